This is an optimization exercise on Yosys and OpenROAD, whose aim is small area, a short achievable clock period and few clock cycles per item, not a production implementation.
In this exercise RTL edits were held to simulation tests only and were not proved equivalent to the original.
Runs are listed by start time; runs that overlapped did not see each other's results, and the first one shown may already differ from the original design.
Some runs may be left out. An edit can pass the tests and still lose a function that they never use.
Power figures rest on the tool's default switching activity, not on a simulated workload.

## design/flow/run.sh

```bash
#!/bin/bash
# synth_recipe.tcl (not shown) runs the flow's synth.tcl, then flattens the netlist and writes it again
# the make line also repeats each setting of config.mk as NAME=value (left out here)
make -C /OpenROAD-flow-scripts/flow DESIGN_CONFIG=/design/flow/config.mk WORK_HOME=/design/flow/orfs CLKGATE_MAP_FILE= SYNTH_SCRIPT=/design/flow/synth_recipe.tcl finish
```

## design/flow/config.mk

```make
export PLATFORM = sky130hd
export DESIGN_NAME = code_occurrence_counter_table
export DESIGN_NICKNAME = code_occurrence_counter_table
export VERILOG_FILES = /design/flow/design.v
export SDC_FILE = /design/flow/constraint.sdc
export NUM_CORES = 4
export LEC_CHECK = 0
export CAP_MARGIN = 20
export CORE_MARGIN = 2
export CORE_UTILIZATION = 40
export PLACE_DENSITY = 0.6
export SLEW_MARGIN = 20
```

## design/flow/constraint.sdc

```tcl
create_clock -name core_clock -period 5.0 [get_ports {clock}]
set_input_delay 1.0000 -clock core_clock [delete_from_list [all_inputs] [get_ports {clock}]]
set_output_delay 1.0000 -clock core_clock [all_outputs]
set_load 0.01 [all_outputs]
```

## design/flow/design.v

```verilog
package cocnt_pkg;
   localparam int unsigned REQ_CODE_BITS = 16;
   localparam int unsigned RSP_COUNT_BITS = 16;
   typedef struct packed {
      logic act;
      logic done;
      logic is_new;
   } tok_ctl_type;
endpackage
module cocnt_cell
#(
   parameter int unsigned CODE_BITS  = 16,
   parameter int unsigned COUNT_BITS = 16
) (
   input  logic                  clock,
   input  logic [CODE_BITS-1:0]  cmp_code,
   output logic                  eq,
   input  logic                  we_code,
   input  logic [CODE_BITS-1:0]  wr_code,
   input  logic                  we_count,
   input  logic [COUNT_BITS-1:0] wr_count,
   output logic [COUNT_BITS-1:0] count
);
   logic [CODE_BITS-1:0]  code_ff;
   logic [COUNT_BITS-1:0] count_ff;
   assign eq    = (code_ff == cmp_code);
   assign count = count_ff;
   always_ff @(posedge clock) begin
      if (we_code)  code_ff  <= wr_code;
      if (we_count) count_ff <= wr_count;
   end
endmodule
module code_occurrence_counter_table
#(
   parameter int unsigned TABLE_ENTRIES = 64,
   parameter int unsigned CODE_BITS     = 16,
   parameter int unsigned COUNT_BITS    = 16
) (
   input  logic                      clock,
   input  logic                      reset,
   input  logic                      req_valid,
   output logic                      req_stall,
   input  logic [cocnt_pkg::REQ_CODE_BITS-1:0]  req_event_code,
   output logic                      rsp_valid,
   input  logic                      rsp_stall,
   output logic [cocnt_pkg::RSP_COUNT_BITS-1:0] rsp_occurrences,
   output logic                      rsp_new_entry,
   output logic                      rsp_table_flushed
);
   localparam int unsigned N      = TABLE_ENTRIES;
   localparam int unsigned FILL_W = $clog2(TABLE_ENTRIES + 1);
   localparam int unsigned RW     = COUNT_BITS + 2;    
   localparam logic [COUNT_BITS-1:0] COUNT_ONE = COUNT_BITS'(1);
   logic [N-1:0]                  eq, valid, slot, we_code, we_count;
   logic [N-1:0][COUNT_BITS-1:0]  count;
   logic [FILL_W-1:0]             fill_ff;
   logic                          full;
   logic                  s2_valid_ff;
   logic [CODE_BITS-1:0]  s2_code_ff;
   logic [N-1:0]          s2_match_ff;
   logic                  s2_hit, s2_flush, s2_ins;
   logic [N-1:0]          s2_use;           
   logic [COUNT_BITS-1:0] s2_rd, s2_inc, s2_cnt;
   logic                  req_take, same_prev;
   logic [N-1:0]          s1_match;
   logic [2:0]            q_v_ff;
   logic [2:0][RW-1:0]    q_d_ff;
   logic [RW-1:0]         res;
   logic                  req_stall_ff, rsp_take;
   genvar gi;
   generate
      for (gi = 0; gi < N; gi++) begin : g_cell
         assign valid[gi] = fill_ff > FILL_W'(gi);
         assign slot[gi]  = fill_ff == FILL_W'(gi);
         cocnt_cell #(
            .CODE_BITS  (CODE_BITS),
            .COUNT_BITS (COUNT_BITS)
         ) u_cell (
            .clock    (clock),
            .cmp_code (req_event_code),
            .eq       (eq[gi]),
            .we_code  (we_code[gi]),
            .wr_code  (s2_code_ff),
            .we_count (we_count[gi]),
            .wr_count (s2_cnt),
            .count    (count[gi])
         );
      end
   endgenerate
   assign full = fill_ff[FILL_W-1];
   assign s2_hit   = |s2_match_ff;
   assign s2_flush = s2_valid_ff & ~s2_hit & full;
   assign s2_ins   = s2_valid_ff & ~s2_hit & ~full;
   always_comb begin
      s2_rd = '0;
      for (int i = 0; i < N; i++) begin
         s2_rd = s2_rd | (count[i] & {COUNT_BITS{s2_match_ff[i]}});
      end
   end
   assign s2_inc = (&s2_rd) ? s2_rd : s2_rd + COUNT_ONE;
   assign s2_cnt = s2_hit ? s2_inc : COUNT_ONE;
   always_comb begin
      for (int i = 0; i < N; i++) begin
         s2_use[i] = s2_hit ? s2_match_ff[i] : (full ? (i == 0) : slot[i]);
      end
   end
   assign we_count = s2_valid_ff ? s2_use : '0;
   assign we_code  = (s2_valid_ff & ~s2_hit) ? s2_use : '0;
   assign res = {s2_cnt, ~s2_hit, full & ~s2_hit};
   assign req_take  = req_valid & ~req_stall_ff;
   assign same_prev = s2_valid_ff & (req_event_code == s2_code_ff);
   always_comb begin
      for (int i = 0; i < N; i++) begin
         s1_match[i] = same_prev ? s2_use[i]
                                 : (eq[i] & valid[i] & ~s2_flush);
      end
   end
   assign rsp_take = q_v_ff[0] & ~rsp_stall;
   logic [2:0]         q_v_sh, q_v_in;
   logic [2:0][RW-1:0] q_d_sh, q_d_in;
   logic [2:0]         n_occ;
   always_comb begin
      if (rsp_take) begin
         q_v_sh = {1'b0, q_v_ff[2:1]};
         q_d_sh = {q_d_ff[2], q_d_ff[2:1]};
      end else begin
         q_v_sh = q_v_ff;
         q_d_sh = q_d_ff;
      end
      q_v_in = q_v_sh;
      q_d_in = q_d_sh;
      if (s2_valid_ff) begin
         if (!q_v_sh[0]) begin
            q_v_in[0] = 1'b1;
            q_d_in[0] = res;
         end else if (!q_v_sh[1]) begin
            q_v_in[1] = 1'b1;
            q_d_in[1] = res;
         end else begin
            q_v_in[2] = 1'b1;
            q_d_in[2] = res;
         end
      end
   end
   assign n_occ = 3'(q_v_in[0]) + 3'(q_v_in[1]) + 3'(q_v_in[2]) + 3'(req_take);
   always_ff @(posedge clock) begin
      s2_code_ff  <= req_event_code;
      s2_match_ff <= s1_match;
      q_d_ff      <= q_d_in;
      if (reset) begin
         fill_ff      <= '0;
         s2_valid_ff  <= 1'b0;
         q_v_ff       <= '0;
         req_stall_ff <= 1'b0;
      end else begin
         if (s2_flush) begin
            fill_ff <= FILL_W'(1);
         end else if (s2_ins) begin
            fill_ff <= fill_ff + FILL_W'(1);
         end
         s2_valid_ff  <= req_take;
         q_v_ff       <= q_v_in;
         req_stall_ff <= n_occ >= 3'd3;
      end
   end
   assign req_stall         = req_stall_ff;
   assign rsp_valid         = q_v_ff[0];
   assign {rsp_occurrences, rsp_new_entry, rsp_table_flushed} = q_d_ff[0];
endmodule
```

==> results.sh, run 1 <==
export IMPL_yosys_cell_types_count=67
export IMPL_die_h_um=471
export IMPL_first_iter_violations=9639
export IMPL_grt_start_max_net_pins=66
export IMPL_core_sq_mm=0.217
export IMPL_layout_commonest_cell="edfxtp_1"
export IMPL_ys_seq_elements=2194
export IMPL_drv_slew=0
export IMPL_crit_fanout=31
export IMPL_synthCells=5331
export IMPL_antenna_left=0
export IMPL_cts_root_buffer="clkbuf_16"
export IMPL_routed_wl_um=314000
export IMPL_slew_headroom_pct=4.73
export IMPL_yosysWarningCount=2
export IMPL_cts_hold_buf=0
export IMPL_seq_area_sq_mm=0.0647
export IMPL_synth_flop_cell="edfxtp_1"
export IMPL_syn_area_sq_mm=0.0871
export IMPL_drive_gt1_share_pct=16.1
export IMPL_synthesis_nets=5360
export IMPL_status="timing/DRC/antenna clean"
export IMPL_synthToLayoutAreaGrowth_pct=16.2
export IMPL_grt_pass1_vias=51000
export IMPL_finalClockSkew_ns=0.0658
export IMPL_holdWs_ns=0.422
export IMPL_post_cts_buffers=0
export IMPL_antenna_found_initial=13
export IMPL_nFillCells=18300
export IMPL_cts_clk_slew_worst_paths_ns=0.06
export IMPL_peakVddDrop_mv=0.376
export IMPL_track_usage_pct=27.8
export IMPL_cts_max_level=4
export IMPL_num_io_pins=40
export IMPL_post_cts_resized=0
export IMPL_period_needed_ns=4.83
export IMPL_maxCapViolCount=0
export IMPL_finalSetupViolations=0
export IMPL_cp_required_ns=5.69
export IMPL_multi_input_area_sq_mm=0.0210
export IMPL_avgSynthCellArea_sq_um=16.3
export IMPL_yosysSeqAreaShare_pct=74.2
export IMPL_dp_hpwl_um=187000
export IMPL_power_leakage_uw=0.0306
export IMPL_rows=171
export IMPL_io_buffers=39
export IMPL_rsz0062_at_grt="false"
export IMPL_clockBufferDepth=3
export IMPL_routed_via_density=6.22
export IMPL_final_cell_mix="edfxtp_1 (2,066), xnor2_1 (556), xor2_1 (498), buf_4 (339), nand4_1 (238)"
export IMPL_die_x_um=471
export IMPL_worst_pin_slew_ns=1.43
export IMPL_hold_viol=0
export IMPL_setup_tns_ns=0
export IMPL_critPathLaunchType="register"
export IMPL_fmax_mhz=207
export IMPL_cts_tree="built"
export IMPL_crit_type="register to register"
export IMPL_drc=0
export IMPL_power_density_mw_per_mm2=375
export IMPL_cts_sinks=2194
export IMPL_initial_utilization_pct=40.2
export IMPL_clkLatencyLatePin_ns=0.91
export IMPL_drtPass1Iterations=6
export IMPL_num_vias=54300
export IMPL_ys_async_sr_fraction_pct=0
export IMPL_synth_edf_count=2066
export IMPL_cp_end_kind="register"
export IMPL_cts_buffers_inserted=220
export IMPL_dieArea_sq_mm=0.222
export IMPL_hold_path_class="input port to register"
export IMPL_grt_remaining_overflow=0
export IMPL_grt_pass1_wl_um=427000
export IMPL_place_congestion=0.990
export IMPL_period_share_pct=96.6
export IMPL_layout_nets=5711
export IMPL_cp_arrival_ns=5.52
export IMPL_wl_per_cell_um=36.0
==> final timing paths <==
path                                         startpoint                                       end  slack (ns)  depth (start not counted)
worst min register to register        q_d_ff[1]$_DFF_P_                         q_d_ff[1]$_DFF_P_        0.48                          2
worst min-delay path                  req_event_code[5]                     s2_code_ff[5]$_DFF_P_        0.42                          1
worst max-delay path            s2_match_ff[30]$_DFF_P_  g_cell[45].u_cell.count_ff[14]$_DFFE_PP_        0.17                         11
worst max register to register  s2_match_ff[30]$_DFF_P_  g_cell[45].u_cell.count_ff[14]$_DFFE_PP_        0.17                         11
==> state kept, by name, indices dropped and copies added, names as in the netlist <==
signal,cells
q_d_ff,54
fill_ff,7
q_v_ff,3
g_cell.u_cell.code_ff,1024
s2_match_ff,64
s2_code_ff,16
s2_valid_ff,1
g_cell.u_cell.count_ff,1024
req_stall_ff,1
==> logic make-up after synthesis <==
kind of cell	after synthesis	synth area share [%]
AND/OR/NAND/NOR	966	6.07
adder cells (fa/ha/maj)	9	0.138
AO/OA/AOI/OAI	749	6.72
XOR/XNOR	1054	10.6
flip-flops	2194	74.2
buffers and inverters	354	2.24
multiplexers	5	0.0718
==> metrics by stage <==
stage	utilization (%)	power, uW	worst slack [ns]	cell area [sq um]	instances
finish	46.7	38000	0.172	101000	8732
global route	46.7	38900	0.293	101000	8729
CTS	46.7	38100	0.433	101000	8729
detailed placement	43.4	21800	0.447	94100	8314
global placement	43.4	21800	0.296	94000	8313
floorplan	-	21200	0.445	87100	5331
==> worst max-delay path, cell delays in order (launching register included) <==
cell	delay, ns
dfxtp_1	1.27
a22o_1	0.27
a221oi_1	0.06
nand4_1	0.16
or4_1	0.28
ha_1	0.30
nand3_2	0.12
nor4b_2	0.53
buf_4	0.27
nor2b_1	0.24
a2bb2oi_4	0.82
buf_12	0.27
==> cell type report <==
| cell class | instances | share of cell area [%] |
|---|---|---|
| diodes | 3 | 0.00741 |
| clock buffers | 283 | 5.75 |
| multi-input cells | 2783 | 20.8 |
| repair buffers | 465 | 4.65 |
| inverters | 18 | 0.0667 |
| flip-flops and latches | 2194 | 63.9 |
| well taps | 2854 | 3.53 |
| clock inverters | 132 | 1.35 |
==> report_power, final <==
part / switching (uW) / internal, uW
logic: 827 / 437
clock network: 7220 / 9340
registers: 151 / 20000
==> synth_stat cells (4+ instances only) <==
| cell type | count | area share [%] |
|---|---|---|
| a41oi_1 | 5 | 0.050 |
| mux2i_1 | 4 | 0.046 |
| nand2b_1 | 6 | 0.043 |
| a22o_1 | 212 | 2.1 |
| a22oi_2 | 5 | 0.072 |
| a21oi_1 | 83 | 0.48 |
| o311ai_0 | 4 | 0.040 |
| a32oi_1 | 4 | 0.040 |
| edfxtp_1 | 2066 | 71 |
| a221oi_2 | 5 | 0.086 |
| ha_1 | 8 | 0.11 |
| buf_1 | 47 | 0.20 |
| and2_1 | 12 | 0.086 |
| inv_1 | 18 | 0.078 |
| nor3_1 | 82 | 0.47 |
| buf_4 | 26 | 0.22 |
| nor4_1 | 155 | 1.1 |
| a221oi_1 | 211 | 2.1 |
| and3_1 | 31 | 0.22 |
| clkbuf_1 | 134 | 0.58 |
| dfxtp_1 | 128 | 2.9 |
| nand4_1 | 238 | 1.7 |
| a22oi_1 | 79 | 0.68 |
| a31oi_1 | 33 | 0.24 |
| o22ai_1 | 33 | 0.24 |
| or4_4 | 8 | 0.10 |
| buf_6 | 54 | 0.70 |
| nand3_1 | 58 | 0.33 |
| or4_1 | 9 | 0.078 |
| o21ai_0 | 45 | 0.26 |
| xnor2_1 | 556 | 5.6 |
| o31ai_1 | 4 | 0.034 |
| nor2_1 | 104 | 0.45 |
| nor2b_1 | 72 | 0.52 |
| nand2_1 | 163 | 0.70 |
| or3_1 | 12 | 0.086 |
| xor2_1 | 498 | 5.0 |
| o32ai_1 | 4 | 0.040 |
| buf_2 | 72 | 0.41 |
==> layer usage <==
metal  up-vias  GRT usage [%]  part of all wire, %
met5         -              0                0.024
met4        10           14.0                  6.3
met3      1001           8.27                   13
met2      4088           41.7                   44
li1      21400              -                    -
met1     27800           36.6                   37
Testbench counts, summed over its fixed seeds: cycles 3,216, items 3,200.
==> run 2, diff against run 1 <==
--- a/design/flow/design.v
+++ b/design/flow/design.v
@@ -59,4 +59,6 @@
    logic [CODE_BITS-1:0]  s2_code_ff;
    logic [N-1:0]          s2_match_ff;
+   logic                  s2_hit_ff, s2_same_ff;
+   logic [COUNT_BITS-1:0] s2_rd_ff, last_cnt_ff;
    logic                  s2_hit, s2_flush, s2_ins;
    logic [N-1:0]          s2_use;           
@@ -64,4 +66,5 @@
    logic                  req_take, same_prev;
    logic [N-1:0]          s1_match;
+   logic [COUNT_BITS-1:0] s1_rd;
    logic [2:0]            q_v_ff;
    logic [2:0][RW-1:0]    q_d_ff;
@@ -89,13 +92,8 @@
    endgenerate
    assign full = fill_ff[FILL_W-1];
-   assign s2_hit   = |s2_match_ff;
+   assign s2_hit   = s2_hit_ff;
    assign s2_flush = s2_valid_ff & ~s2_hit & full;
    assign s2_ins   = s2_valid_ff & ~s2_hit & ~full;
-   always_comb begin
-      s2_rd = '0;
-      for (int i = 0; i < N; i++) begin
-         s2_rd = s2_rd | (count[i] & {COUNT_BITS{s2_match_ff[i]}});
-      end
-   end
+   assign s2_rd  = s2_same_ff ? last_cnt_ff : s2_rd_ff;
    assign s2_inc = (&s2_rd) ? s2_rd : s2_rd + COUNT_ONE;
    assign s2_cnt = s2_hit ? s2_inc : COUNT_ONE;
@@ -114,4 +112,10 @@
          s1_match[i] = same_prev ? s2_use[i]
                                  : (eq[i] & valid[i] & ~s2_flush);
+      end
+   end
+   always_comb begin
+      s1_rd = '0;
+      for (int i = 0; i < N; i++) begin
+         s1_rd = s1_rd | (count[i] & {COUNT_BITS{eq[i] & valid[i]}});
       end
    end
@@ -147,4 +151,8 @@
       s2_code_ff  <= req_event_code;
       s2_match_ff <= s1_match;
+      s2_hit_ff   <= |s1_match;
+      s2_same_ff  <= same_prev;
+      s2_rd_ff    <= s1_rd;
+      if (s2_valid_ff) last_cnt_ff <= s2_cnt;
       q_d_ff      <= q_d_in;
       if (reset) begin
--- a/design/flow/config.mk
+++ b/design/flow/config.mk
@@ -10,3 +10,4 @@
 export CORE_UTILIZATION = 40
 export PLACE_DENSITY = 0.6
+export SETUP_SLACK_MARGIN = 2.5
 export SLEW_MARGIN = 20
==> run 2 against run 1 <==
Against the previous run:
- synthesized cell count rose by 3.5%
- design area rose by 16%
- utilization rose by 6.6 points
- first-iteration DRC count rose by 21%
- largest cell class unchanged
- non-clock buffer count rose by 587
- via count rose by 15%
- sequential share of layout area fell by 7.9 points
- global-route usage rose by 4.4 points
- hold slack got worse by 0.097 ns
==> results.sh, run 2 <==
export IMPL_status="timing/DRC/antenna clean"
export IMPL_core_sq_mm=0.219
export IMPL_cp_required_ns=5.78
export IMPL_setup_tns_ns=0
export IMPL_finalSetupViolations=0
export IMPL_min_to="s2_code_ff[2]$_DFF_P_"
export IMPL_cts_hold_buf=0
export IMPL_cts_max_level=4
export IMPL_io_buffers=39
export IMPL_synthCells=5520
export IMPL_internal_power_uw=30300
export IMPL_critPathLaunchType="register"
export IMPL_first_iter_violations=11600
export IMPL_synthTopCellsByCount="edfxtp_1 (2,082), xor2_1 (718), xnor2_1 (329)"
export IMPL_crit_fanout=12
export IMPL_die_x_um=473
export IMPL_hold_path_class="input port to register"
export IMPL_place_congestion=0.955
export IMPL_period_needed_ns=3.44
export IMPL_holdWs_ns=0.325
export IMPL_yosysWarningCount=2
export IMPL_drv_slew=0
export IMPL_grt_pass1_wl_um=492000
export IMPL_synth_area_top_cells="edfxtp_1 (71%), xor2_1 (7.1%), dfxtp_1 (3.3%)"
export IMPL_grt_remaining_overflow=0
export IMPL_avgSynthCellArea_sq_um=16.0
export IMPL_cts_tree="built"
export IMPL_yosysSeqAreaShare_pct=74.2
export IMPL_ys_seq_elements=2228
export IMPL_regToRegEndpoint="s2_rd_ff[8]$_DFF_P_"
export IMPL_clkLatencyLatePin_ns=0.94
export IMPL_p_sw_share_pct=22.2
export IMPL_crit_type="register to register"
export IMPL_maxCapViolCount=0
export IMPL_r2r_cells=12
export IMPL_r2r_start="fill_ff[2]$_SDFFE_PP0P_"
export IMPL_synthToLayoutAreaGrowth_pct=32.7
export IMPL_yosys_cell_types_count=69
export IMPL_dieArea_sq_mm=0.224
export IMPL_synth_area_leader_cell="edfxtp_1"
export IMPL_num_vias=62200
export IMPL_antenna_found_initial=28
export IMPL_track_usage_pct=32.2
export IMPL_worst_pin_slew_ns=1.16
export IMPL_pwr_share_comb_pct=4.3
export IMPL_pwr_share_seq_pct=52.3
export IMPL_ys_async_sr_fraction_pct=0
export IMPL_final_cell_mix="edfxtp_1 (2,082), xor2_1 (716), buf_4 (416), xnor2_1 (315), clkbuf_16 (247)"
export IMPL_worstHoldStart="req_event_code[2]"
export IMPL_switchingPower_uw=8670
export IMPL_routed_via_density=6.48
export IMPL_layout_commonest_cell="edfxtp_1"
export IMPL_reg_top3="g_cell.u_cell.code_ff (1024), g_cell.u_cell.count_ff (1024), s2_match_ff (64)"
export IMPL_slew_headroom_pct=22.4
export IMPL_synth_edf_count=2082
export IMPL_drtPass1Iterations=10
export IMPL_cp_end_kind="register"
export IMPL_power_density_mw_per_mm2=333
export IMPL_cts_clk_slew_worst_paths_ns=0.06
export IMPL_clkPwrFrac_pct=43.4
export IMPL_cts_root_buffer="clkbuf_16"
export IMPL_rsz0062_at_grt="true"
export IMPL_drc=0
export IMPL_dp_hpwl_um=192000
export IMPL_utilization_pct=53.4
export IMPL_cts_buffers_inserted=221
export IMPL_wl_per_cell_um=39.3
export IMPL_yosysTopAreaCellShare_pct=70.9
export IMPL_holdPathStages=1
export IMPL_rows=172
export IMPL_synth_flop_cell="edfxtp_1"
export IMPL_period_share_pct=68.8
export IMPL_clockBufferDepth=3
export IMPL_cts_sinks=2228
export IMPL_yosysMostFrequentCell="edfxtp_1"
export IMPL_grt_start_max_net_pins=67
export IMPL_antenna_left=0
export IMPL_power_uw=39000
export IMPL_die_h_um=473
export IMPL_hold_viol=0
export IMPL_num_io_pins=40
export IMPL_initial_utilization_pct=40.2
export IMPL_synthesis_nets=5549
export IMPL_cp_arrival_ns=4.22
export IMPL_layout_nets=6542
export IMPL_grt_pass1_vias=57700
export IMPL_routed_wl_um=377000
export IMPL_syn_area_sq_mm=0.0882
export IMPL_finalClockSkew_ns=0.0975
export IMPL_drive_gt1_share_pct=29.1
export IMPL_peakVddDrop_mv=0.345
export IMPL_fmax_mhz=291
export IMPL_power_leakage_uw=0.0377
export IMPL_r2r_slack_ns=1.56
-- run 2: cell type report --
type / instances / area [sq um]
multi-input combinational: 2935 / 24900
antenna: 13 / 32.5
tap: 2871 / 3590
inverter: 66 / 363
sequential: 2228 / 65500
timing repair buffer: 1052 / 15100
clock buffer: 316 / 6120
timing repair inverter: 9 / 154
fill: 16700 / 102000
clock inverter: 103 / 1210
-- run 2: cells by family (layout without fill, tap and decap cells) --
| family | Yosys count | count (layout) | share of synthesized area [%] |
|---|---|---|---|
| xor+xnor | 1047 | 1047 | 10.4 |
| buf+inv | 362 | 1546 | 1.83 |
| fa+ha+maj | 9 | 9 | 0.136 |
| flops | 2228 | 2228 | 74.2 |
| other cells | 0 | 13 | 0 |
| simple gates | 1076 | 1081 | 6.37 |
| mux | 27 | 27 | 0.309 |
| compound gates | 771 | 771 | 6.72 |
-- run 2: layer usage --
| layer | part of all wire, % | wire length [um] | vias up | global-route usage (%) |
|---|---|---|---|---|
| met1 | 33 | 126000 | 31100 | 40.1 |
| met5 | 0.19 | 704 | - | 0 |
| met3 | 16 | 58700 | 1764 | 11.7 |
| met2 | 42 | 159000 | 5871 | 47.0 |
| met4 | 8.8 | 33100 | 27 | 21.3 |
| li1 | - | - | 23400 | - |
-- run 2: how the worst max path moves through the flow --
stage	slack (ns)	endpoint	depth (start not counted)	startpoint
6_report	1.56	s2_rd_ff[8]$_DFF_P_	12	fill_ff[2]$_SDFFE_PP0P_
5_1_grt	1.63	s2_rd_ff[8]$_DFF_P_	11	fill_ff[2]$_SDFFE_PP0P_
4_1_cts	1.88	s2_rd_ff[5]$_DFF_P_	12	fill_ff[3]$_SDFFE_PP0P_
3_5_place_dp	-0.17	s2_hit_ff$_DFF_P_	12	req_event_code[5]
3_3_place_gp	-0.31	s2_hit_ff$_DFF_P_	13	req_event_code[8]
2_1_floorplan	1.87	g_cell[0].u_cell.count_ff[8]$_DFFE_PP_	9	s2_same_ff$_DFF_P_
-- run 2: timing repair --
item,CTS,global route
gates cloned,128,31
setup buffers,373,84
pin swaps,172,107
resized for setup,1022,296
endpoints found under the setup margin,3144,2016
-- run 2: stage by stage --
stage	std cells	area [sq um]	setup slack [ns]
after CTS	9464	114000	1.88
after floorplan	5520	88800	1.87
after global placement	8540	95700	-0.309
after global routing	9583	117000	1.63
final	9593	117000	1.56
after detailed placement	8544	95800	-0.172
-- run 2: power groups by stage --
stage	logic, uW	clock network, uW	registers [uW]
2_1_floorplan	736	0	20800
6_report	1680	16900	20400
5_1_grt	1740	17600	20400
3_3_place_gp	1340	0	20800
4_1_cts	1620	16900	20400
3_5_place_dp	1350	0	20800
-- run 2: critical path, stage by stage (launching register included) --
cell,delay (ns)
dfxtp_4,0.43
buf_4,0.21
nand3_4,0.16
buf_6,0.22
o21ai_2,0.20
nor3_4,0.06
buf_6,0.21
buf_12,0.22
a22o_1,0.23
a221oi_4,0.22
nand4_1,0.61
nor3_2,0.33
nand4_1,0.18
Testbench counts for the RTL of run 2, summed over its fixed seeds: cycles 3,216, items 3,200.
==> run 3, diff against run 2 <==
--- a/design/flow/design.v
+++ b/design/flow/design.v
@@ -49,10 +49,9 @@
 );
    localparam int unsigned N      = TABLE_ENTRIES;
-   localparam int unsigned FILL_W = $clog2(TABLE_ENTRIES + 1);
    localparam int unsigned RW     = COUNT_BITS + 2;    
    localparam logic [COUNT_BITS-1:0] COUNT_ONE = COUNT_BITS'(1);
    logic [N-1:0]                  eq, valid, slot, we_code, we_count;
    logic [N-1:0][COUNT_BITS-1:0]  count;
-   logic [FILL_W-1:0]             fill_ff;
+   logic [N-1:0]                  valid_ff;         
    logic                          full;
    logic                  s2_valid_ff;
@@ -74,6 +73,10 @@
    generate
       for (gi = 0; gi < N; gi++) begin : g_cell
-         assign valid[gi] = fill_ff > FILL_W'(gi);
-         assign slot[gi]  = fill_ff == FILL_W'(gi);
+         assign valid[gi] = valid_ff[gi];
+         if (gi == 0) begin : g_s0
+            assign slot[gi] = ~valid_ff[gi];
+         end else begin : g_sn
+            assign slot[gi] = valid_ff[gi-1] & ~valid_ff[gi];
+         end
          cocnt_cell #(
             .CODE_BITS  (CODE_BITS),
@@ -91,5 +94,5 @@
       end
    endgenerate
-   assign full = fill_ff[FILL_W-1];
+   assign full = valid_ff[N-1];
    assign s2_hit   = s2_hit_ff;
    assign s2_flush = s2_valid_ff & ~s2_hit & full;
@@ -157,5 +160,5 @@
       q_d_ff      <= q_d_in;
       if (reset) begin
-         fill_ff      <= '0;
+         valid_ff     <= '0;
          s2_valid_ff  <= 1'b0;
          q_v_ff       <= '0;
@@ -163,7 +166,7 @@
       end else begin
          if (s2_flush) begin
-            fill_ff <= FILL_W'(1);
+            valid_ff <= N'(1);
          end else if (s2_ins) begin
-            fill_ff <= fill_ff + FILL_W'(1);
+            valid_ff <= {valid_ff[N-2:0], 1'b1};
          end
          s2_valid_ff  <= req_take;
==> run 3 against run 2 <==
Against the previous run:
- still clean on timing, DRC and antenna
- hold slack got worse by 0.061 ns
- sequential share of layout area fell by 1.4 points
- first-iteration DRC count barely moved
- largest power group unchanged
==> results.sh, run 3 <==
export IMPL_status="timing/DRC/antenna clean"
export IMPL_slew_headroom_pct=18.8
export IMPL_grt_pass1_vias=59700
export IMPL_crit_type="register to register"
export IMPL_yosysTopAreaCellShare_pct=68.5
export IMPL_cts_sinks=2285
export IMPL_seq_area_sq_mm=0.0667
export IMPL_synthToLayoutAreaGrowth_pct=33.7
export IMPL_die_h_um=482
export IMPL_maxCapViolCount=0
export IMPL_dieArea_sq_mm=0.232
export IMPL_r2r_slack_ns=1.91
export IMPL_core_sq_mm=0.227
export IMPL_antenna_left=0
export IMPL_cpMaxStageDelayCell="dfxtp_1"
export IMPL_cts_buffers_inserted=226
export IMPL_period_needed_ns=3.09
export IMPL_synth_edf_count=2082
export IMPL_worst_pin_slew_ns=1.22
export IMPL_peakVddDrop_mv=0.401
export IMPL_synthMuxAreaShare_pct=0.258
export IMPL_setup_tns_ns=0
export IMPL_cp_arrival_ns=3.75
export IMPL_finalSetupViolations=0
export IMPL_ys_seq_elements=2285
export IMPL_cts_root_buffer="clkbuf_16"
export IMPL_final_cell_mix="edfxtp_1 (2,082), xnor2_1 (853), buf_4 (562), a22oi_1 (275), buf_12 (250)"
export IMPL_synth_flop_cell="edfxtp_1"
export IMPL_r2r_start="s2_rd_ff[4]$_DFF_P_"
export IMPL_critPathMaxStageDelay_ns=0.60
export IMPL_rows=175
export IMPL_rsz0062_at_grt="true"
export IMPL_grt_pass1_wl_um=502000
export IMPL_path_buf_inv=7
export IMPL_reg_top3="g_cell.u_cell.code_ff (1024), g_cell.u_cell.count_ff (1024)"
export IMPL_period_share_pct=61.8
export IMPL_clkLatencyLatePin_ns=0.96
export IMPL_layout_nets=7051
export IMPL_drc=0
export IMPL_track_usage_pct=31.6
export IMPL_synth_simple_gate_area_share_pct=8.89
export IMPL_routed_via_density=6.32
export IMPL_synthTopCellsByCount="edfxtp_1 (2,082), xnor2_1 (899), a22oi_1 (352)"
export IMPL_nFillCells=17500
export IMPL_dp_cells=8987
export IMPL_num_vias=64900
export IMPL_critPathLaunchType="register"
export IMPL_crit_top_cell="buf_6"
export IMPL_drive_gt1_share_pct=30.1
export IMPL_initial_utilization_pct=40.2
export IMPL_fin_cells=10300
export IMPL_synthCells=5902
export IMPL_dp_hpwl_um=195000
export IMPL_clockBufferDepth=3
export IMPL_synth_compound_area_share_pct=5.25
export IMPL_grt_start_max_net_pins=73
export IMPL_synthXorXnorAreaFrac_pct=10.1
export IMPL_power_leakage_uw=0.0407
export IMPL_crit_family="buffers and inverters"
export IMPL_num_io_pins=40
export IMPL_fmax_mhz=324
export IMPL_wl_per_cell_um=37.2
export IMPL_avgSynthCellArea_sq_um=15.5
export IMPL_synth_fa_ha_area_share_pct=0.0768
export IMPL_place_congestion=0.960
export IMPL_cts_clk_slew_worst_paths_ns=0.07
export IMPL_worstHoldStart="req_event_code[14]"
export IMPL_synthesis_nets=5927
export IMPL_yosysMostFrequentCell="edfxtp_1"
export IMPL_hold_path_class="input port to register"
export IMPL_drv_slew=0
export IMPL_cts_max_level=4
export IMPL_routed_wl_um=382000
export IMPL_yosysSeqAreaShare_pct=73.0
export IMPL_crit_path_start="s2_rd_ff[4]$_DFF_P_"
export IMPL_synth_area_top_cells="edfxtp_1 (69%), xnor2_1 (8.6%), dfxtp_1 (4.5%)"
export IMPL_crit_fanout=20
export IMPL_yosys_cell_types_count=60
export IMPL_power_density_mw_per_mm2=338
export IMPL_first_iter_violations=11600
export IMPL_synth_area_leader_cell="edfxtp_1"
export IMPL_hold_viol=0
export IMPL_io_buffers=39
export IMPL_synth_comb_area_leader="XOR/XNOR gates"
export IMPL_yosysWarningCount=2
export IMPL_ys_async_sr_fraction_pct=0
export IMPL_cp_end_kind="register"
export IMPL_drtPass1Iterations=8
export IMPL_cp_required_ns=5.66
export IMPL_path_cells="nand3b_1 > a2111oi_4 > nand4_1 > buf_6 > buf_4 > buf_6 > buf_6 > and3_4 > o21ai_4 > buf_4 > buf_8 > inv_12"
export IMPL_layout_commonest_cell="edfxtp_1"
export IMPL_cts_tree="built"
export IMPL_multi_input_area_sq_mm=0.0265
export IMPL_grt_remaining_overflow=0
export IMPL_antenna_found_initial=31
export IMPL_syn_area_sq_mm=0.0913
export IMPL_die_x_um=482
export IMPL_finalClockSkew_ns=0.121
[run 3: routing by layer]
metal / vias up / wire length [um] / GRT usage (%)
li1: 24900 / - / -
met1: 32500 / 133000 / 40.6
met2: 5806 / 160000 / 45.6
met3: 1658 / 58000 / 11.6
met4: 26 / 30400 / 19.1
met5: - / 391 / 0.0207
[run 3: final timing paths]
path	end	depth (start not counted)
hold reg to reg	q_d_ff[13]$_DFF_P_	2
setup / recovery	g_cell[20].u_cell.count_ff[4]$_DFFE_PP_	12
setup reg to reg	g_cell[20].u_cell.count_ff[4]$_DFFE_PP_	12
hold / removal	s2_code_ff[14]$_DFF_P_	1
[run 3: worst reg2reg max path, stage by stage (launching register included)]
cell and delay, ns:
dfxtp_1 0.60, nand3b_1 0.24, a2111oi_4 0.41, nand4_1 0.21, buf_6 0.18, buf_4 0.13
buf_6 0.11, buf_6 0.11, and3_4 0.17, o21ai_4 0.22, buf_4 0.17, buf_8 0.16
inv_12 0.10
[run 3: repair_timing]
item                                    in CTS  in global routing
hold buffers                                 0                  0
cloned                                     141                 23
setup buffers                              540                115
endpoints found under the setup margin    3195               1635
gates resized for setup                   1003                221
pin swaps                                  233                129
[run 3: layout make-up]
cell class,instances,share of cell area (%)
Inverter,48,0.212
Sequential cell,2285,54.6
Clock inverter,121,1.03
Tap cell,3009,3.09
Multi-Input combinational cell,3240,21.7
Timing Repair Buffer,1217,14.1
Antenna cell,25,0.0513
Clock buffer,307,5.06
Timing Repair inverter,8,0.0872
[run 3: cells by family (layout without fill, tap and decap cells)]
logic type                 after synthesis  count (layout)
xor gates and xnor gates              1049            1049
DFF                                   2285            2285
adders and majority gates                5               5
buffers and inverters                  383            1701
AOI/OAI and AO/OA                      668             668
muxes                                   23              23
and+or+nand+nor                       1489            1495
other                                    0              25
[run 3: power by group]
group          switching (uW)  internal (uW)  leakage [uW]  total [uW]
combinational            1580           1030        0.0171        2620
clock                    7670           9510       0.00362       17200
sequential                282          21100        0.0201       21400
[run 3: through the flow]
stage	instance area [sq um]	setup slack [ns]	util, %	total power (uW)	hold WS, ns
after CTS	119000	2.08	52.5	41000	0.221
after detailed placement	98400	0.337	43.3	23800	0.467
after global placement	98300	0.265	43.3	23800	0.457
final	122000	1.91	53.7	41200	0.264
after floorplan	92100	1.62	-	23000	0.449
after global routing	122000	1.88	53.7	42000	0.233
Testbench counts for the RTL of run 3, summed over its fixed seeds: cycles 3,216, items 3,200.
==> run 4, diff against run 3 <==
--- a/design/flow/design.v
+++ b/design/flow/design.v
@@ -51,5 +51,5 @@
    localparam int unsigned RW     = COUNT_BITS + 2;    
    localparam logic [COUNT_BITS-1:0] COUNT_ONE = COUNT_BITS'(1);
-   logic [N-1:0]                  eq, valid, slot, we_code, we_count;
+   logic [N-1:0]                  eq, valid, slot, we_code;
    logic [N-1:0][COUNT_BITS-1:0]  count;
    logic [N-1:0]                  valid_ff;         
@@ -59,11 +59,11 @@
    logic [N-1:0]          s2_match_ff;
    logic                  s2_hit_ff, s2_same_ff;
-   logic [COUNT_BITS-1:0] s2_rd_ff, last_cnt_ff;
-   logic                  s2_hit, s2_flush, s2_ins;
+   logic                  s2_flush, s2_ins;
    logic [N-1:0]          s2_use;           
-   logic [COUNT_BITS-1:0] s2_rd, s2_inc, s2_cnt;
+   logic [COUNT_BITS-1:0] s2_rd, s2_inc, s2_fwd_inc, s2_cnt;
+   logic [N-1:0]          s3_we_ff;
+   logic [COUNT_BITS-1:0] s3_cnt_ff;
    logic                  req_take, same_prev;
-   logic [N-1:0]          s1_match;
-   logic [COUNT_BITS-1:0] s1_rd;
+   logic [N-1:0]          s1_eq, s1_match;
    logic [2:0]            q_v_ff;
    logic [2:0][RW-1:0]    q_d_ff;
@@ -88,6 +88,6 @@
             .we_code  (we_code[gi]),
             .wr_code  (s2_code_ff),
-            .we_count (we_count[gi]),
-            .wr_count (s2_cnt),
+            .we_count (s3_we_ff[gi]),
+            .wr_count (s3_cnt_ff),
             .count    (count[gi])
          );
@@ -95,30 +95,29 @@
    endgenerate
    assign full = valid_ff[N-1];
-   assign s2_hit   = s2_hit_ff;
-   assign s2_flush = s2_valid_ff & ~s2_hit & full;
-   assign s2_ins   = s2_valid_ff & ~s2_hit & ~full;
-   assign s2_rd  = s2_same_ff ? last_cnt_ff : s2_rd_ff;
-   assign s2_inc = (&s2_rd) ? s2_rd : s2_rd + COUNT_ONE;
-   assign s2_cnt = s2_hit ? s2_inc : COUNT_ONE;
+   assign s2_flush = s2_valid_ff & ~s2_hit_ff & full;
+   assign s2_ins   = s2_valid_ff & ~s2_hit_ff & ~full;
+   always_comb begin
+      s2_rd = '0;
+      for (int i = 0; i < N; i++) begin
+         s2_rd = s2_rd | (count[i] & {COUNT_BITS{s2_match_ff[i]}});
+      end
+   end
+   assign s2_inc     = (&s2_rd) ? s2_rd : s2_rd + COUNT_ONE;
+   assign s2_fwd_inc = (&s3_cnt_ff) ? s3_cnt_ff : s3_cnt_ff + COUNT_ONE;
+   assign s2_cnt     = ~s2_hit_ff ? COUNT_ONE :
+                       s2_same_ff ? s2_fwd_inc : s2_inc;
    always_comb begin
       for (int i = 0; i < N; i++) begin
-         s2_use[i] = s2_hit ? s2_match_ff[i] : (full ? (i == 0) : slot[i]);
+         s2_use[i] = s2_hit_ff ? s2_match_ff[i] : (full ? (i == 0) : slot[i]);
       end
    end
-   assign we_count = s2_valid_ff ? s2_use : '0;
-   assign we_code  = (s2_valid_ff & ~s2_hit) ? s2_use : '0;
-   assign res = {s2_cnt, ~s2_hit, full & ~s2_hit};
+   assign we_code  = (s2_valid_ff & ~s2_hit_ff) ? s2_use : '0;
+   assign res = {s2_cnt, ~s2_hit_ff, full & ~s2_hit_ff};
    assign req_take  = req_valid & ~req_stall_ff;
    assign same_prev = s2_valid_ff & (req_event_code == s2_code_ff);
+   assign s1_eq     = eq & valid;
    always_comb begin
       for (int i = 0; i < N; i++) begin
-         s1_match[i] = same_prev ? s2_use[i]
-                                 : (eq[i] & valid[i] & ~s2_flush);
-      end
-   end
-   always_comb begin
-      s1_rd = '0;
-      for (int i = 0; i < N; i++) begin
-         s1_rd = s1_rd | (count[i] & {COUNT_BITS{eq[i] & valid[i]}});
+         s1_match[i] = same_prev ? s2_use[i] : (s1_eq[i] & ~s2_flush);
       end
    end
@@ -154,8 +153,8 @@
       s2_code_ff  <= req_event_code;
       s2_match_ff <= s1_match;
-      s2_hit_ff   <= |s1_match;
+      s2_hit_ff   <= same_prev | ((|s1_eq) & ~s2_flush);
       s2_same_ff  <= same_prev;
-      s2_rd_ff    <= s1_rd;
-      if (s2_valid_ff) last_cnt_ff <= s2_cnt;
+      s3_cnt_ff   <= s2_cnt;
+      s3_we_ff    <= s2_valid_ff ? s2_use : '0;
       q_d_ff      <= q_d_in;
       if (reset) begin
--- a/design/flow/config.mk
+++ b/design/flow/config.mk
@@ -8,6 +8,8 @@
 export CAP_MARGIN = 20
 export CORE_MARGIN = 2
-export CORE_UTILIZATION = 40
-export PLACE_DENSITY = 0.6
+export CORE_UTILIZATION = 60
+export CTS_CLUSTER_DIAMETER = 60
+export CTS_CLUSTER_SIZE = 20
+export PLACE_DENSITY = 0.7
 export SETUP_SLACK_MARGIN = 2.5
 export SLEW_MARGIN = 20
==> run 4 against run 3 <==
Against the previous run:
- still clean
- utilization is 17 points higher
- highest routed layer unchanged
- largest cell class unchanged
- hold slack improved by 0.13 ns
- combinational power decreased by 22%
- critical path type unchanged
- fmax is 16% lower
- clock power down 23%
- clock skew fell by 0.071 ns
- area after synthesis shrank 0.80%
- global-route usage rose by 7.1 points
==> results.sh, run 4 <==
export IMPL_status="timing/DRC/antenna clean"
export IMPL_layout_nets=6054
export IMPL_ys_seq_elements=2333
export IMPL_core_sq_mm=0.150
export IMPL_cp_arrival_ns=4.40
export IMPL_finalSetupViolations=0
export IMPL_dp_hpwl_um=173000
export IMPL_peakVddDrop_mv=0.344
export IMPL_wl_per_cell_um=37.2
export IMPL_track_usage_pct=38.7
export IMPL_setup_tns_ns=0
export IMPL_io_buffers=39
export IMPL_power_density_mw_per_mm2=349
export IMPL_worst_pin_slew_ns=1.19
export IMPL_cts_buffers_inserted=151
export IMPL_die_x_um=392
export IMPL_first_iter_violations=9510
export IMPL_antenna_found_initial=8
export IMPL_grt_start_max_net_pins=131
export IMPL_place_congestion=0.974
export IMPL_r2r_cells=12
export IMPL_seq_area_sq_mm=0.0677
export IMPL_synthCells=5577
export IMPL_multi_input_area_sq_mm=0.0232
export IMPL_slew_headroom_pct=20.7
export IMPL_cts_max_level=4
export IMPL_place_area_sq_mm=0.0948
export IMPL_grt_remaining_overflow=0
export IMPL_clkLatencyLatePin_ns=0.84
export IMPL_layout_commonest_cell="edfxtp_1"
export IMPL_synth_edf_count=2066
export IMPL_period_needed_ns=3.66
export IMPL_dp_cells=7557
export IMPL_routed_via_density=6.94
export IMPL_final_cell_mix="edfxtp_1 (2,066), xor2_1 (927), buf_4 (405), a22o_1 (195), nor4_1 (187)"
export IMPL_drv_slew=0
export IMPL_avgSynthCellArea_sq_um=16.2
export IMPL_initial_utilization_pct=60.4
export IMPL_synth_area_leader_cell="edfxtp_1"
export IMPL_cts_tree="built"
export IMPL_synthToLayoutAreaGrowth_pct=17.3
export IMPL_drive_gt1_share_pct=21.0
export IMPL_hold_path_class="input port to register"
export IMPL_cts_clk_slew_worst_paths_ns=0.08
export IMPL_synthesis_nets=5603
export IMPL_grt_pass1_wl_um=410000
export IMPL_crit_fanout=6
export IMPL_yosys_cell_types_count=68
export IMPL_synthTopCellsByCount="edfxtp_1 (2,066), xor2_1 (935), dfxtp_1 (267)"
export IMPL_yosysTopAreaCellShare_pct=68.5
export IMPL_finalClockSkew_ns=0.0496
export IMPL_dieArea_sq_mm=0.154
export IMPL_grt_pass1_vias=52500
export IMPL_cp_end_kind="register"
export IMPL_maxCapViolCount=0
export IMPL_clockBufferDepth=3
export IMPL_yosysWarningCount=2
export IMPL_utilization_pct=70.9
export IMPL_num_vias=56700
export IMPL_holdPathStages=1
export IMPL_num_io_pins=40
export IMPL_crit_type="register to register"
export IMPL_reg_top3="g_cell.u_cell.code_ff (1024), g_cell.u_cell.count_ff (1024)"
export IMPL_synth_area_top_cells="edfxtp_1 (69%), xor2_1 (9.0%), dfxtp_1 (5.9%)"
export IMPL_nFillCells=9423
export IMPL_antenna_left=0
export IMPL_drc=0
export IMPL_rsz0062_at_grt="true"
export IMPL_cts_hold_buf=0
export IMPL_cp_required_ns=5.74
export IMPL_power_uw=37100
export IMPL_syn_area_sq_mm=0.0905
export IMPL_ys_async_sr_fraction_pct=0
export IMPL_period_share_pct=73.3
export IMPL_fin_cells=8173
export IMPL_cts_root_buffer="clkbuf_16"
export IMPL_yosysMostFrequentCell="edfxtp_1"
export IMPL_rows=142
export IMPL_drtPass1Iterations=9
export IMPL_final_area_sq_mm=0.106
export IMPL_cts_sinks=2333
export IMPL_hold_viol=0
export IMPL_fmax_mhz=273
export IMPL_routed_wl_um=304000
export IMPL_critPathLaunchType="register"
export IMPL_yosysSeqAreaShare_pct=74.4
export IMPL_synth_flop_cell="edfxtp_1"
export IMPL_die_h_um=392
export IMPL_power_leakage_uw=0.0363
-- run 4: final cells by class --
cell class,instances,area share (%)
flip-flops and latches,2333,63.8
repair buffers,641,7.01
well taps,2016,2.37
clock buffers,197,3.90
clock inverters,71,0.797
multi-input cells,2829,21.9
inverters,72,0.254
diodes,14,0.0330
-- run 4: layer usage --
layer | global-route usage, % | routed length [um] | up-vias
li1 | - | - | 22500
met1 | 51.6 | 105000 | 28500
met2 | 58.4 | 136000 | 4657
met3 | 9.72 | 41200 | 1040
met4 | 22.3 | 22100 | 4
met5 | 0 | 24 | -
-- run 4: cell families after synthesis --
family	Yosys count	synth area share, %
AOI/OAI and AO/OA	788	6.87
xor gates and xnor gates	1054	10.2
adders and majority gates	6	0.0912
buffers and inverters	419	2.38
DFF	2333	74.4
muxes	39	0.457
and+or+nand+nor	938	5.57
-- run 4: path summary, 6_finish.rpt --
check | from | endpoint | slack (ns)
setup / recovery | s2_match_ff[11]$_DFF_P_ | q_d_ff[13]$_DFF_P_ | 1.34
hold reg to reg | s2_match_ff[45]$_DFF_P_ | s3_we_ff[45]$_SDFF_PN0_ | 0.54
setup reg to reg | s2_match_ff[11]$_DFF_P_ | q_d_ff[13]$_DFF_P_ | 1.34
hold / removal | req_event_code[10] | s2_code_ff[10]$_DFF_P_ | 0.39
-- run 4: where the power goes --
| part | internal, uW | total (uW) | switching [uW] |
|---|---|---|---|
| clock network | 6650 | 13300 | 6630 |
| registers | 21400 | 21700 | 350 |
| logic | 770 | 2040 | 1270 |
-- run 4: worst max-delay path: stages (launching register included) --
cell	delay (ns)
dfxtp_4	0.38
buf_4	0.14
buf_6	0.13
buf_8	0.14
a22o_4	0.27
a221oi_4	0.21
nand4_1	0.43
or4_4	0.76
nand3_4	0.17
nor4_4	0.08
or4_1	0.40
a211o_1	0.32
o21ai_1	0.14
-- run 4: timing repair --
| item | CTS | global route |
|---|---|---|
| gates resized for setup | 427 | 150 |
| setup buffers | 141 | 162 |
| setup endpoints to repair | 1206 | 176 |
| pin swaps | 128 | 74 |
| gates cloned | 12 | 19 |
-- run 4: metrics by stage --
stage | setup slack, ns | hold slack (ns)
2_1_floorplan | 2.04 | 0.486
3_3_place_gp | 0.395 | 0.490
3_5_place_dp | 0.377 | 0.500
4_1_cts | 1.63 | 0.395
5_1_grt | 1.36 | 0.367
6_report | 1.34 | 0.395
Testbench counts for the RTL of run 4, summed over its fixed seeds: cycles 3,216, items 3,200.
==> run 5, diff against run 4 <==
--- a/design/flow/design.v
+++ b/design/flow/design.v
@@ -48,25 +48,35 @@
    output logic                      rsp_table_flushed
 );
-   localparam int unsigned N      = TABLE_ENTRIES;
-   localparam int unsigned RW     = COUNT_BITS + 2;    
+   localparam int unsigned N   = TABLE_ENTRIES;
+   localparam int unsigned IW  = $clog2(TABLE_ENTRIES);
+   localparam int unsigned RW  = COUNT_BITS + 2;    
+   localparam int unsigned QD  = 4;                 
+   localparam int unsigned QCW = $clog2(QD + 3);
    localparam logic [COUNT_BITS-1:0] COUNT_ONE = COUNT_BITS'(1);
-   logic [N-1:0]                  eq, valid, slot, we_code;
+   logic [N-1:0]                  eq, valid, slot, we_code, we_count;
    logic [N-1:0][COUNT_BITS-1:0]  count;
    logic [N-1:0]                  valid_ff;         
    logic                          full;
+   logic                  req_take, same_s2, same_s3;
+   logic [N-1:0]          s1_eq, s1_match;
    logic                  s2_valid_ff;
    logic [CODE_BITS-1:0]  s2_code_ff;
    logic [N-1:0]          s2_match_ff;
-   logic                  s2_hit_ff, s2_same_ff;
+   logic                  s2_hit_ff, s2_same1_ff, s2_same2_ff;
    logic                  s2_flush, s2_ins;
    logic [N-1:0]          s2_use;           
-   logic [COUNT_BITS-1:0] s2_rd, s2_inc, s2_fwd_inc, s2_cnt;
-   logic [N-1:0]          s3_we_ff;
-   logic [COUNT_BITS-1:0] s3_cnt_ff;
-   logic                  req_take, same_prev;
-   logic [N-1:0]          s1_eq, s1_match;
-   logic [2:0]            q_v_ff;
-   logic [2:0][RW-1:0]    q_d_ff;
+   logic [IW-1:0]         s2_idx;
+   logic [COUNT_BITS-1:0] s2_rd;
+   logic                  s3_valid_ff;
+   logic [CODE_BITS-1:0]  s3_code_ff;
+   logic                  s3_hit_ff, s3_flush_ff, s3_same1_ff, s3_same2_ff;
+   logic [IW-1:0]         s3_idx_ff;
+   logic [COUNT_BITS-1:0] s3_rd_ff, s3_inc_rd, s3_inc_1, s3_inc_2, s3_cnt;
    logic [RW-1:0]         res;
+   logic                  s4_valid_ff;
+   logic [IW-1:0]         s4_idx_ff;
+   logic [COUNT_BITS-1:0] s4_cnt_ff, s5_cnt_ff;
+   logic [QD-1:0]         q_v_ff;
+   logic [QD-1:0][RW-1:0] q_d_ff;
    logic                  req_stall_ff, rsp_take;
    genvar gi;
@@ -79,4 +89,5 @@
             assign slot[gi] = valid_ff[gi-1] & ~valid_ff[gi];
          end
+         assign we_count[gi] = s4_valid_ff & (s4_idx_ff == IW'(gi));
          cocnt_cell #(
             .CODE_BITS  (CODE_BITS),
@@ -88,6 +99,6 @@
             .we_code  (we_code[gi]),
             .wr_code  (s2_code_ff),
-            .we_count (s3_we_ff[gi]),
-            .wr_count (s3_cnt_ff),
+            .we_count (we_count[gi]),
+            .wr_count (s4_cnt_ff),
             .count    (count[gi])
          );
@@ -95,4 +106,13 @@
    endgenerate
    assign full = valid_ff[N-1];
+   assign req_take = req_valid & ~req_stall_ff;
+   assign same_s2  = s2_valid_ff & (req_event_code == s2_code_ff);
+   assign same_s3  = s3_valid_ff & (req_event_code == s3_code_ff);
+   assign s1_eq    = eq & valid;
+   always_comb begin
+      for (int i = 0; i < N; i++) begin
+         s1_match[i] = same_s2 ? s2_use[i] : (s1_eq[i] & ~s2_flush);
+      end
+   end
    assign s2_flush = s2_valid_ff & ~s2_hit_ff & full;
    assign s2_ins   = s2_valid_ff & ~s2_hit_ff & ~full;
@@ -103,8 +123,4 @@
       end
    end
-   assign s2_inc     = (&s2_rd) ? s2_rd : s2_rd + COUNT_ONE;
-   assign s2_fwd_inc = (&s3_cnt_ff) ? s3_cnt_ff : s3_cnt_ff + COUNT_ONE;
-   assign s2_cnt     = ~s2_hit_ff ? COUNT_ONE :
-                       s2_same_ff ? s2_fwd_inc : s2_inc;
    always_comb begin
       for (int i = 0; i < N; i++) begin
@@ -112,22 +128,27 @@
       end
    end
-   assign we_code  = (s2_valid_ff & ~s2_hit_ff) ? s2_use : '0;
-   assign res = {s2_cnt, ~s2_hit_ff, full & ~s2_hit_ff};
-   assign req_take  = req_valid & ~req_stall_ff;
-   assign same_prev = s2_valid_ff & (req_event_code == s2_code_ff);
-   assign s1_eq     = eq & valid;
-   always_comb begin
-      for (int i = 0; i < N; i++) begin
-         s1_match[i] = same_prev ? s2_use[i] : (s1_eq[i] & ~s2_flush);
-      end
-   end
+   always_comb begin
+      s2_idx = '0;
+      for (int i = 0; i < N; i++) begin
+         s2_idx = s2_idx | (IW'(i) & {IW{s2_use[i]}});
+      end
+   end
+   assign we_code = (s2_valid_ff & ~s2_hit_ff) ? s2_use : '0;
+   assign s3_inc_rd = (&s3_rd_ff)  ? s3_rd_ff  : s3_rd_ff  + COUNT_ONE;
+   assign s3_inc_1  = (&s4_cnt_ff) ? s4_cnt_ff : s4_cnt_ff + COUNT_ONE;
+   assign s3_inc_2  = (&s5_cnt_ff) ? s5_cnt_ff : s5_cnt_ff + COUNT_ONE;
+   assign s3_cnt    = ~s3_hit_ff  ? COUNT_ONE :
+                      s3_same1_ff ? s3_inc_1  :
+                      s3_same2_ff ? s3_inc_2  : s3_inc_rd;
+   assign res = {s3_cnt, ~s3_hit_ff, s3_flush_ff};
    assign rsp_take = q_v_ff[0] & ~rsp_stall;
-   logic [2:0]         q_v_sh, q_v_in;
-   logic [2:0][RW-1:0] q_d_sh, q_d_in;
-   logic [2:0]         n_occ;
+   logic [QD-1:0]         q_v_sh, q_v_in;
+   logic [QD-1:0][RW-1:0] q_d_sh, q_d_in;
+   logic                  pushed;
+   logic [QCW-1:0]        n_occ;
    always_comb begin
       if (rsp_take) begin
-         q_v_sh = {1'b0, q_v_ff[2:1]};
-         q_d_sh = {q_d_ff[2], q_d_ff[2:1]};
+         q_v_sh = {1'b0, q_v_ff[QD-1:1]};
+         q_d_sh = {q_d_ff[QD-1], q_d_ff[QD-1:1]};
       end else begin
          q_v_sh = q_v_ff;
@@ -136,29 +157,41 @@
       q_v_in = q_v_sh;
       q_d_in = q_d_sh;
-      if (s2_valid_ff) begin
-         if (!q_v_sh[0]) begin
-            q_v_in[0] = 1'b1;
-            q_d_in[0] = res;
-         end else if (!q_v_sh[1]) begin
-            q_v_in[1] = 1'b1;
-            q_d_in[1] = res;
-         end else begin
-            q_v_in[2] = 1'b1;
-            q_d_in[2] = res;
+      pushed = 1'b0;
+      for (int k = 0; k < QD; k++) begin
+         if (s3_valid_ff && !pushed && !q_v_sh[k]) begin
+            q_v_in[k] = 1'b1;
+            q_d_in[k] = res;
+            pushed    = 1'b1;
          end
       end
    end
-   assign n_occ = 3'(q_v_in[0]) + 3'(q_v_in[1]) + 3'(q_v_in[2]) + 3'(req_take);
+   always_comb begin
+      n_occ = QCW'(req_take) + QCW'(s2_valid_ff);
+      for (int k = 0; k < QD; k++) begin
+         n_occ = n_occ + QCW'(q_v_in[k]);
+      end
+   end
    always_ff @(posedge clock) begin
       s2_code_ff  <= req_event_code;
       s2_match_ff <= s1_match;
-      s2_hit_ff   <= same_prev | ((|s1_eq) & ~s2_flush);
-      s2_same_ff  <= same_prev;
-      s3_cnt_ff   <= s2_cnt;
-      s3_we_ff    <= s2_valid_ff ? s2_use : '0;
+      s2_hit_ff   <= same_s2 | ((|s1_eq) & ~s2_flush);
+      s2_same1_ff <= same_s2;
+      s2_same2_ff <= same_s3;
+      s3_code_ff  <= s2_code_ff;
+      s3_hit_ff   <= s2_hit_ff;
+      s3_flush_ff <= s2_flush;
+      s3_same1_ff <= s2_same1_ff;
+      s3_same2_ff <= s2_same2_ff;
+      s3_idx_ff   <= s2_idx;
+      s3_rd_ff    <= s2_rd;
+      s4_idx_ff   <= s3_idx_ff;
+      s4_cnt_ff   <= s3_cnt;
+      s5_cnt_ff   <= s4_cnt_ff;
       q_d_ff      <= q_d_in;
       if (reset) begin
          valid_ff     <= '0;
          s2_valid_ff  <= 1'b0;
+         s3_valid_ff  <= 1'b0;
+         s4_valid_ff  <= 1'b0;
          q_v_ff       <= '0;
          req_stall_ff <= 1'b0;
@@ -170,6 +203,8 @@
          end
          s2_valid_ff  <= req_take;
+         s3_valid_ff  <= s2_valid_ff;
+         s4_valid_ff  <= s3_valid_ff;
          q_v_ff       <= q_v_in;
-         req_stall_ff <= n_occ >= 3'd3;
+         req_stall_ff <= n_occ >= QCW'(QD);
       end
    end
==> run 5 against run 4 <==
Against the previous run:
- global-route usage up 0.97 points
- routed wire length is 3.9% higher
- synthesized cell count increased by 4.6%
- via count rose by 2.5%
- clock skew is 0.0017 ns lower
- largest cell class unchanged
- largest power group unchanged
==> results.sh, run 5 <==
export IMPL_yosysTopAreaCellShare_pct=68.8
export IMPL_finalSetupViolations=0
export IMPL_clkLatencyLatePin_ns=0.83
export IMPL_cts_clk_slew_worst_paths_ns=0.08
export IMPL_wl_per_cell_um=38.2
export IMPL_multi_input_area_sq_mm=0.0241
export IMPL_die_h_um=397
export IMPL_seq_area_sq_mm=0.0686
export IMPL_yosysMostFrequentCell="edfxtp_1"
export IMPL_ys_async_sr_fraction_pct=0
export IMPL_clockBufferDepth=3
export IMPL_cp_arrival_ns=3.28
export IMPL_critPathLaunchType="register"
export IMPL_antenna_left=0
export IMPL_hold_viol=0
export IMPL_drive_gt1_share_pct=16.8
export IMPL_cts_buffers_inserted=154
export IMPL_rows=144
export IMPL_synthesis_nets=5859
export IMPL_synthTopCellsByCount="edfxtp_1 (2,120), xor2_1 (582), xnor2_1 (506)"
export IMPL_fmax_mhz=385
export IMPL_grt_pass1_vias=54900
export IMPL_drv_slew=0
export IMPL_io_buffers=39
export IMPL_r2r_slack_ns=2.40
export IMPL_finalClockSkew_ns=0.0479
export IMPL_cts_root_buffer="clkbuf_16"
export IMPL_cts_tree="built"
export IMPL_cts_sinks=2355
export IMPL_layout_commonest_cell="edfxtp_1"
export IMPL_worst_pin_slew_ns=1.26
export IMPL_first_iter_violations=9570
export IMPL_status="timing/DRC/antenna clean"
export IMPL_synth_area_top_cells="edfxtp_1 (69%), xor2_1 (5.5%), dfxtp_1 (5.1%)"
export IMPL_grt_start_max_net_pins=131
export IMPL_grt_pass1_wl_um=430000
export IMPL_reg_top3="g_cell.u_cell.code_ff (1024), g_cell.u_cell.count_ff (1024), q_d_ff (72)"
export IMPL_slew_headroom_pct=16.0
export IMPL_power_uw=35900
export IMPL_synth_edf_count=2120
export IMPL_cp_required_ns=5.68
export IMPL_antenna_found_initial=8
export IMPL_synthToLayoutAreaGrowth_pct=14.8
export IMPL_hold_path_class="register to register"
export IMPL_path_buf_inv=0
export IMPL_path_cells="a22o_1 > a221oi_1 > nand4_1 > or4_4"
export IMPL_layout_nets=6128
export IMPL_critPathMaxStageDelay_ns=0.74
export IMPL_yosys_cell_types_count=56
export IMPL_cpMaxStageDelayCell="a221oi_1"
export IMPL_rsz0062_at_grt="true"
export IMPL_place_congestion=0.959
export IMPL_power_leakage_uw=0.0356
export IMPL_die_x_um=397
export IMPL_power_density_mw_per_mm2=338
export IMPL_crit_type="register to register"
export IMPL_cts_max_level=4
export IMPL_routed_via_density=7.03
export IMPL_num_io_pins=40
export IMPL_num_vias=58100
export IMPL_core_sq_mm=0.154
export IMPL_synth_flop_cell="edfxtp_1"
export IMPL_syn_area_sq_mm=0.0925
export IMPL_yosysWarningCount=2
export IMPL_cp_end_kind="register"
export IMPL_grt_remaining_overflow=0
export IMPL_period_share_pct=52.0
export IMPL_avgSynthCellArea_sq_um=15.9
export IMPL_utilization_pct=69.1
export IMPL_nFillCells=9883
export IMPL_period_needed_ns=2.60
export IMPL_ys_seq_elements=2355
export IMPL_crit_family="compound AO/OA/AOI/OAI gates"
export IMPL_crit_fanout=17
export IMPL_setup_tns_ns=0
export IMPL_routed_wl_um=316000
export IMPL_drtPass1Iterations=8
export IMPL_dp_hpwl_um=179000
export IMPL_synthCells=5833
export IMPL_final_cell_mix="edfxtp_1 (2,120), xor2_1 (575), xnor2_1 (505), buf_4 (282), a22o_1 (256)"
export IMPL_peakVddDrop_mv=0.378
export IMPL_dieArea_sq_mm=0.157
export IMPL_synth_area_leader_cell="edfxtp_1"
export IMPL_drc=0
export IMPL_yosysSeqAreaShare_pct=73.9
export IMPL_track_usage_pct=39.7
export IMPL_initial_utilization_pct=60.2
export IMPL_maxCapViolCount=0
run 5: area by class of cell:
class	count	share of cell area [%]
clock inverter	72	0.677
clock buffer	202	4.01
timing repair buffer	484	5.54
sequential	2355	64.5
antenna	4	0.00942
inverter	52	0.184
multi-input combinational	3055	22.7
tap	2044	2.41
run 5: report_power, final:
| part | internal [uW] | total [uW] | switching (uW) |
|---|---|---|---|
| Clock | 6510 | 13200 | 6730 |
| Sequential | 21300 | 21400 | 84.1 |
| Combinational | 466 | 1320 | 850 |
| Total | 28200 | 35900 | 7670 |
run 5: final timing paths:
check	start	endpoint	depth (start not counted)
setup / recovery	s2_match_ff[7]$_DFF_P_	s3_rd_ff[7]$_DFF_P_	4
hold / removal	s3_idx_ff[5]$_DFF_P_	s4_idx_ff[5]$_DFF_P_	0
setup reg to reg	s2_match_ff[7]$_DFF_P_	s3_rd_ff[7]$_DFF_P_	4
hold reg to reg	s3_idx_ff[5]$_DFF_P_	s4_idx_ff[5]$_DFF_P_	0
run 5: kinds of logic after synthesis:
group           synth area share [%]
xor+xnor                        10.3
mux                            0.207
compound gates                  6.72
buf+inv                         2.11
fa+ha+maj                     0.0974
flops                           73.9
simple gates                    6.69
run 5: metal layers:
metal | vias up | global-route usage (%) | part of all wire (%)
li1 | 23000 | - | -
met1 | 29000 | 52.7 | 34
met2 | 4934 | 58.7 | 44
met3 | 1165 | 10.8 | 14
met4 | 6 | 24.4 | 8.0
met5 | - | 0 | 0.012
run 5: what timing repair did:
item,CTS,global route
hold buffers,0,0
hold endpoints to repair,0,0
endpoints found under the setup margin,1603,819
pin swaps,98,60
resized for setup,249,116
setup buffers,119,68
gates cloned,8,6
run 5: stage by stage:
stage	worst slack [ns]	area [sq um]	hold slack, ns	std cells
after detailed placement	0.866	96900	0.313	7789
after global routing	2.34	106000	0.337	8264
after CTS	2.40	105000	0.330	8190
after floorplan	2.01	93200	0.310	5833
after global placement	0.786	96900	0.311	7788
final	2.40	106000	0.330	8268
Testbench counts for the RTL of run 5, summed over its fixed seeds: cycles 3,224, items 3,200.
==> run 6, diff against run 5 <==
--- a/design/flow/config.mk
+++ b/design/flow/config.mk
@@ -8,8 +8,8 @@
 export CAP_MARGIN = 20
 export CORE_MARGIN = 2
-export CORE_UTILIZATION = 60
+export CORE_UTILIZATION = 70
 export CTS_CLUSTER_DIAMETER = 60
 export CTS_CLUSTER_SIZE = 20
-export PLACE_DENSITY = 0.7
+export PLACE_DENSITY = 0.8
 export SETUP_SLACK_MARGIN = 2.5
 export SLEW_MARGIN = 20
==> run 6 against run 5 <==
Against the previous run:
- die area fell by 14%
- largest power group unchanged
- setup slack got worse by 0.38 ns
- combinational power fell by 5%
- non-clock buffer count fell by 69
- clock power fell by 7%
==> results.sh, run 6 <==
export IMPL_synth_simple_gate_area_share_pct=6.69
export IMPL_fin_cells=7898
export IMPL_path_cells="buf_4 > a22o_1 > a221oi_2 > nand4_1 > or4_1"
export IMPL_worst_pin_slew_ns=1.31
export IMPL_pwr_share_comb_pct=3.6
export IMPL_io_buffers=39
export IMPL_final_cell_mix="edfxtp_1 (2,120), xor2_1 (582), xnor2_1 (506), a22o_1 (255), nand4_1 (241)"
export IMPL_synth_area_top_cells="edfxtp_1 (69%), xor2_1 (5.5%), dfxtp_1 (5.1%)"
export IMPL_yosys_cell_types_count=56
export IMPL_r2r_slack_ns=2.02
export IMPL_synthMuxAreaShare_pct=0.207
export IMPL_synth_compound_area_share_pct=6.72
export IMPL_grt_start_max_net_pins=131
export IMPL_synth_fa_ha_area_share_pct=0.0973
export IMPL_maxCapViolCount=0
export IMPL_pwr_share_seq_pct=61.2
export IMPL_cp_required_ns=5.62
export IMPL_initial_utilization_pct=70.5
export IMPL_finalSetupViolations=0
export IMPL_cts_root_buffer="clkbuf_16"
export IMPL_cts_buffers_inserted=146
export IMPL_drtPass1Iterations=13
export IMPL_grt_pass1_wl_um=427000
export IMPL_ys_seq_elements=2355
export IMPL_power_leakage_uw=0.0347
export IMPL_setup_tns_ns=0
export IMPL_period_needed_ns=2.98
export IMPL_dieArea_sq_mm=0.135
export IMPL_critPathLaunchType="register"
export IMPL_syn_area_sq_mm=0.0925
export IMPL_yosysTopAreaCellShare_pct=68.8
export IMPL_crit_type="register to register"
export IMPL_hold_viol=0
export IMPL_cts_sinks=2355
export IMPL_slew_headroom_pct=12.6
export IMPL_num_io_pins=40
export IMPL_critPathMaxStageDelay_ns=0.72
export IMPL_dp_hpwl_um=173000
export IMPL_routed_via_density=7.59
export IMPL_crit_path_start="s2_match_ff[14]$_DFF_P_"
export IMPL_internal_power_uw=27400
export IMPL_cts_tree="built"
export IMPL_ys_async_sr_fraction_pct=0
export IMPL_layout_nets=6052
export IMPL_fmax_mhz=335
export IMPL_seq_area_sq_mm=0.0685
export IMPL_status="timing/DRC/antenna clean"
export IMPL_synth_comb_area_leader="XOR/XNOR gates"
export IMPL_yosysWarningCount=2
export IMPL_num_vias=60000
export IMPL_synthTopCellsByCount="edfxtp_1 (2,120), xor2_1 (582), xnor2_1 (506)"
export IMPL_first_iter_violations=12300
export IMPL_routed_wl_um=313000
export IMPL_synthesis_nets=5859
export IMPL_path_buf_inv=1
export IMPL_cts_clk_slew_worst_paths_ns=0.08
export IMPL_r2r_start="s2_match_ff[14]$_DFF_P_"
export IMPL_synth_edf_count=2120
export IMPL_grt_remaining_overflow=0
export IMPL_path_depth=5
export IMPL_hold_path_class="register to register"
export IMPL_period_share_pct=59.6
export IMPL_drive_gt1_share_pct=14.8
export IMPL_clkPwrFrac_pct=35.2
export IMPL_reg_top3="g_cell.u_cell.code_ff (1024), g_cell.u_cell.count_ff (1024), q_d_ff (72)"
export IMPL_place_area_sq_mm=0.0966
export IMPL_rows=133
export IMPL_antenna_found_initial=13
export IMPL_grt_pass1_vias=56700
export IMPL_crit_fanout=13
export IMPL_crit_family="simple AND/OR/NAND/NOR gates"
export IMPL_yosysMostFrequentCell="edfxtp_1"
export IMPL_final_area_sq_mm=0.104
export IMPL_cts_max_level=4
export IMPL_regToRegEndpoint="s3_rd_ff[9]$_DFF_P_"
export IMPL_drc=0
export IMPL_synthCells=5833
export IMPL_clockBufferDepth=3
export IMPL_r2r_cells=5
export IMPL_synth_flop_cell="edfxtp_1"
export IMPL_cpMaxStageDelayCell="or4_1"
export IMPL_finalClockSkew_ns=0.0299
export IMPL_clkLatencyLatePin_ns=0.82
export IMPL_p_sw_share_pct=21.4
export IMPL_avgSynthCellArea_sq_um=15.9
export IMPL_nFillCells=6723
export IMPL_switchingPower_uw=7450
export IMPL_die_x_um=368
export IMPL_dp_cells=7507
export IMPL_rsz0062_at_grt="true"
export IMPL_cp_arrival_ns=3.60
export IMPL_synthXorXnorAreaFrac_pct=10.3
export IMPL_antenna_left=0
export IMPL_core_sq_mm=0.131
export IMPL_peakVddDrop_mv=0.362
export IMPL_die_h_um=368
export IMPL_yosysSeqAreaShare_pct=73.9
export IMPL_cp_end_kind="register"
export IMPL_track_usage_pct=45.8
export IMPL_wl_per_cell_um=39.6
export IMPL_place_congestion=0.992
export IMPL_power_density_mw_per_mm2=335
export IMPL_synth_area_leader_cell="edfxtp_1"
export IMPL_multi_input_area_sq_mm=0.0239
export IMPL_synthToLayoutAreaGrowth_pct=12.6
export IMPL_layout_commonest_cell="edfxtp_1"
export IMPL_endpoint="s3_rd_ff[9]$_DFF_P_"
export IMPL_drv_slew=0
==> run 6: final cells by class <==
class,instances,area share [%]
antenna,13,0.0312
clock inverter,53,0.458
sequential,2355,65.8
tap,1755,2.11
timing repair buffer,415,4.72
inverter,52,0.187
clock buffer,199,3.79
multi-input combinational,3056,22.9
==> run 6: worst min-delay path by stage <==
stage	cells past startpoint	start	slack, ns	to
6_report	0	s3_idx_ff[2]$_DFF_P_	0.33	s4_idx_ff[2]$_DFF_P_
5_1_grt	0	s3_idx_ff[0]$_DFF_P_	0.34	s4_idx_ff[0]$_DFF_P_
4_1_cts	0	s3_idx_ff[0]$_DFF_P_	0.33	s4_idx_ff[0]$_DFF_P_
3_5_place_dp	0	s3_idx_ff[2]$_DFF_P_	0.31	s4_idx_ff[2]$_DFF_P_
3_3_place_gp	0	s3_idx_ff[0]$_DFF_P_	0.31	s4_idx_ff[0]$_DFF_P_
2_1_floorplan	0	s2_same1_ff$_DFF_P_	0.31	s3_same1_ff$_DFF_P_
==> run 6: timing repair <==
| action | 4_1_cts | 5_1_grt |
|---|---|---|
| endpoints found under the setup margin | 1417 | 229 |
| gates resized for setup | 184 | 100 |
| hold buffers | 0 | 0 |
| setup buffers | 87 | 28 |
| pin swaps | 68 | 41 |
| gates cloned | 7 | 2 |
==> run 6: worst register-to-register path, stage by stage, from the launching register on <==
cell	delay, ns
dfxtp_1	0.51
buf_4	0.35
a22o_1	0.27
a221oi_2	0.68
nand4_1	0.25
or4_1	0.72
==> run 6: logic make-up (layout without fill, tap and decap cells) <==
kind of cell / Yosys count / count (layout)
AO/OA/AOI/OAI: 817 / 817
XOR/XNOR: 1088 / 1088
adder cells (fa/ha/maj): 6 / 6
buffers and inverters: 425 / 719
flip-flops: 2355 / 2355
multiplexers: 18 / 18
other: 0 / 13
AND/OR/NAND/NOR: 1124 / 1127
==> run 6: power by group through the flow <==
stage / sequential (uW) / combinational (uW) / clock, uW
detailed placement: 21800 / 1120 / 0
floorplan: 21800 / 667 / 0
finish: 21300 / 1260 / 12300
global route: 21400 / 1300 / 12900
global placement: 21800 / 1100 / 0
CTS: 21400 / 1210 / 12200
==> run 6: per-layer routing <==
metal  routed length (um)  vias to the layer above  GRT usage (%)  part of all wire (%)
li1                     -                    22800              -                     -
met1                94600                    29000           57.7                    30
met2               135000                     6322           67.2                    43
met3                52500                     1763           15.0                    17
met4                30200                       18           33.6                   9.6
met5                  295                        -              0                 0.094
==> run 6: through the flow <==
| step | total power (uW) | util [%] | setup WS, ns | hold slack (ns) |
|---|---|---|---|---|
| final | 34900 | 79.3 | 2.02 | 0.330 |
| after global routing | 35500 | 79.3 | 2.32 | 0.335 |
| after CTS | 34700 | 78.7 | 2.50 | 0.327 |
| after detailed placement | 22900 | 73.6 | 0.991 | 0.313 |
| after global placement | 22900 | 73.6 | 1.06 | 0.312 |
| after floorplan | 22500 | - | 2.01 | 0.310 |
==> run 7, diff against run 6 <==
--- a/design/flow/config.mk
+++ b/design/flow/config.mk
@@ -8,8 +8,8 @@
 export CAP_MARGIN = 20
 export CORE_MARGIN = 2
-export CORE_UTILIZATION = 70
+export CORE_UTILIZATION = 65
 export CTS_CLUSTER_DIAMETER = 60
 export CTS_CLUSTER_SIZE = 20
-export PLACE_DENSITY = 0.8
-export SETUP_SLACK_MARGIN = 2.5
+export PLACE_DENSITY = 0.75
+export SETUP_SLACK_MARGIN = 2.6
 export SLEW_MARGIN = 20
==> run 7 against run 6 <==
Against the previous run:
- area after synthesis unchanged
- critical path depth down 1
- largest power group unchanged
- utilization fell by 3.8 points
- still clean on timing, DRC and antenna
- die area increased by 7.6%
- via count shrank 1.3%
- largest cell class unchanged
- combinational power rose by 5%
- sequential cell count is the same
- clock skew increased by 0.011 ns
==> results.sh, run 7 <==
export IMPL_status="timing/DRC/antenna clean"
export IMPL_drt_met1_wl_um=101000
export IMPL_yosys_cell_types_count=56
export IMPL_finalClockSkew_ns=0.0408
export IMPL_synthCells=5833
export IMPL_clockBufferDepth=3
export IMPL_rows=138
export IMPL_maxCapViolCount=0
export IMPL_place_congestion=0.979
export IMPL_top_layer="met5"
export IMPL_yosysMostFrequentCell="edfxtp_1"
export IMPL_layout_commonest_cell="edfxtp_1"
export IMPL_fmax_mhz=373
export IMPL_synthMuxAreaShare_pct=0.207
export IMPL_cts_sinks=2355
export IMPL_synthTopCellsByCount="edfxtp_1 (2,120), xor2_1 (582), xnor2_1 (506)"
export IMPL_synthesis_nets=5859
export IMPL_grt_remaining_overflow=0
export IMPL_grt_pass1_wl_um=432000
export IMPL_seq_area_sq_mm=0.0686
export IMPL_syn_area_sq_mm=0.0925
export IMPL_cts_buffers_inserted=149
export IMPL_dp_hpwl_um=175000
export IMPL_place_area_sq_mm=0.0967
export IMPL_synth_area_top_cells="edfxtp_1 (69%), xor2_1 (5.5%), dfxtp_1 (5.1%)"
export IMPL_synth_edf_count=2120
export IMPL_hold_viol=0
export IMPL_num_vias=59200
export IMPL_yosysSeqAreaShare_pct=73.9
export IMPL_cp_arrival_ns=3.36
export IMPL_power_leakage_uw=0.0357
export IMPL_synth_compound_area_share_pct=6.72
export IMPL_first_iter_violations=12100
export IMPL_track_usage_pct=43.4
export IMPL_met3RoutedLength_um=52100
export IMPL_clkLatencyLatePin_ns=0.85
export IMPL_num_io_pins=40
export IMPL_synth_flop_cell="edfxtp_1"
export IMPL_hold_path_class="register to register"
export IMPL_drtPass1Iterations=9
export IMPL_drive_gt1_share_pct=17.7
export IMPL_synth_comb_area_leader="XOR/XNOR gates"
export IMPL_setup_tns_ns=0
export IMPL_ys_seq_elements=2355
export IMPL_routed_wl_um=320000
export IMPL_r2r_cells=4
export IMPL_r2r_start="s2_match_ff[59]$_DFF_P_"
export IMPL_drv_slew=0
export IMPL_ys_async_sr_fraction_pct=0
export IMPL_layout_nets=6120
export IMPL_multi_input_area_sq_mm=0.0246
export IMPL_core_sq_mm=0.141
export IMPL_synthXorXnorAreaFrac_pct=10.3
export IMPL_regToRegEndpoint="s3_rd_ff[10]$_DFF_P_"
export IMPL_wl_per_cell_um=39.5
export IMPL_crit_fanout=12
export IMPL_synthToLayoutAreaGrowth_pct=15.5
export IMPL_cts_max_level=4
export IMPL_cp_required_ns=5.68
export IMPL_final_area_sq_mm=0.107
export IMPL_synth_fa_ha_area_share_pct=0.0973
export IMPL_critPathLaunchType="register"
export IMPL_yosysWarningCount=2
export IMPL_rsz0062_at_grt="true"
export IMPL_min_to="s4_idx_ff[4]$_DFF_P_"
export IMPL_wl_met2_um=138000
export IMPL_r2r_slack_ns=2.32
export IMPL_yosysTopAreaCellShare_pct=68.8
export IMPL_die_h_um=381
export IMPL_cp_end_kind="register"
export IMPL_cts_clk_slew_worst_paths_ns=0.08
export IMPL_dieArea_sq_mm=0.145
export IMPL_period_share_pct=53.6
export IMPL_die_x_um=381
export IMPL_routed_via_density=7.31
export IMPL_avgSynthCellArea_sq_um=15.9
export IMPL_holdPathStages=0
export IMPL_nFillCells=7870
export IMPL_cts_tree="built"
export IMPL_power_density_mw_per_mm2=333
export IMPL_crit_type="register to register"
export IMPL_synth_simple_gate_area_share_pct=6.69
export IMPL_slew_headroom_pct=9.12
export IMPL_final_cell_mix="edfxtp_1 (2,120), xor2_1 (574), xnor2_1 (506), a22o_1 (255), nand4_1 (241)"
export IMPL_synth_area_leader_cell="edfxtp_1"
export IMPL_grt_pass1_vias=55800
export IMPL_antenna_found_initial=10
export IMPL_finalSetupViolations=0
export IMPL_cts_root_buffer="clkbuf_16"
export IMPL_antenna_left=0
export IMPL_cts_hold_buf=0
export IMPL_peakVddDrop_mv=0.399
export IMPL_initial_utilization_pct=65.4
export IMPL_worstHoldStart="s3_idx_ff[4]$_DFF_P_"
export IMPL_period_needed_ns=2.68
export IMPL_drc=0
export IMPL_io_buffers=39
export IMPL_worst_pin_slew_ns=1.36
export IMPL_grt_start_max_net_pins=131
export IMPL_reg_top3="g_cell.u_cell.code_ff (1024), g_cell.u_cell.count_ff (1024), q_d_ff (72)"
run 7: cell counts after synthesis:
Identical to the previous run, type by type.
run 7: layer usage:
metal  vias up  global-route usage [%]
met4        12                    28.5
li1      23000                       -
met2      5776                    63.7
met1     29000                    55.4
met5         -                   0.298
met3      1449                    14.6
run 7: worst max path at each step:
stage	startpoint	endpoint	slack (ns)	depth (start not counted)
6_report	s2_match_ff[59]$_DFF_P_	s3_rd_ff[10]$_DFF_P_	2.32	4
5_1_grt	s3_rd_ff[0]$_DFF_P_	q_d_ff[13]$_DFFE_PP_	2.42	10
4_1_cts	s3_rd_ff[1]$_DFF_P_	q_d_ff[39]$_DFFE_PP_	2.52	9
3_5_place_dp	req_event_code[15]	s2_hit_ff$_DFF_P_	0.91	11
3_3_place_gp	req_event_code[15]	s2_hit_ff$_DFF_P_	0.86	11
2_1_floorplan	s2_hit_ff$_DFF_P_	g_cell[19].u_cell.code_ff[0]$_DFFE_PP_	2.26	7
run 7: worst max-delay path, stage by stage (launching register included):
cell	delay (ns)
dfxtp_2	0.45
buf_4	0.33
a221oi_1	0.37
nand4_1	0.54
or4_4	0.80
run 7: repair_timing:
item                                    4_1_cts  5_1_grt
hold endpoints to repair                      0        0
endpoints found under the setup margin     1466      614
setup buffers                               138       72
pin swaps                                   119       94
gates cloned                                 12        4
gates resized for setup                     313      220
run 7: logic make-up (layout without fill, tap and decap cells):
kind of cell / count (synthesis) / count (layout)
compound gates: 817 / 817
xor+xnor: 1088 / 1088
fa+ha+maj: 6 / 6
buf+inv: 425 / 790
flops: 2355 / 2355
mux: 18 / 18
other cells: 0 / 5
simple gates: 1124 / 1128
run 7: power breakdown:
| part | switching [uW] | total [uW] | internal [uW] |
|---|---|---|---|
| sequential | 75.6 | 21300 | 21300 |
| clock | 6640 | 12900 | 6280 |
| combinational | 870 | 1320 | 453 |
run 7: metrics by stage:
step,setup slack [ns],util (%),hold WS [ns],total power (uW),cells
finish,2.32,75.6,0.331,35600,8097
CTS,2.52,74.2,0.329,35400,8015
floorplan,2.26,-,0.310,22500,5833
global placement,0.863,68.3,0.312,22900,7606
global route,2.42,75.6,0.336,36200,8092
detailed placement,0.913,68.3,0.312,22900,7606
run 7: area by class of cell:
type	instances	share of cell area [%]
Clock buffer	203	3.94
Inverter	52	0.183
Sequential cell	2355	64.2
Multi-Input combinational cell	3057	23.0
Clock inverter	56	0.523
Timing Repair Buffer	479	5.90
Tap cell	1890	2.21
Antenna cell	5	0.0117
==> run 8, diff against run 7 <==
--- a/design/flow/config.mk
+++ b/design/flow/config.mk
@@ -8,8 +8,8 @@
 export CAP_MARGIN = 20
 export CORE_MARGIN = 2
-export CORE_UTILIZATION = 65
+export CORE_UTILIZATION = 60
 export CTS_CLUSTER_DIAMETER = 60
 export CTS_CLUSTER_SIZE = 20
-export PLACE_DENSITY = 0.75
+export PLACE_DENSITY = 0.7
 export SETUP_SLACK_MARGIN = 2.6
 export SLEW_MARGIN = 20
==> run 8 against run 7 <==
Against the previous run:
- setup slack improved by 0.084 ns
- non-clock buffer count rose by 85
- sequential cell count unchanged
- total power rose by 1.7%
- clock power increased by 4%
- die area grew 8.2%
- hold slack better by 0.0013 ns
- global-route usage fell by 3.3 points
- largest cell class unchanged
- highest routed layer unchanged
- fmax increased by 3.2%
- combinational power rose by 11%
- via count increased by 0.55%
- first-iteration DRC count shrank 10%
==> results.sh, run 8 <==
export IMPL_status="timing/DRC/antenna clean"
export IMPL_cts_root_buffer="clkbuf_16"
export IMPL_grt_pass1_wl_um=434000
export IMPL_yosysMostFrequentCell="edfxtp_1"
export IMPL_final_cell_mix="edfxtp_1 (2,120), xor2_1 (578), xnor2_1 (506), buf_4 (280), a22o_1 (256)"
export IMPL_core_sq_mm=0.154
export IMPL_crit_fanout=17
export IMPL_crit_type="register to register"
export IMPL_ys_seq_elements=2355
export IMPL_synthTopCellsByCount="edfxtp_1 (2,120), xor2_1 (582), xnor2_1 (506)"
export IMPL_syn_area_sq_mm=0.0925
export IMPL_die_h_um=397
export IMPL_place_congestion=0.976
export IMPL_grt_pass1_vias=55100
export IMPL_preCtsSetupSlack_ns=0.904
export IMPL_synthToLayoutAreaGrowth_pct=17.1
export IMPL_yosysWarningCount=2
export IMPL_grt_start_max_net_pins=131
export IMPL_cp_end_kind="register"
export IMPL_met2_usage_pct=60.1
export IMPL_die_x_um=397
export IMPL_clkLatencyLatePin_ns=0.82
export IMPL_dp_hpwl_um=176000
export IMPL_cts_buffers_inserted=153
export IMPL_power_leakage_uw=0.0364
export IMPL_synthCells=5833
export IMPL_first_iter_violations=10900
export IMPL_drv_slew=0
export IMPL_busiest_layer="met2"
export IMPL_io_buffers=39
export IMPL_finalSetupViolations=0
export IMPL_peakVddDrop_mv=0.421
export IMPL_critPathLaunchType="register"
export IMPL_yosysSeqAreaShare_pct=73.9
export IMPL_cp_required_ns=5.66
export IMPL_synth_area_top_cells="edfxtp_1 (69%), xor2_1 (5.5%), dfxtp_1 (5.1%)"
export IMPL_routed_wl_um=326000
export IMPL_hold_path_class="register to register"
export IMPL_reg_top3="g_cell.u_cell.code_ff (1024), g_cell.u_cell.count_ff (1024), q_d_ff (72)"
export IMPL_power_density_mw_per_mm2=334
export IMPL_drive_gt1_share_pct=19.0
export IMPL_yosys_cell_types_count=56
export IMPL_hold_viol=0
export IMPL_initial_utilization_pct=60.2
export IMPL_period_share_pct=51.9
export IMPL_ys_async_sr_fraction_pct=0
export IMPL_finalClockSkew_ns=0.0435
export IMPL_rows=144
export IMPL_synth_flop_cell="edfxtp_1"
export IMPL_period_needed_ns=2.60
export IMPL_setup_slack_ns=2.40
export IMPL_cts_max_level=4
export IMPL_met3_usage_pct=9.99
export IMPL_maxCapViolCount=0
export IMPL_synthesis_nets=5859
export IMPL_track_usage_pct=40.1
export IMPL_routed_via_density=7.14
export IMPL_worst_pin_slew_ns=1.21
export IMPL_cts_tree="built"
export IMPL_num_io_pins=40
export IMPL_utilization_pct=70.5
export IMPL_r2r_slack_ns=2.40
export IMPL_fmax_mhz=385
export IMPL_drc=0
export IMPL_setup_tns_ns=0
export IMPL_layout_commonest_cell="edfxtp_1"
export IMPL_drtPass1Iterations=7
export IMPL_cts_hold_buf=0
export IMPL_yosysTopAreaCellShare_pct=68.8
export IMPL_cp_arrival_ns=3.26
export IMPL_antenna_left=0
export IMPL_cts_clk_slew_worst_paths_ns=0.08
export IMPL_num_vias=59600
export IMPL_slew_headroom_pct=18.9
export IMPL_grt_use_met1_pct=53.0
export IMPL_clockBufferDepth=3
export IMPL_synth_edf_count=2120
export IMPL_grt_remaining_overflow=0
export IMPL_cts_sinks=2355
export IMPL_wl_per_cell_um=39.0
export IMPL_antenna_found_initial=12
export IMPL_synth_area_leader_cell="edfxtp_1"
export IMPL_avgSynthCellArea_sq_um=15.9
export IMPL_layout_nets=6206
export IMPL_rsz0062_at_grt="true"
export IMPL_dieArea_sq_mm=0.157
run 8: kinds of logic after synthesis:
| logic type | Yosys count | share of synthesized area, % |
|---|---|---|
| muxes | 18 | 0.207 |
| adders and majority gates | 6 | 0.0974 |
| and+or+nand+nor | 1124 | 6.69 |
| xor gates and xnor gates | 1088 | 10.3 |
| AOI/OAI and AO/OA | 817 | 6.72 |
| buffers and inverters | 425 | 2.11 |
| DFF | 2355 | 73.9 |
run 8: where the power goes:
part,total [uW],internal (uW),leakage [uW],switching [uW]
combinational,1470,525,0.0113,944
sequential,21300,21300,0.0227,64.3
clock,13400,6580,0.00240,6800
total,36200,28400,0.0364,7810
run 8: through the flow:
step | hold slack [ns] | total power, uW | area [sq um] | cells
floorplan | 0.310 | 22500 | 93600 | 5833
global placement | 0.311 | 22900 | 96900 | 7747
detailed placement | 0.313 | 23000 | 96900 | 7747
CTS | 0.331 | 35900 | 105000 | 8167
global route | 0.337 | 36800 | 108000 | 8338
finish | 0.332 | 36200 | 108000 | 8346
run 8: what timing repair did:
item                        CTS  global route
gates cloned                 10            16
setup endpoints to repair  1434           379
setup buffers               141           155
gates resized for setup     312           208
hold endpoints to repair      0             0
pin swaps                   106           114
run 8: final cells by class:
cell class,instances,area [sq um]
antenna,8,20.0
inverter,52,199
multi-input combinational,3054,24600
clock buffer,200,4160
fill,9600,45300
timing repair buffer,564,7430
tap,2044,2560
clock inverter,69,820
sequential,2355,68600
run 8: layer usage:
layer,vias to the layer above,share of wire (%)
li1,23200,-
met1,29700,33
met2,5429,44
met3,1282,15
met4,4,8.2
met5,-,0.0049
run 8: path summary, 6_finish.rpt:
path,cells past startpoint,end,startpoint
worst max-delay path,4,s3_rd_ff[11]$_DFF_P_,s2_match_ff[33]$_DFF_P_
worst min-delay path,0,s4_idx_ff[1]$_DFF_P_,s3_idx_ff[1]$_DFF_P_
worst max register to register,4,s3_rd_ff[11]$_DFF_P_,s2_match_ff[33]$_DFF_P_
worst min register to register,0,s4_idx_ff[1]$_DFF_P_,s3_idx_ff[1]$_DFF_P_
run 8: critical path: stages (launching register included):
cell and delay (ns):
dfxtp_2 0.63, a22o_1 0.35, a221oi_1 0.35, nand4_1 0.43, or4_4 0.70
==> run 9, diff against run 8 <==
--- a/design/flow/config.mk
+++ b/design/flow/config.mk
@@ -8,8 +8,8 @@
 export CAP_MARGIN = 20
 export CORE_MARGIN = 2
-export CORE_UTILIZATION = 60
+export CORE_UTILIZATION = 55
 export CTS_CLUSTER_DIAMETER = 60
 export CTS_CLUSTER_SIZE = 20
-export PLACE_DENSITY = 0.7
-export SETUP_SLACK_MARGIN = 2.6
+export PLACE_DENSITY = 0.65
+export SETUP_SLACK_MARGIN = 2.55
 export SLEW_MARGIN = 20
==> run 9 against run 8 <==
Against the previous run:
- still clean on timing, DRC and antenna
- register-to-register slack better by 0.02 ns
- via count down 1.8%
- sequential share of layout area up 0.60 points
- die area up 9.0%
- critical endpoint is now s3_rd_ff[6]$_DFF_P_
- largest power group unchanged
==> results.sh, run 9 <==
export IMPL_setup_slack_ns=2.42
export IMPL_ys_async_sr_fraction_pct=0
export IMPL_status="timing/DRC/antenna clean"
export IMPL_routed_wl_um=329000
export IMPL_power_leakage_uw=0.0358
export IMPL_synth_edf_count=2120
export IMPL_cts_max_level=4
export IMPL_place_congestion=0.962
export IMPL_path_cells="a22o_1 > a221oi_1 > nand4_1 > or4_1"
export IMPL_ys_seq_elements=2355
export IMPL_period_needed_ns=2.58
export IMPL_synth_area_leader_cell="edfxtp_1"
export IMPL_finalSetupViolations=0
export IMPL_seq_area_sq_mm=0.0686
export IMPL_clkPwrFrac_pct=37.4
export IMPL_peakVddDrop_mv=0.392
export IMPL_finalClockSkew_ns=0.0454
export IMPL_rsz0062_at_grt="true"
export IMPL_cp_end_kind="register"
export IMPL_hold_viol=0
export IMPL_die_h_um=414
export IMPL_yosysMostFrequentCell="edfxtp_1"
export IMPL_preCtsSetupSlack_ns=0.973
export IMPL_drc=0
export IMPL_grt_remaining_overflow=0
export IMPL_maxCapViolCount=0
export IMPL_nFillCells=11700
export IMPL_die_x_um=414
export IMPL_synthToLayoutAreaGrowth_pct=16.0
export IMPL_avgSynthCellArea_sq_um=15.9
export IMPL_antenna_found_initial=13
export IMPL_synth_area_top_cells="edfxtp_1 (69%), xor2_1 (5.5%), dfxtp_1 (5.1%)"
export IMPL_io_buffers=39
export IMPL_core_sq_mm=0.167
export IMPL_internal_power_uw=28300
export IMPL_worstHoldStart="s2_same1_ff$_DFF_P_"
export IMPL_grt_start_max_net_pins=79
export IMPL_r2r_start="s2_match_ff[15]$_DFF_P_"
export IMPL_grt_pass1_wl_um=443000
export IMPL_drtPass1Iterations=8
export IMPL_num_io_pins=40
export IMPL_num_vias=58500
export IMPL_yosysWarningCount=2
export IMPL_yosys_cell_types_count=56
export IMPL_worst_pin_slew_ns=1.24
export IMPL_rows=150
export IMPL_cts_buffers_inserted=156
export IMPL_syn_area_sq_mm=0.0925
export IMPL_cts_sinks=2355
export IMPL_cp_arrival_ns=3.29
export IMPL_power_density_mw_per_mm2=338
export IMPL_fmax_mhz=388
export IMPL_hold_path_class="register to register"
export IMPL_synthesis_nets=5859
export IMPL_clkLatencyLatePin_ns=0.86
export IMPL_track_usage_pct=37.4
export IMPL_pwr_share_seq_pct=58.8
export IMPL_setup_tns_ns=0
export IMPL_period_share_pct=51.6
export IMPL_crit_fanout=17
export IMPL_pwr_share_comb_pct=3.8
export IMPL_cts_clk_slew_worst_paths_ns=0.08
export IMPL_dp_hpwl_um=180000
export IMPL_layout_commonest_cell="edfxtp_1"
export IMPL_yosysTopAreaCellShare_pct=68.8
export IMPL_clockBufferDepth=3
export IMPL_crit_path_start="s2_match_ff[15]$_DFF_P_"
export IMPL_grt_pass1_vias=54200
export IMPL_antenna_left=0
export IMPL_critPathMaxStageDelay_ns=0.69
export IMPL_cp_required_ns=5.71
export IMPL_multi_input_area_sq_mm=0.0244
export IMPL_routed_via_density=6.91
export IMPL_cts_root_buffer="clkbuf_16"
export IMPL_crit_type="register to register"
export IMPL_first_iter_violations=10500
export IMPL_cpMaxStageDelayCell="or4_1"
export IMPL_synthTopCellsByCount="edfxtp_1 (2,120), xor2_1 (582), xnor2_1 (506)"
export IMPL_wl_per_cell_um=38.9
export IMPL_path_buf_inv=0
export IMPL_initial_utilization_pct=55.3
export IMPL_p_sw_share_pct=21.9
export IMPL_dieArea_sq_mm=0.172
export IMPL_layout_nets=6147
export IMPL_switchingPower_uw=7930
export IMPL_synthCells=5833
export IMPL_yosysSeqAreaShare_pct=73.9
export IMPL_synth_flop_cell="edfxtp_1"
export IMPL_slew_headroom_pct=17.2
export IMPL_reg_top3="g_cell.u_cell.code_ff (1024), g_cell.u_cell.count_ff (1024), q_d_ff (72)"
export IMPL_crit_family="simple AND/OR/NAND/NOR gates"
export IMPL_cts_tree="built"
export IMPL_final_cell_mix="edfxtp_1 (2,120), xor2_1 (580), xnor2_1 (506), buf_4 (265), a22o_1 (256)"
export IMPL_drv_slew=0
export IMPL_critPathLaunchType="register"
export IMPL_drive_gt1_share_pct=18.0
==> run 9: cell counts after synthesis <==
No cell type changed its count.
==> run 9: power groups by stage <==
stage / Clock, uW / Sequential (uW) / Combinational [uW]
after floorplan: 0 / 21800 / 677
after global routing: 14300 / 21300 / 1410
after global placement: 0 / 21800 / 1120
after CTS: 13600 / 21400 / 1250
after detailed placement: 0 / 21800 / 1120
final: 13600 / 21300 / 1360
==> run 9: final timing paths <==
path | endpoint | slack [ns] | depth (start not counted)
max | s3_rd_ff[6]$_DFF_P_ | 2.42 | 4
min | s3_same1_ff$_DFF_P_ | 0.33 | 0
max reg2reg | s3_rd_ff[6]$_DFF_P_ | 2.42 | 4
min reg2reg | s3_same1_ff$_DFF_P_ | 0.33 | 0
==> run 9: per-layer routing <==
| metal | part of all wire, % | vias to the layer above | global-route usage, % | routed length, um |
|---|---|---|---|---|
| li1 | - | 23100 | - | - |
| met1 | 35 | 29500 | 49.8 | 115000 |
| met2 | 44 | 4764 | 56.5 | 146000 |
| met3 | 13 | 1115 | 9.15 | 43600 |
| met4 | 7.5 | 6 | 21.7 | 24600 |
| met5 | 0.033 | - | 0 | 108 |
==> run 9: cells by family after synthesis <==
| kind of cell | synth area share (%) |
|---|---|
| mux | 0.207 |
| simple gates | 6.69 |
| compound gates | 6.72 |
| flops | 73.9 |
| fa+ha+maj | 0.0974 |
| buf+inv | 2.11 |
| xor+xnor | 10.3 |
==> run 9: area by class of cell <==
type / count / share of cell area (%)
Multi-Input combinational cell: 3055 / 22.7
Timing Repair Buffer: 501 / 5.84
Inverter: 52 / 0.182
Clock buffer: 198 / 3.88
Clock inverter: 85 / 0.897
Tap cell: 2204 / 2.57
Sequential cell: 2355 / 63.9
Antenna cell: 7 / 0.0163
==> run 9: worst reg2reg max path: stages, from the launching register on <==
cell and delay [ns]:
dfxtp_2 0.64, a22o_1 0.35, a221oi_1 0.24, nand4_1 0.53, or4_1 0.69
==> run 9: per-stage QoR <==
step	hold WS [ns]	instance area [sq um]	power, uW	instances	util, %
6_report	0.331	107000	36300	8457	64.2
5_1_grt	0.336	107000	37000	8450	64.2
4_1_cts	0.331	105000	36200	8329	63.0
3_5_place_dp	0.312	97100	22900	7913	58.1
3_3_place_gp	0.311	97100	22900	7911	58.1
2_1_floorplan	0.310	93500	22500	5833	-
==> run 9: timing repair <==
action,CTS,global route
endpoints found under the hold margin,0,0
resized for setup,302,147
hold buffers,0,0
endpoints found under the setup margin,1311,641
setup buffers,121,115
pin swaps,95,78
gates cloned,12,6
==> run 10, diff against run 9 <==
--- a/design/flow/config.mk
+++ b/design/flow/config.mk
@@ -8,8 +8,8 @@
 export CAP_MARGIN = 20
 export CORE_MARGIN = 2
-export CORE_UTILIZATION = 55
+export CORE_UTILIZATION = 60
 export CTS_CLUSTER_DIAMETER = 60
 export CTS_CLUSTER_SIZE = 20
-export PLACE_DENSITY = 0.65
-export SETUP_SLACK_MARGIN = 2.55
+export PLACE_DENSITY = 0.7
+export SETUP_SLACK_MARGIN = 2.35
 export SLEW_MARGIN = 20
==> run 10 against run 9 <==
Against the previous run:
- still clean on timing, DRC and antenna
- sequential cell count unchanged
- non-clock buffer count shrank 58
- hold slack worse by 0.0044 ns
- setup slack got worse by 0.31 ns
- design area down 2.2%
- critical path depth unchanged
- via count decreased by 1.5%
- sequential power about the same
- largest cell class unchanged
==> results.sh, run 10 <==
export IMPL_wl_per_cell_um=37.7
export IMPL_dp_hpwl_um=177000
export IMPL_place_area_sq_mm=0.0971
export IMPL_pwr_share_comb_pct=3.7
export IMPL_grt_pass1_vias=54300
export IMPL_switchingPower_uw=7750
export IMPL_yosysWarningCount=2
export IMPL_critPathLaunchType="register"
export IMPL_cp_arrival_ns=3.58
export IMPL_grt_remaining_overflow=0
export IMPL_r2r_slack_ns=2.11
export IMPL_peakVddDrop_mv=0.372
export IMPL_period_needed_ns=2.89
export IMPL_setup_tns_ns=0
export IMPL_crit_fanout=11
export IMPL_rows=144
export IMPL_reg_top3="g_cell.u_cell.code_ff (1024), g_cell.u_cell.count_ff (1024), q_d_ff (72)"
export IMPL_finalSetupViolations=0
export IMPL_die_x_um=397
export IMPL_drc=0
export IMPL_synthCells=5833
export IMPL_status="timing/DRC/antenna clean"
export IMPL_initial_utilization_pct=60.2
export IMPL_period_share_pct=57.8
export IMPL_track_usage_pct=38.6
export IMPL_grt_start_max_net_pins=92
export IMPL_final_area_sq_mm=0.105
export IMPL_ys_seq_elements=2355
export IMPL_num_vias=57600
export IMPL_synthToLayoutAreaGrowth_pct=13.4
export IMPL_rsz0062_at_grt="true"
export IMPL_dieArea_sq_mm=0.157
export IMPL_preCtsSetupSlack_ns=0.983
export IMPL_cts_max_level=4
export IMPL_routed_wl_um=309000
export IMPL_cts_hold_buf=0
export IMPL_synth_edf_count=2120
export IMPL_yosysTopAreaCellShare_pct=68.8
export IMPL_fmax_mhz=346
export IMPL_setup_slack_ns=2.11
export IMPL_crit_type="register to register"
export IMPL_antenna_left=0
export IMPL_cp_end_kind="register"
export IMPL_routed_via_density=7.01
export IMPL_synth_area_leader_cell="edfxtp_1"
export IMPL_die_h_um=397
export IMPL_grt_pass1_wl_um=420000
export IMPL_pwr_share_seq_pct=59.1
export IMPL_synth_flop_cell="edfxtp_1"
export IMPL_yosys_cell_types_count=56
export IMPL_fin_cells=8215
export IMPL_yosysMostFrequentCell="edfxtp_1"
export IMPL_synth_area_top_cells="edfxtp_1 (69%), xor2_1 (5.5%), dfxtp_1 (5.1%)"
export IMPL_cts_sinks=2355
export IMPL_hold_path_class="register to register"
export IMPL_final_cell_mix="edfxtp_1 (2,120), xor2_1 (579), xnor2_1 (506), buf_4 (285), a22o_1 (256)"
export IMPL_layout_nets=6085
export IMPL_cts_clk_slew_worst_paths_ns=0.08
export IMPL_finalClockSkew_ns=0.0308
export IMPL_hold_viol=0
export IMPL_drv_slew=0
export IMPL_power_density_mw_per_mm2=344
export IMPL_drive_gt1_share_pct=15.1
export IMPL_num_io_pins=40
export IMPL_io_buffers=39
export IMPL_layout_commonest_cell="edfxtp_1"
export IMPL_syn_area_sq_mm=0.0925
export IMPL_first_iter_violations=9966
export IMPL_synthTopCellsByCount="edfxtp_1 (2,120), xor2_1 (582), xnor2_1 (506)"
export IMPL_synthesis_nets=5859
export IMPL_avgSynthCellArea_sq_um=15.9
export IMPL_cp_required_ns=5.70
export IMPL_clkPwrFrac_pct=37.2
export IMPL_cts_tree="built"
export IMPL_yosysSeqAreaShare_pct=73.9
export IMPL_ys_async_sr_fraction_pct=0
export IMPL_slew_headroom_pct=17.3
export IMPL_maxCapViolCount=0
export IMPL_worst_pin_slew_ns=1.24
export IMPL_dp_cells=7818
export IMPL_p_sw_share_pct=21.4
export IMPL_place_congestion=0.953
export IMPL_core_sq_mm=0.154
export IMPL_clkLatencyLatePin_ns=0.84
export IMPL_drtPass1Iterations=8
export IMPL_cts_buffers_inserted=152
export IMPL_power_leakage_uw=0.0350
export IMPL_cts_root_buffer="clkbuf_16"
export IMPL_antenna_found_initial=19
export IMPL_internal_power_uw=28400
export IMPL_nFillCells=10100
export IMPL_clockBufferDepth=3
==> run 10: what timing repair did <==
| item | 4_1_cts | 5_1_grt |
|---|---|---|
| gates resized for setup | 112 | 123 |
| cloned | 4 | 13 |
| setup buffers | 60 | 51 |
| pin swaps | 43 | 33 |
| endpoints found under the setup margin | 1192 | 941 |
==> run 10: worst paths after layout <==
| path | startpoint | to | cells past startpoint |
|---|---|---|---|
| hold reg to reg | s3_idx_ff[5]$_DFF_P_ | s4_idx_ff[5]$_DFF_P_ | 0 |
| setup / recovery | s2_match_ff[62]$_DFF_P_ | s3_rd_ff[13]$_DFF_P_ | 4 |
| setup reg to reg | s2_match_ff[62]$_DFF_P_ | s3_rd_ff[13]$_DFF_P_ | 4 |
| hold / removal | s3_idx_ff[5]$_DFF_P_ | s4_idx_ff[5]$_DFF_P_ | 0 |
==> run 10: logic make-up after synthesis <==
logic type                 count (synthesis)  share of synthesized area (%)
DFF                                     2355                           73.9
and+or+nand+nor                         1124                           6.69
xor gates and xnor gates                1088                           10.3
AOI/OAI and AO/OA                        817                           6.72
buffers and inverters                    425                           2.11
muxes                                     18                          0.207
adders and majority gates                  6                         0.0974
==> run 10: worst max-delay path, cell delays in order (launching register included) <==
cell      delay, ns
dfxtp_2        0.47
buf_4          0.31
a221oi_1       0.72
nand4_1        0.54
or4_4          0.68
==> run 10: final cells by class <==
cell class	count	area [sq um]	area share, %
timing repair buffer	443	5100	4.86
multi-input combinational	3055	23600	22.5
clock buffer	194	4090	3.89
sequential	2355	68500	65.3
tap	2044	2560	2.44
inverter	52	195	0.186
clock inverter	68	916	0.872
antenna	4	10.0	0.00954
==> run 10: layer usage <==
metal,GRT usage [%],up-vias,wire [um]
li1,-,22900,-
met1,51.5,29000,106000
met2,58.1,4651,138000
met3,9.75,1109,43000
met4,22.1,16,22500
met5,0,-,122
==> run 10: stage by stage <==
step | hold slack (ns) | util, % | power [uW]
finish | 0.327 | 68.3 | 36100
global route | 0.339 | 68.3 | 36800
CTS | 0.325 | 67.4 | 36000
detailed placement | 0.312 | 63.2 | 22900
global placement | 0.311 | 63.0 | 22900
floorplan | 0.310 | - | 22500
==> run 10: power by group through the flow <==
| stage | registers [uW] | clock network, uW | logic, uW |
|---|---|---|---|
| final | 21400 | 13400 | 1320 |
| after global routing | 21400 | 14100 | 1370 |
| after CTS | 21400 | 13400 | 1180 |
| after detailed placement | 21800 | 0 | 1110 |
| after global placement | 21800 | 0 | 1100 |
| after floorplan | 21800 | 0 | 655 |
==> run 11, diff against run 10 <==
--- a/design/flow/config.mk
+++ b/design/flow/config.mk
@@ -8,8 +8,8 @@
 export CAP_MARGIN = 20
 export CORE_MARGIN = 2
-export CORE_UTILIZATION = 60
+export CORE_UTILIZATION = 55
 export CTS_CLUSTER_DIAMETER = 60
 export CTS_CLUSTER_SIZE = 20
-export PLACE_DENSITY = 0.7
-export SETUP_SLACK_MARGIN = 2.35
+export PLACE_DENSITY = 0.65
+export SETUP_SLACK_MARGIN = 2.45
 export SLEW_MARGIN = 20
==> run 11 against run 10 <==
Against the previous run:
- die area increased by 9.0%
- largest power group unchanged
- combinational power about the same
- register-to-register slack improved by 0.16 ns
- global-route usage decreased by 2.0 points
- via count decreased by 0.27%
- utilization decreased by 5.3 points
- clock skew increased by 0.015 ns
- hold slack improved by 0.0015 ns
- count of clock-buffer cells in the layout increased by 3
- fmax increased by 6.0%
==> results.sh, run 11 <==
export IMPL_finalSetupViolations=0
export IMPL_ys_seq_elements=2355
export IMPL_layout_commonest_cell="edfxtp_1"
export IMPL_synthToLayoutAreaGrowth_pct=13.8
export IMPL_grt_remaining_overflow=0
export IMPL_fmax_mhz=367
export IMPL_synth_simple_gate_area_share_pct=6.69
export IMPL_status="timing/DRC/antenna clean"
export IMPL_finalClockSkew_ns=0.0458
export IMPL_cts_buffers_inserted=155
export IMPL_yosysSeqAreaShare_pct=73.9
export IMPL_rsz0062_at_grt="true"
export IMPL_internal_power_uw=28400
export IMPL_synth_fa_ha_area_share_pct=0.0973
export IMPL_period_share_pct=54.5
export IMPL_crit_type="register to register"
export IMPL_cp_arrival_ns=3.42
export IMPL_preCtsSetupSlack_ns=1.25
export IMPL_cts_clk_slew_worst_paths_ns=0.08
export IMPL_die_h_um=414
export IMPL_synth_flop_cell="edfxtp_1"
export IMPL_dp_hpwl_um=179000
export IMPL_yosysMostFrequentCell="edfxtp_1"
export IMPL_yosys_cell_types_count=56
export IMPL_period_needed_ns=2.72
export IMPL_holdPathStages=0
export IMPL_avgSynthCellArea_sq_um=15.9
export IMPL_place_congestion=0.992
export IMPL_peakVddDrop_mv=0.387
export IMPL_power_leakage_uw=0.0350
export IMPL_drive_gt1_share_pct=15.8
export IMPL_synthMuxAreaShare_pct=0.207
export IMPL_drv_slew=0
export IMPL_layout_nets=6076
export IMPL_synth_compound_area_share_pct=6.72
export IMPL_core_sq_mm=0.167
export IMPL_critPathLaunchType="register"
export IMPL_io_buffers=39
export IMPL_synth_edf_count=2120
export IMPL_cts_max_level=4
export IMPL_hold_viol=0
export IMPL_clkPwrFrac_pct=37.3
export IMPL_switchingPower_uw=7770
export IMPL_num_io_pins=40
export IMPL_p_sw_share_pct=21.5
export IMPL_power_density_mw_per_mm2=343
export IMPL_setup_slack_ns=2.28
export IMPL_grt_pass1_vias=53700
export IMPL_routed_via_density=6.85
export IMPL_worstHoldStart="s3_idx_ff[3]$_DFF_P_"
export IMPL_drc=0
export IMPL_slew_headroom_pct=19.2
export IMPL_routed_wl_um=321000
export IMPL_dieArea_sq_mm=0.172
export IMPL_pwr_share_seq_pct=59.0
export IMPL_synthXorXnorAreaFrac_pct=10.3
export IMPL_syn_area_sq_mm=0.0925
export IMPL_crit_path_start="s2_match_ff[19]$_DFF_P_"
export IMPL_worst_pin_slew_ns=1.21
export IMPL_clkLatencyLatePin_ns=0.85
export IMPL_clockBufferDepth=3
export IMPL_rows=150
export IMPL_crit_fanout=16
export IMPL_regToRegEndpoint="s3_rd_ff[4]$_DFF_P_"
export IMPL_reg_top3="g_cell.u_cell.code_ff (1024), g_cell.u_cell.count_ff (1024), q_d_ff (72)"
export IMPL_r2r_cells=5
export IMPL_num_vias=57500
export IMPL_wl_per_cell_um=38.3
export IMPL_grt_pass1_wl_um=434000
export IMPL_r2r_start="s2_match_ff[19]$_DFF_P_"
export IMPL_final_cell_mix="edfxtp_1 (2,120), xor2_1 (581), xnor2_1 (506), buf_4 (262), a22o_1 (255)"
export IMPL_cp_end_kind="register"
export IMPL_cts_tree="built"
export IMPL_antenna_left=0
export IMPL_antenna_found_initial=18
export IMPL_synth_area_leader_cell="edfxtp_1"
export IMPL_cp_required_ns=5.70
export IMPL_synthTopCellsByCount="edfxtp_1 (2,120), xor2_1 (582), xnor2_1 (506)"
export IMPL_synthesis_nets=5859
export IMPL_min_to="s4_idx_ff[3]$_DFF_P_"
export IMPL_ys_async_sr_fraction_pct=0
export IMPL_pwr_share_comb_pct=3.7
export IMPL_maxCapViolCount=0
export IMPL_drtPass1Iterations=6
export IMPL_cts_sinks=2355
export IMPL_grt_start_max_net_pins=95
export IMPL_first_iter_violations=9418
export IMPL_synth_area_top_cells="edfxtp_1 (69%), xor2_1 (5.5%), dfxtp_1 (5.1%)"
export IMPL_r2r_slack_ns=2.28
export IMPL_track_usage_pct=36.6
export IMPL_cts_root_buffer="clkbuf_16"
export IMPL_synth_comb_area_leader="XOR/XNOR gates"
export IMPL_setup_tns_ns=0
export IMPL_initial_utilization_pct=55.3
export IMPL_yosysTopAreaCellShare_pct=68.8
export IMPL_synthCells=5833
export IMPL_hold_path_class="register to register"
export IMPL_yosysWarningCount=2
export IMPL_die_x_um=414
## run 11: cell count changes in the layout (fill, tap and decap cells not counted), moves of 7 or more
cell / previous run / this run
buf_4: 285 / 262
dfxtp_1: 168 / 149
dfxtp_4: 21 / 33
nor3b_2: 12 / 23
o21ai_0: 117 / 106
buf_6: 19 / 29
nor3b_4: 23 / 13
clkinv_4: 4 / 12
dfxtp_2: 46 / 53
diode_2: 4 / 11
o21ai_1: 15 / 22
## run 11: per-stage QoR
stage | power, uW | hold slack [ns] | cells | util (%) | instance area [sq um]
after global placement | 22900 | 0.313 | 7943 | 57.9 | 96900
after CTS | 36100 | 0.328 | 8308 | 62.2 | 104000
after floorplan | 22500 | 0.310 | 5833 | - | 92900
after global routing | 36900 | 0.333 | 8375 | 63.0 | 105000
final | 36200 | 0.328 | 8384 | 63.0 | 105000
after detailed placement | 23000 | 0.312 | 7945 | 58.0 | 97000
## run 11: layout make-up
cell class              count  area [sq um]
fillers                 12000         61900
repair buffers            430          5000
diodes                     11          27.5
multi-input cells        3056         23700
clock buffers             197          4190
inverters                  52           199
flip-flops and latches   2355         68600
clock inverters            79           893
well taps                2204          2760
## run 11: critical path, stage by stage, from the launching register on
cell and delay (ns):
dfxtp_1 0.36, buf_4 0.30, a22o_1 0.27, a221oi_1 0.27
nand4_1 0.60, or4_4 0.76
## run 11: worst max path at each step
stage,to,slack [ns]
detailed placement,s2_hit_ff$_DFF_P_,1.25
finish,s3_rd_ff[4]$_DFF_P_,2.28
global route,q_d_ff[44]$_DFFE_PP_,2.35
floorplan,g_cell[20].u_cell.code_ff[0]$_DFFE_PP_,1.92
global placement,s2_hit_ff$_DFF_P_,1.18
CTS,q_d_ff[9]$_DFFE_PP_,2.45
## run 11: cells by family (layout without fill, tap and decap cells)
| kind of cell | Yosys count | in the layout |
|---|---|---|
| flip-flops | 2355 | 2355 |
| AND/OR/NAND/NOR | 1124 | 1127 |
| XOR/XNOR | 1088 | 1088 |
| AO/OA/AOI/OAI | 817 | 817 |
| buffers and inverters | 425 | 758 |
| multiplexers | 18 | 18 |
| adder cells (fa/ha/maj) | 6 | 6 |
| other | 0 | 11 |
## run 11: metal layers
metal | GRT usage, % | wire length, um | up-vias | share of wire, %
li1 | - | - | 22900 | -
met1 | 48.8 | 113000 | 29100 | 35
met2 | 55.6 | 142000 | 4379 | 44
met3 | 8.87 | 41200 | 1085 | 13
met4 | 20.7 | 24100 | 6 | 7.5
met5 | 0 | 44 | - | 0.014
## run 11: power by group through the flow
stage / combinational [uW] / clock (uW) / sequential [uW]
final: 1320 / 13500 / 21300
after detailed placement: 1130 / 0 / 21800
after floorplan: 661 / 0 / 21800
after global placement: 1120 / 0 / 21800
after global routing: 1370 / 14200 / 21400
after CTS: 1240 / 13500 / 21300
## run 11: repair_timing
item / 4_1_cts / 5_1_grt
gates cloned: 8 / 6
pin swaps: 49 / 38
setup buffers: 79 / 57
gates resized for setup: 150 / 122
hold buffers: 0 / 0
setup endpoints to repair: 1092 / 170

==> port drivers added, routing unchanged <==
The results above use ideal ports. As a check the final layouts listed here were re-extracted and re-timed, cells and wires unchanged.
Step 1 assumes that a clkbuf_16 drives the clock port and a buf_2 every other input.
Step 2 also shifts input and output timing later by t, the mid clock arrival at the registers, as if the neighbouring blocks saw the same clock.
a / b / c = ideal / step 1 / step 2; a / b = the first two.
| run | t (ns) | slack for setup (ns) | worst setup path at the end | worst register clock-pin slew, ns |
|---|---|---|---|---|
| run 1 | 0.963 | 0.172 / 0.172 / 0.172 | register to register | 0.07 / 0.07 |
| run 2 | 0.985 | 1.558 / 1.558 / 0.706 | input to register | 0.07 / 0.07 |
| run 3 | 1.000 | 1.912 / 1.807 / 0.806 | input to register | 0.07 / 0.07 |
| run 4 | 0.901 | 1.337 / 1.337 / 1.337 | input to register | 0.09 / 0.09 |
| run 5 | 0.888 | 2.401 / 2.401 / 1.516 | input to register | 0.09 / 0.09 |
| run 6 | 0.887 | 2.018 / 2.018 / 1.486 | input to register | 0.09 / 0.09 |
| run 7 | 0.910 | 2.320 / 2.320 / 1.558 | input to register | 0.09 / 0.09 |
| run 8 | 0.883 | 2.404 / 2.404 / 1.596 | input to register | 0.09 / 0.09 |
| run 9 | 0.929 | 2.420 / 2.420 / 1.638 | input to register | 0.09 / 0.09 |
| run 10 | 0.918 | 2.112 / 2.112 / 1.390 | input to register | 0.09 / 0.09 |
| run 11 | 0.911 | 2.276 / 2.276 / 1.570 | input to register | 0.09 / 0.09 |
After both steps setup and hold are still met in every run listed. The setup slack of run 3, which loses most, moves by -0.105 ns with the drivers and by -1.106 ns with both steps.
